This is an optimization exercise on Yosys and OpenROAD, whose aim is small area, a short achievable clock period and few clock cycles per item, not a production implementation.
Function was checked by simulation only, so behaviour that the tests miss may differ from the original.
Order is by start time. A run may have started before the one above it ended, and the first run may already hold edits.
The series may have gaps, and a smaller design here may also do less where the tests do not look.

==> design.v <==
package fvn_pkg;
    localparam int MAX_OCTAVES     = 8;
    localparam int COORD_FRAC_BITS = 16;
    localparam int FREQ_FRAC       = 12;
    localparam int CELL_LSB        = COORD_FRAC_BITS + FREQ_FRAC;
    localparam int FRAC_LSB        = CELL_LSB - 16;
    localparam int OCT_W           = 4;
    localparam int TOT_W = 35;
    localparam int SUM_W = 20;
    localparam int CNT_W = 6;
    localparam logic [31:0] MIX_C1    = 32'h7feb352d;
    localparam logic [31:0] MIX_C2    = 32'h846ca68b;
    localparam logic [31:0] CX_OFS    = 32'h9e3779b9;
    localparam logic [31:0] CZ_OFS    = 32'h85ebca6b;
    localparam logic [31:0] SEED_STEP = 32'd1013;
    localparam logic signed [15:0] ONE_OUT = 16'sd16384;
    typedef enum logic [3:0] {
        ST_IDLE,
        ST_SPLIT_X,
        ST_SPLIT_Z,
        ST_FADE,
        ST_HASH,
        ST_BLEND,
        ST_ACC,
        ST_AMP,
        ST_FREQ,
        ST_DIV,
        ST_DONE
    } t_state;
    typedef enum logic [1:0] {
        REG_SEED,
        REG_OCT,
        REG_PERS,
        REG_LAC
    } t_reg;
    function automatic logic signed [15:0] corner_value(input logic [15:0] top);
        logic [14:0] q1;
        logic [16:0] r1;
        logic [15:0] q;
        logic signed [15:0] v;
        q1 = top[15:1];
        r1 = {1'b0, top[0], 15'h7fff} + {2'b00, q1};
        q  = {1'b0, q1} + ((r1 >= 17'd65535) ? 16'd1 : 16'd0);
        v = $signed(q - 16'd16384);
        corner_value = v;
    endfunction
endpackage
module fvn_div (
    input  logic                          i_clk,
    input  logic                          i_rst_n,
    input  logic                          i_start,
    input  logic [fvn_pkg::TOT_W-1:0]     i_dividend,
    input  logic [fvn_pkg::SUM_W-1:0]     i_divisor,
    output logic                          o_done,
    output logic [fvn_pkg::TOT_W-1:0]     o_quot
);
    logic                        r_busy, n_busy;
    logic                        r_done, n_done;
    logic [fvn_pkg::CNT_W-1:0]   r_cnt, n_cnt;
    logic [fvn_pkg::SUM_W-1:0]   r_rem, n_rem;
    logic [fvn_pkg::TOT_W-1:0]   r_q, n_q;
    logic [fvn_pkg::SUM_W-1:0]   r_d, n_d;
    logic [fvn_pkg::SUM_W:0]     trial;
    logic                        ge;
    always_comb begin
        trial  = {r_rem, r_q[fvn_pkg::TOT_W-1]};
        ge     = (trial >= {1'b0, r_d});
        n_busy = r_busy;
        n_done = 1'b0;
        n_cnt  = r_cnt;
        n_rem  = r_rem;
        n_q    = r_q;
        n_d    = r_d;
        if (i_start) begin
            n_busy = 1'b1;
            n_cnt  = '0;
            n_rem  = '0;
            n_q    = i_dividend;
            n_d    = i_divisor;
        end else if (r_busy) begin
            n_rem = ge ? fvn_pkg::SUM_W'(trial - {1'b0, r_d}) : trial[fvn_pkg::SUM_W-1:0];
            n_q   = {r_q[fvn_pkg::TOT_W-2:0], ge};
            n_cnt = r_cnt + 1'b1;
            if (r_cnt == fvn_pkg::CNT_W'(fvn_pkg::TOT_W - 1)) begin
                n_busy = 1'b0;
                n_done = 1'b1;
            end
        end
    end
    always_ff @(posedge i_clk) begin
        if (!i_rst_n) begin
            r_busy <= 1'b0;
            r_done <= 1'b0;
            r_cnt  <= '0;
        end else begin
            r_busy <= n_busy;
            r_done <= n_done;
            r_cnt  <= n_cnt;
        end
    end
    always_ff @(posedge i_clk) begin
        r_rem <= n_rem;
        r_q   <= n_q;
        r_d   <= n_d;
    end
    assign o_done = r_done;
    assign o_quot = r_q;
endmodule
module fractal_value_noise_2d (
    input  logic               i_clk,
    input  logic               i_rst_n,
    input  logic               psel,
    input  logic               penable,
    input  logic               pwrite,
    input  logic [3:0]         paddr,
    input  logic [31:0]        pwdata,
    output logic [31:0]        prdata,
    output logic               pready,
    input  logic               i_in_valid,
    output logic               o_in_ready,
    input  logic signed [31:0] i_x_coord,
    input  logic signed [31:0] i_z_coord,
    output logic               o_out_valid,
    input  logic               i_out_ready,
    output logic signed [15:0] o_noise_value
);
    function automatic logic signed [32:0] uext(input logic [31:0] v);
        logic signed [32:0] r;
        r = $signed({1'b0, v});
        uext = r;
    endfunction
    logic [31:0] r_seed;
    logic [3:0]  r_oct;
    logic [15:0] r_pers;
    logic [15:0] r_lac;
    fvn_pkg::t_state r_state, n_state;
    logic [4:0]      r_step, n_step;
    logic [3:0]      r_idx, n_idx;
    logic [3:0]      r_n, n_n;
    logic            r_out_valid, n_out_valid;
    logic signed [31:0] r_x, n_x, r_z, n_z;
    logic [31:0] r_freq, n_freq;
    logic [16:0] r_amp, n_amp;
    logic [fvn_pkg::SUM_W-1:0] r_amp_sum, n_amp_sum;
    logic signed [fvn_pkg::TOT_W-1:0] r_total, n_total;
    logic [31:0] r_oseed, n_oseed;
    logic [31:0] r_cx, n_cx, r_cz, n_cz;
    logic [15:0] r_fx, n_fx, r_fz, n_fz;
    logic [15:0] r_fa, n_fa;
    logic [19:0] r_fp, n_fp;
    logic [16:0] r_sx, n_sx, r_sz, n_sz;
    logic [31:0] r_v, n_v, r_h, n_h;
    logic [3:0][15:0] r_top;
    logic [3:0][15:0] n_top;
    logic signed [16:0] r_b0, n_b0, r_b1, n_b1, r_samp, n_samp;
    logic signed [15:0] r_res, n_res, r_out, n_out;
    logic signed [32:0] mul_a, mul_b;
    logic signed [65:0] prod;
    logic signed [15:0] cv [4];
    logic        cfg_wr;
    logic [15:0] frac_sel;
    logic signed [32:0] p_lin;
    logic [20:0] f_raw;
    logic signed [20:0] p_raw;
    logic [1:0]  k;
    logic [1:0]  j;
    logic [31:0] cxs, czs, mix_in, mix_pre, p32, mix_res;
    logic signed [16:0] d0, d1;
    logic signed [17:0] d2, s2;
    logic [35:0] f_next;
    logic [fvn_pkg::TOT_W-1:0] mag, dividend;
    logic        div_start, div_done;
    logic [fvn_pkg::TOT_W-1:0] div_quot;
    logic [15:0] q_clamp;
    logic        in_acc;
    logic        out_free;
    assign pready = 1'b1;
    assign cfg_wr = psel & penable & pwrite;
    always_comb begin
        unique case (paddr[3:2])
            fvn_pkg::REG_SEED: prdata = r_seed;
            fvn_pkg::REG_OCT:  prdata = {28'd0, r_oct};
            fvn_pkg::REG_PERS: prdata = {16'd0, r_pers};
            fvn_pkg::REG_LAC:  prdata = {16'd0, r_lac};
        endcase
    end
    always_ff @(posedge i_clk) begin
        if (!i_rst_n) begin
            r_seed <= 32'd0;
            r_oct  <= 4'd4;
            r_pers <= 16'd32768;
            r_lac  <= 16'd8192;
        end else if (cfg_wr) begin
            unique case (paddr[3:2])
                fvn_pkg::REG_SEED: r_seed <= pwdata;
                fvn_pkg::REG_OCT:  r_oct  <= pwdata[3:0];
                fvn_pkg::REG_PERS: r_pers <= pwdata[15:0];
                fvn_pkg::REG_LAC:  r_lac  <= pwdata[15:0];
            endcase
        end
    end
    always_comb begin
        for (int i = 0; i < 4; i++) begin
            cv[i] = fvn_pkg::corner_value(r_top[i]);
        end
    end
    always_comb begin
        frac_sel = r_step[2] ? r_fz : r_fx;
        p_lin   = $signed({15'd0, frac_sel, 2'b00}) + $signed({16'd0, frac_sel, 1'b0})
                  - 33'sd983040;
        k       = r_step[4:3];
        j       = r_step[2:1];
        cxs     = r_cx + {31'd0, k[0]};
        czs     = r_cz + {31'd0, k[1]};
        priority case (j)
            2'd0:    mix_in = cxs + fvn_pkg::CX_OFS;
            2'd2:    mix_in = czs + fvn_pkg::CZ_OFS;
            default: mix_in = r_h;
        endcase
        mix_pre = mix_in ^ (mix_in >> 16);
        d0      = 17'(cv[1]) - 17'(cv[0]);
        d1      = 17'(cv[3]) - 17'(cv[2]);
        d2      = 18'(r_b1) - 18'(r_b0);
        mul_a   = '0;
        mul_b   = '0;
        unique case (r_state)
            fvn_pkg::ST_SPLIT_X: begin mul_a = 33'(r_x); mul_b = uext(r_freq); end
            fvn_pkg::ST_SPLIT_Z: begin mul_a = 33'(r_z); mul_b = uext(r_freq); end
            fvn_pkg::ST_FADE: begin
                unique case (r_step[1:0])
                    2'd0: begin mul_a = uext(32'(frac_sel)); mul_b = uext(32'(frac_sel)); end
                    2'd1: begin mul_a = uext(32'(r_fa));     mul_b = uext(32'(frac_sel)); end
                    2'd2: begin mul_a = p_lin;               mul_b = uext(32'(frac_sel)); end
                    2'd3: begin mul_a = uext(32'(r_fa));     mul_b = uext(32'(r_fp));     end
                endcase
            end
            fvn_pkg::ST_HASH: begin
                if (!r_step[0]) begin
                    mul_a = uext(mix_pre); mul_b = uext(fvn_pkg::MIX_C1);
                end else begin
                    mul_a = uext(r_v);     mul_b = uext(fvn_pkg::MIX_C2);
                end
            end
            fvn_pkg::ST_BLEND: begin
                priority case (r_step[1:0])
                    2'd0:    begin mul_a = 33'(d0); mul_b = uext(32'(r_sx)); end
                    2'd1:    begin mul_a = 33'(d1); mul_b = uext(32'(r_sx)); end
                    default: begin mul_a = 33'(d2); mul_b = uext(32'(r_sz)); end
                endcase
            end
            fvn_pkg::ST_ACC:  begin mul_a = 33'(r_samp);        mul_b = uext(32'(r_amp)); end
            fvn_pkg::ST_AMP:  begin mul_a = uext(32'(r_amp));   mul_b = uext(32'(r_pers)); end
            fvn_pkg::ST_FREQ: begin mul_a = uext(r_freq);       mul_b = uext(32'(r_lac)); end
            default: begin end
        endcase
    end
    assign prod = mul_a * mul_b;
    always_comb begin
        p32     = prod[31:0];
        mix_res = p32 ^ (p32 >> 16);
        p_raw   = prod[36:16];
        f_raw   = prod[36:16];
        s2      = 18'(r_b0) + prod[33:16];
        f_next  = prod[47:12];
        mag     = r_total[fvn_pkg::TOT_W-1] ? fvn_pkg::TOT_W'(-r_total)
                                            : fvn_pkg::TOT_W'(r_total);
        dividend = mag + fvn_pkg::TOT_W'(r_amp_sum[fvn_pkg::SUM_W-1:1]);
        q_clamp = (div_quot > fvn_pkg::TOT_W'(16384)) ? 16'd16384 : div_quot[15:0];
    end
    assign in_acc   = i_in_valid & o_in_ready;
    assign out_free = !r_out_valid || i_out_ready;
    always_comb begin
        n_state     = r_state;
        n_step      = r_step;
        n_idx       = r_idx;
        n_n         = r_n;
        n_out_valid = r_out_valid;
        n_x = r_x; n_z = r_z;
        n_freq = r_freq; n_amp = r_amp; n_amp_sum = r_amp_sum; n_total = r_total;
        n_oseed = r_oseed;
        n_cx = r_cx; n_cz = r_cz; n_fx = r_fx; n_fz = r_fz;
        n_fa = r_fa; n_fp = r_fp; n_sx = r_sx; n_sz = r_sz;
        n_v = r_v; n_h = r_h;
        n_top = r_top;
        n_b0 = r_b0; n_b1 = r_b1; n_samp = r_samp;
        n_res = r_res; n_out = r_out;
        div_start = 1'b0;
        if (r_out_valid && i_out_ready) begin
            n_out_valid = 1'b0;
        end
        unique case (r_state)
            fvn_pkg::ST_IDLE: begin
                if (in_acc) begin
                    n_x       = i_x_coord;
                    n_z       = i_z_coord;
                    n_n       = (r_oct > 4'(fvn_pkg::MAX_OCTAVES)) ?
                                4'(fvn_pkg::MAX_OCTAVES) : r_oct;
                    n_idx     = '0;
                    n_freq    = 32'd1 << fvn_pkg::FREQ_FRAC;
                    n_amp     = 17'd65536;
                    n_amp_sum = '0;
                    n_total   = '0;
                    n_oseed   = r_seed;
                    n_res     = '0;
                    n_step    = '0;
                    n_state   = (r_oct == 4'd0) ? fvn_pkg::ST_DONE : fvn_pkg::ST_SPLIT_X;
                end
            end
            fvn_pkg::ST_SPLIT_X: begin
                n_cx    = prod[fvn_pkg::CELL_LSB+31:fvn_pkg::CELL_LSB];
                n_fx    = prod[fvn_pkg::CELL_LSB-1:fvn_pkg::FRAC_LSB];
                n_state = fvn_pkg::ST_SPLIT_Z;
            end
            fvn_pkg::ST_SPLIT_Z: begin
                n_cz    = prod[fvn_pkg::CELL_LSB+31:fvn_pkg::CELL_LSB];
                n_fz    = prod[fvn_pkg::CELL_LSB-1:fvn_pkg::FRAC_LSB];
                n_step  = '0;
                n_state = fvn_pkg::ST_FADE;
            end
            fvn_pkg::ST_FADE: begin
                unique case (r_step[1:0])
                    2'd0: n_fa = prod[31:16];
                    2'd1: n_fa = prod[31:16];
                    2'd2: n_fp = 20'(p_raw + 21'sd655360);
                    2'd3: begin
                        if (r_step[2]) n_sz = (f_raw > 21'd65536) ? 17'd65536 : f_raw[16:0];
                        else           n_sx = (f_raw > 21'd65536) ? 17'd65536 : f_raw[16:0];
                    end
                endcase
                n_step = r_step + 5'd1;
                if (r_step == 5'd7) begin
                    n_step  = '0;
                    n_state = fvn_pkg::ST_HASH;
                end
            end
            fvn_pkg::ST_HASH: begin
                if (!r_step[0]) begin
                    n_v = p32 ^ (p32 >> 15);
                end else begin
                    unique case (j)
                        2'd0: n_h = r_oseed ^ mix_res;
                        2'd1: n_h = mix_res;
                        2'd2: n_h = r_h ^ mix_res;
                        2'd3: n_top[k] = mix_res[31:16];
                    endcase
                end
                n_step = r_step + 5'd1;
                if (r_step == 5'd31) begin
                    n_step  = '0;
                    n_state = fvn_pkg::ST_BLEND;
                end
            end
            fvn_pkg::ST_BLEND: begin
                priority case (r_step[1:0])
                    2'd0: n_b0 = 17'(cv[0]) + prod[32:16];
                    2'd1: n_b1 = 17'(cv[2]) + prod[32:16];
                    default: begin
                        n_samp  = s2[16:0];
                        n_state = fvn_pkg::ST_ACC;
                    end
                endcase
                n_step = r_step + 5'd1;
            end
            fvn_pkg::ST_ACC: begin
                n_total   = r_total + prod[fvn_pkg::TOT_W-1:0];
                n_amp_sum = r_amp_sum + fvn_pkg::SUM_W'(r_amp);
                n_state   = fvn_pkg::ST_AMP;
            end
            fvn_pkg::ST_AMP: begin
                n_amp   = prod[32:16];
                n_state = fvn_pkg::ST_FREQ;
            end
            fvn_pkg::ST_FREQ: begin
                n_freq  = (f_next[35:32] != 4'd0) ? 32'hFFFF_FFFF : f_next[31:0];
                n_oseed = r_oseed + fvn_pkg::SEED_STEP;
                n_idx   = r_idx + 4'd1;
                if (r_idx + 4'd1 == r_n) begin
                    div_start = 1'b1;
                    n_state   = fvn_pkg::ST_DIV;
                end else begin
                    n_state = fvn_pkg::ST_SPLIT_X;
                end
            end
            fvn_pkg::ST_DIV: begin
                if (div_done) begin
                    n_res   = r_total[fvn_pkg::TOT_W-1] ? $signed(-q_clamp) : $signed(q_clamp);
                    n_state = fvn_pkg::ST_DONE;
                end
            end
            fvn_pkg::ST_DONE: begin
                if (out_free) begin
                    n_out       = r_res;
                    n_out_valid = 1'b1;
                    n_state     = fvn_pkg::ST_IDLE;
                end
            end
            default: n_state = fvn_pkg::ST_IDLE;
        endcase
    end
    always_ff @(posedge i_clk) begin
        if (!i_rst_n) begin
            r_state     <= fvn_pkg::ST_IDLE;
            r_step      <= '0;
            r_idx       <= '0;
            r_n         <= '0;
            r_out_valid <= 1'b0;
        end else begin
            r_state     <= n_state;
            r_step      <= n_step;
            r_idx       <= n_idx;
            r_n         <= n_n;
            r_out_valid <= n_out_valid;
        end
    end
    always_ff @(posedge i_clk) begin
        r_x <= n_x; r_z <= n_z;
        r_freq <= n_freq; r_amp <= n_amp; r_amp_sum <= n_amp_sum; r_total <= n_total;
        r_oseed <= n_oseed;
        r_cx <= n_cx; r_cz <= n_cz; r_fx <= n_fx; r_fz <= n_fz;
        r_fa <= n_fa; r_fp <= n_fp; r_sx <= n_sx; r_sz <= n_sz;
        r_v <= n_v; r_h <= n_h;
        r_top <= n_top;
        r_b0 <= n_b0; r_b1 <= n_b1; r_samp <= n_samp;
        r_res <= n_res; r_out <= n_out;
    end
    fvn_div u_div (
        .i_clk      (i_clk),
        .i_rst_n    (i_rst_n),
        .i_start    (div_start),
        .i_dividend (dividend),
        .i_divisor  (n_amp_sum),
        .o_done     (div_done),
        .o_quot     (div_quot)
    );
    assign o_in_ready    = (r_state == fvn_pkg::ST_IDLE);
    assign o_out_valid   = r_out_valid;
    assign o_noise_value = r_out;
endmodule
==> run.sh <==
#!/bin/bash
# synth_recipe.tcl (not shown) runs the flow's synth.tcl, then flattens the netlist and writes it again
# the make line also repeats each setting of config.mk as NAME=value (left out here)
make -C /OpenROAD-flow-scripts/flow DESIGN_CONFIG=/design/flow/config.mk WORK_HOME=/design/flow/orfs CLKGATE_MAP_FILE= SYNTH_SCRIPT=/design/flow/synth_recipe.tcl finish
==> config.mk <==
export PLATFORM = sky130hd
export DESIGN_NAME = fractal_value_noise_2d
export DESIGN_NICKNAME = fractal_value_noise_2d
export VERILOG_FILES = /design/flow/design.v
export SDC_FILE = /design/flow/constraint.sdc
export NUM_CORES = 4
export LEC_CHECK = 0
export CAP_MARGIN = 20
export CORE_MARGIN = 2
export CORE_UTILIZATION = 40
export SLEW_MARGIN = 20
==> constraint.sdc <==
create_clock -name core_clock -period 16.0 [get_ports {i_clk}]
set_input_delay 3.2000 -clock core_clock [delete_from_list [all_inputs] [get_ports {i_clk}]]
set_output_delay 3.2000 -clock core_clock [all_outputs]
set_load 0.01 [all_outputs]
==> results.yml, run 1 <==
run:
  maxCapViolations: 0
critical_path:
  critPathLaunchType: "flip-flop"
  timing.critical_path.arrival_ps: 15920
  setup.worst_path.end_class: "flip-flop"
  cpPeakStageDelay_ps: 750
  cp_common_cell: "fa_1"
  crit_fanout: 9
  critical_path_class: "reg -> reg"
  critPathSlowestCell: "a32oi_1"
  critical_path_required_ps: 16460
die:
  initial_core_util_pct: 40.3
  io-pin-count: 158
  chipHeight_um: 453
  die_width_um: 453
  design.die.area_mm2: 0.205
  number_of_standard_cell_rows_in_the_floorplan: 164
  design.core.area_mm2: 0.200
final_layout:
  flow.area_growth_from_synthesis_pct: 10.6
  final_layout_size_suffix_gt1_share_pct: 6.35
  nNetsFinal: 10300
  final-instance-count-excl-fill: 11400
  post_layout_inst_area_mm2: 0.0893
timing:
  slew_headroom_pct: 21.2
  fin_worst_hold_slack_ps: 421
  setup_violation_total_in_the_final_timing_report: 0
  totalNegativeSetupSlack_ps: 0
  max_freq_mhz: 64.7
  layout_min_cycle_time_ps: 15460
  setup_repair_after_global_routing_missed_its_margin: "no"
  number_of_endpoints_with_negative_hold_slack_in_the_final_report: 0
  finalClockSkew_ps: 87.0
  max_slew.worst_pin.slew_ps: 1180
  fin_crit_sh_pct: 96.6
  finalMaxSlewViolations: 0
cts:
  cts_num_sinks: 746
  h-tree-depth: 3
  cts_made_buffers: 85
  clk_slew_on_worst_s_h_paths_ps: 60
  ctsHoldBuffers: 0
  cts_tree: "done"
  clock_latency_ps: 740
  cts_max_path_buffers: 3
  cts_root_buf: "clkbuf_16"
drt:
  drt-total-wl_um: 286000
  detailroute.via_count: 64900
  post-route-drc-count: 0
  detail_route.wl_per_cell_um: 25.1
  postRouteAntennaNets: 0
  vias_per_cell: 5.70
  drtPass1Iterations: 8
  initial_drc_count: 7610
logic_synthesis:
  yosys.area_share.xor_xnor_pct: 5.47
  ys_seq_area_share_pct: 26.1
  synth_comb_area_leader: "adder cells"
  number_of_cells_produced_by_synthesis: 8587
  synth_adder_area_share_pct: 32.9
  netlist-cell-type-count: 94
  synth_compound_area_share_pct: 12.3
  synth_area_per_cell_um2: 9.40
  yosys-top-cells-area: "fa_1, edfxtp_1, ha_1"
  post-synth-top-count-cell: "inv_1"
  post_synth_and_or_nand_nor_area_fraction_pct: 13.4
  synth_largest_type_area_fraction_pct: 26.2
  synth-edff-count: 612
  synthesis.yosys.warnings: 3
  synth_fp_nets: 10200
  synth.area.mux_share_pct: 1.64
  synth.ff_latch_count: 746
  post_synth_instance_area_mm2: 0.0807
  async_flop_share_pct: 0
  synthFlopType: "edfxtp_1"
  netlist.top_cell.by_area: "fa_1"
  post_synth_most_frequent_cells: "inv_1, nand2_1, fa_1, nor2_1, edfxtp_1"
global_route:
  grt_usage_pct: 27.8
  grt_util_met3_pct: 5.23
  vias_in_the_first_global_route: 64700
  gr-usage-met2_pct: 42.6
  global_route.overflow_total: 0
  grt_first_pass_wirelength_um: 425000
  groute.layer.met1.usage_pct: 38.8
  grt_start_max_net_pins: 89
  initial_antenna_violation_count: 8
  busiest_layer: "met2"
run_status:
  run_status: "complete, no violations"
placement:
  post_dp_cell_area_mm2: 0.0862
  place_congestion: 0.983
  placed_cells_incl_taps: 11200
  detailed_place_hpwl_um: 227000
  port_buffers: 154
hold_path:
  hp-class: "reg -> reg"
## critical path: cells and delay by family (launching register included)
kind / cells / cell delay (ps)
xor+xnor: 2 / 340
simple gates: 8 / 1800
fa+ha+maj: 13 / 5630
buf+inv: 9 / 850
flops: 1 / 520
compound gates: 24 / 6050
## final timing paths
| kind | to | cells past startpoint | start | slack (ps) |
|---|---|---|---|---|
| min reg2reg | r_out[14] | 0 | r_res[14] | 420 |
| max reg2reg | r_total[33] | 56 | r_top[35] | 540 |
| min | r_out[14] | 0 | r_res[14] | 420 |
| max | r_total[33] | 56 | r_top[35] | 540 |
## cell usage in the layout, fill, tap and decap left out, types with 44 or more instances in the layout
master,count
a211oi_1,47
nor3_1,106
clkdlybuf4s50_1,153
a21boi_0,84
a22oi_1,46
o21ai_0,312
o21a_1,49
nand2b_1,49
a21oi_1,393
and2_1,102
clkbuf_16,85
a222oi_1,44
mux2i_1,75
ha_1,431
nor2_1,624
a21o_1,103
fa_1,1057
nand2_1,1096
nor2b_1,48
xor2_1,144
dfxtp_1,132
nand3_1,135
buf_4,228
inv_1,1345
edfxtp_1,612
and3_1,58
xnor2_1,337
o22ai_1,76
## flip-flops by register name, summed over array words and instances, names as in the netlist, 20 cells and up
| signal | cells |
|---|---|
| r_amp_sum | 20 |
| r_cx | 32 |
| r_cz | 32 |
| r_fp | 20 |
| r_freq | 32 |
| r_h | 32 |
| r_oseed | 32 |
| r_seed | 32 |
| r_top | 64 |
| r_total | 35 |
| r_v | 32 |
| r_x | 32 |
| r_z | 32 |
| u_div.r_d | 20 |
| u_div.r_q | 35 |
| u_div.r_rem | 20 |
## timing repair
action	in CTS	in global routing
setup buffers	0	5
gates resized for setup	0	10
endpoints found under the setup margin	0	57
## layout make-up
type                            count  area, um2
Antenna cell                        5       12.5
Clock buffer                      104       2250
Clock inverter                     50        717
Fill cell                       19300     111000
Inverter                         1353       5080
Multi-Input combinational cell   6086      53500
Sequential cell                   746      21100
Tap cell                         2656       3320
Timing Repair Buffer              389       3380
## metal layers
metal / vias to the layer above / share of wire, %
li1: 28400 / -
met1: 32700 / 41
met2: 3226 / 44
met3: 528 / 9.9
met4: 4 / 4.9
met5: - / 0.011
## cell families (layout without fill, tap and decap cells)
logic type               after synthesis  count (layout)
AND/OR/NAND/NOR                     2448            2448
buffers and inverters               1755            1896
AO/OA/AOI/OAI                       1525            1525
adder cells (fa/ha/maj)             1490            1490
flip-flops                           746             746
XOR/XNOR                             500             500
multiplexers                         122             122
other                                  1               6
## metrics by stage
stage          setup WS, ps  util [%]
3_5_place_dp            604      43.1
5_1_grt                44.1      44.6
3_3_place_gp            684      43.1
4_1_cts                 610      44.5
2_1_floorplan          2270         -
6_report                542      44.6
Testbench counts, summed over its fixed seeds: cycles 213,536, items 768.
Power of run 1 is not shown: default switching activity piles up to over one toggle a cycle in this logic, so the estimate is an artifact.
==> run 2: changes to the inputs <==
==> design.v (replaced) <==
package fvn_pkg;
    localparam int MAX_OCTAVES = 8;
    localparam int FREQ_FRAC   = 12;
    localparam int TOT_W = 35;
    localparam int SUM_W = 20;
    localparam int Q_W   = 15;    
    localparam logic [31:0] MIX_C1    = 32'h7feb352d;
    localparam logic [31:0] MIX_C2    = 32'h846ca68b;
    localparam logic [31:0] CX_OFS    = 32'h9e3779b9;
    localparam logic [31:0] CZ_OFS    = 32'h85ebca6b;
    localparam logic [31:0] SEED_STEP = 32'd1013;
    function automatic logic [31:0] mul_c1(input logic [31:0] t);
        logic [31:0] n;
        n = ~t;
        mul_c1 = t + (n << 2) + (n << 4) + (t << 6) + (t << 8) + (t << 10) + (n << 12)
               + (t << 14) + (n << 16) + (n << 18) + (n << 20) + (t << 31) + 32'h0015_1014;
    endfunction
    function automatic logic [31:0] mul_c2(input logic [31:0] t);
        logic [31:0] n;
        n = ~t;
        mul_c2 = n + (n << 2) + (t << 4) + (t << 7) + (n << 9) + (t << 11) + (t << 13)
               + (t << 15) + (n << 18) + (n << 20) + (t << 23) + (t << 26) + (t << 31)
               + 32'h0014_0205;
    endfunction
    function automatic logic [31:0] mix_a(input logic [31:0] v);
        mix_a = mul_c1(v ^ (v >> 16));
    endfunction
    function automatic logic [31:0] mix_b(input logic [31:0] v);
        logic [31:0] p;
        p = mul_c2(v ^ (v >> 15));
        mix_b = p ^ (p >> 16);
    endfunction
    function automatic logic signed [16:0] corner_value(input logic [15:0] top);
        logic [16:0] h;
        h = ({1'b0, top} + 17'd1) >> 1;
        corner_value = $signed(h - 17'd16384);
    endfunction
endpackage
module fvn_div #(
    parameter int STEPS = 3
) (
    input  logic                          i_clk,
    input  logic                          i_rst_n,
    input  logic                          i_valid,
    input  logic [fvn_pkg::TOT_W-1:0]     i_dividend,
    input  logic [fvn_pkg::SUM_W-1:0]     i_divisor,
    input  logic                          i_neg,
    output logic                          o_valid,
    output logic [fvn_pkg::Q_W-1:0]       o_quot,
    output logic                          o_neg
);
    localparam int QW = fvn_pkg::Q_W;
    localparam int SW = fvn_pkg::SUM_W;
    localparam int NST = (QW + STEPS - 1) / STEPS;
    logic          r_v   [NST];
    logic          r_neg [NST];
    logic [SW-1:0] r_rem [NST];
    logic [QW-1:0] r_qd  [NST];
    logic [SW-1:0] c_rem [NST+1];
    logic [QW-1:0] c_qd  [NST+1];
    always_comb begin
        c_rem[0] = i_dividend[QW +: SW];
        c_qd[0]  = i_dividend[QW-1:0];
        for (int s = 0; s < NST; s++) begin
            logic [SW-1:0] rem;
            logic [QW-1:0] qd;
            logic [SW:0]   tr;
            logic [SW:0]   df;
            rem = (s == 0) ? c_rem[0] : r_rem[s-1];
            qd  = (s == 0) ? c_qd[0]  : r_qd[s-1];
            for (int k = 0; k < STEPS; k++) begin
                if (s * STEPS + k < QW) begin
                    tr  = {rem, qd[QW-1]};
                    df  = tr - {1'b0, i_divisor};
                    qd  = {qd[QW-2:0], ~df[SW]};
                    rem = df[SW] ? tr[SW-1:0] : df[SW-1:0];
                end
            end
            c_rem[s+1] = rem;
            c_qd[s+1]  = qd;
        end
    end
    always_ff @(posedge i_clk) begin
        if (!i_rst_n) begin
            for (int s = 0; s < NST; s++) r_v[s] <= 1'b0;
        end else begin
            r_v[0] <= i_valid;
            for (int s = 1; s < NST; s++) r_v[s] <= r_v[s-1];
        end
    end
    always_ff @(posedge i_clk) begin
        r_neg[0] <= i_neg;
        for (int s = 1; s < NST; s++) r_neg[s] <= r_neg[s-1];
        for (int s = 0; s < NST; s++) begin
            r_rem[s] <= c_rem[s+1];
            r_qd[s]  <= c_qd[s+1];
        end
    end
    assign o_valid = r_v[NST-1];
    assign o_quot  = r_qd[NST-1];
    assign o_neg   = r_neg[NST-1];
endmodule
module fvn_mul #(
    parameter int AW = 16,
    parameter int BW = 16,
    parameter bit AS = 0,        
    parameter bit BS = 0,        
    parameter int OW = 32
) (
    input  logic [AW-1:0] a,
    input  logic [BW-1:0] b,
    input  logic [OW-1:0] c,
    output logic [OW-1:0] y
);
    localparam int BE = BS ? BW : BW + 1;           
    localparam int ND = (BE + 1) / 2;               
    localparam int BX = 2 * ND;
    localparam int W  = AW + 2;                     
    logic [BX:0]  bx;                               
    logic [W-1:0] ae;                               
    logic [OW-1:0] rows [ND];
    logic [OW-1:0] negs;
    logic [OW-1:0] kc;
    always_comb begin
        bx = '0;
        for (int i = 0; i < BX; i++)
            bx[i+1] = (i < BW) ? b[i] : (BS ? b[BW-1] : 1'b0);
        for (int i = 0; i < W; i++)
            ae[i] = (i < AW) ? a[i] : (AS ? a[AW-1] : 1'b0);
    end
    always_comb begin
        negs = '0;
        kc   = '0;
        for (int j = 0; j < ND; j++) begin
            logic one, two, neg, s;
            logic [W-1:0] pp;
            logic [OW+2*ND+W:0] wide;
            one = bx[2*j+1] ^ bx[2*j];
            two = (bx[2*j+2] & ~bx[2*j+1] & ~bx[2*j]) | (~bx[2*j+2] & bx[2*j+1] & bx[2*j]);
            neg = bx[2*j+2];
            for (int i = 0; i < W; i++)
                pp[i] = ((one & ae[i]) | (two & ((i > 0) ? ae[i-1] : 1'b0))) ^ neg;
            s = pp[W-1];
            wide = '0;
            wide[W-1:0] = {~s, pp[W-2:0]};
            wide = wide << (2 * j);
            rows[j] = wide[OW-1:0];
            if (2 * j < OW) negs[2*j] = neg;
            kc = kc - (OW'(1) << (W - 1 + 2 * j));
        end
    end
    always_comb begin
        logic [OW-1:0] acc;
        acc = c + kc + negs;
        for (int j = 0; j < ND; j++) acc = acc + rows[j];
        y = acc;
    end
endmodule
module fractal_value_noise_2d (
    input  logic               i_clk,
    input  logic               i_rst_n,
    input  logic               psel,
    input  logic               penable,
    input  logic               pwrite,
    input  logic [3:0]         paddr,
    input  logic [31:0]        pwdata,
    output logic [31:0]        prdata,
    output logic               pready,
    input  logic               i_in_valid,
    output logic               o_in_ready,
    input  logic signed [31:0] i_x_coord,
    input  logic signed [31:0] i_z_coord,
    output logic               o_out_valid,
    input  logic               i_out_ready,
    output logic signed [15:0] o_noise_value
);
    localparam int FD  = 16;     
    localparam int FAW = 4;
    logic [31:0] r_seed;
    logic [3:0]  r_oct;
    logic [15:0] r_pers;
    logic [15:0] r_lac;
    logic cfg_wr;
    assign pready = 1'b1;
    assign cfg_wr = psel & penable & pwrite;
    always_comb begin
        case (paddr[3:2])
            2'd0:    prdata = r_seed;
            2'd1:    prdata = {28'd0, r_oct};
            2'd2:    prdata = {16'd0, r_pers};
            default: prdata = {16'd0, r_lac};
        endcase
    end
    always_ff @(posedge i_clk) begin
        if (!i_rst_n) begin
            r_seed <= 32'd0;
            r_oct  <= 4'd4;
            r_pers <= 16'd32768;
            r_lac  <= 16'd8192;
        end else if (cfg_wr) begin
            case (paddr[3:2])
                2'd0:    r_seed <= pwdata;
                2'd1:    r_oct  <= pwdata[3:0];
                2'd2:    r_pers <= pwdata[15:0];
                default: r_lac  <= pwdata[15:0];
            endcase
        end
    end
    logic [2:0] last_idx;
    always_comb begin
        if (r_oct[3])           last_idx = 3'd7;
        else if (r_oct == 4'd0) last_idx = 3'd0;
        else                    last_idx = 3'(r_oct - 4'd1);
    end
    logic               r0_v, r0_first, r0_last;
    logic [2:0]         r0_idx;
    logic signed [31:0] r0_x, r0_z;
    logic [31:0]        r0_freq;
    logic               r_rdy;
    logic [FAW:0]       r_cnt;        
    logic        in_acc, out_acc, more;
    logic        n0_v, n0_last;
    logic [FAW:0] n_cnt;
    logic [47:0] fprod;
    logic [31:0] freq_next;
    assign in_acc  = i_in_valid & r_rdy;
    assign more    = r0_v & ~r0_last;
    fvn_mul #(.AW(32), .BW(16), .AS(0), .BS(0), .OW(48)) u_fq (
        .a(r0_freq), .b(r_lac), .c(48'd0), .y(fprod));
    assign freq_next = (fprod[47:44] != 4'd0) ? 32'hFFFF_FFFF : fprod[43:12];
    always_comb begin
        n0_v    = more | in_acc;
        n0_last = more ? (r0_idx + 3'd1 == last_idx) : (last_idx == 3'd0);
        n_cnt   = r_cnt + (in_acc ? 1'b1 : 1'b0) - (out_acc ? 1'b1 : 1'b0);
    end
    always_ff @(posedge i_clk) begin
        if (!i_rst_n) begin
            r0_v  <= 1'b0;
            r_cnt <= '0;
            r_rdy <= 1'b0;
        end else begin
            r0_v  <= n0_v;
            r_cnt <= n_cnt;
            r_rdy <= !(n0_v && !n0_last) && (n_cnt < (FAW+1)'(FD));
        end
    end
    always_ff @(posedge i_clk) begin
        r0_last <= n0_last;
        if (more) begin
            r0_idx   <= r0_idx + 3'd1;
            r0_first <= 1'b0;
            r0_freq  <= freq_next;
        end else begin
            r0_idx   <= 3'd0;
            r0_first <= 1'b1;
            r0_freq  <= 32'd4096;
            r0_x     <= i_x_coord;
            r0_z     <= i_z_coord;
        end
    end
    logic        r1_first, r1_last;
    logic [2:0]  r1_idx;
    logic [35:0] r1_xl, r1_zl;       
    logic [43:0] r1_xh, r1_zh;       
    logic [47:0] pxl, pzl, pxh, pzh;
    fvn_mul #(.AW(32), .BW(16), .AS(1), .BS(0), .OW(48)) u_mxl (
        .a(r0_x), .b(r0_freq[15:0]), .c(48'd0), .y(pxl));
    fvn_mul #(.AW(32), .BW(16), .AS(1), .BS(0), .OW(48)) u_mxh (
        .a(r0_x), .b(r0_freq[31:16]), .c(48'd0), .y(pxh));
    fvn_mul #(.AW(32), .BW(16), .AS(1), .BS(0), .OW(48)) u_mzl (
        .a(r0_z), .b(r0_freq[15:0]), .c(48'd0), .y(pzl));
    fvn_mul #(.AW(32), .BW(16), .AS(1), .BS(0), .OW(48)) u_mzh (
        .a(r0_z), .b(r0_freq[31:16]), .c(48'd0), .y(pzh));
    always_ff @(posedge i_clk) begin
        r1_first <= r0_first; r1_last <= r0_last; r1_idx <= r0_idx;
        r1_xl <= pxl[47:12]; r1_xh <= pxh[43:0];
        r1_zl <= pzl[47:12]; r1_zh <= pzh[43:0];
    end
    logic        r2_first, r2_last;
    logic [2:0]  r2_idx;
    logic [31:0] r2_ax0, r2_ax1, r2_az0, r2_az1;
    logic [15:0] r2_fx, r2_fz;
    logic [47:0] sx0, sx1, sz0, sz1;
    assign sx0 = {{12{r1_xl[35]}}, r1_xl} + {r1_xh, 4'd0} + {fvn_pkg::CX_OFS, 16'd0};
    assign sx1 = {{12{r1_xl[35]}}, r1_xl} + {r1_xh, 4'd0} + {fvn_pkg::CX_OFS + 32'd1, 16'd0};
    assign sz0 = {{12{r1_zl[35]}}, r1_zl} + {r1_zh, 4'd0} + {fvn_pkg::CZ_OFS, 16'd0};
    assign sz1 = {{12{r1_zl[35]}}, r1_zl} + {r1_zh, 4'd0} + {fvn_pkg::CZ_OFS + 32'd1, 16'd0};
    always_ff @(posedge i_clk) begin
        r2_first <= r1_first; r2_last <= r1_last; r2_idx <= r1_idx;
        r2_ax0 <= sx0[47:16];
        r2_ax1 <= sx1[47:16];
        r2_az0 <= sz0[47:16];
        r2_az1 <= sz1[47:16];
        r2_fx  <= sx0[15:0];
        r2_fz  <= sz0[15:0];
    end
    logic        r3_first, r3_last;
    logic [2:0]  r3_idx;
    logic [31:0] r3_mx0, r3_mx1, r3_az0, r3_az1;
    logic [31:0] r3_sqx, r3_sqz;
    logic [15:0] r3_fx, r3_fz;
    always_ff @(posedge i_clk) begin
        r3_first <= r2_first; r3_last <= r2_last; r3_idx <= r2_idx;
        r3_mx0 <= fvn_pkg::mix_a(r2_ax0);
        r3_mx1 <= fvn_pkg::mix_a(r2_ax1);
        r3_az0 <= r2_az0;
        r3_az1 <= r2_az1;
        r3_sqx <= r2_fx * r2_fx;
        r3_sqz <= r2_fz * r2_fz;
        r3_fx  <= r2_fx;
        r3_fz  <= r2_fz;
    end
    logic        r4_first, r4_last;
    logic [31:0] r4_mx0, r4_mx1, r4_mz0, r4_mz1, r4_os;
    logic [15:0] r4_t3x, r4_t3z;
    logic [19:0] r4_px, r4_pz;
    function automatic logic [15:0] fade_t3(input logic [31:0] sq, input logic [15:0] t);
        logic [31:0] p;
        p = sq[31:16] * t;
        fade_t3 = p[31:16];
    endfunction
    function automatic logic [19:0] fade_p(input logic [31:0] sq, input logic [15:0] t);
        logic [34:0] s6;
        logic [20:0] p;
        s6 = {1'b0, sq, 2'b00} + {2'b00, sq, 1'b0};
        p  = 21'(s6[34:16]) - 21'({t, 4'b0000} - {4'b0000, t}) + 21'd655360;
        fade_p = p[19:0];
    endfunction
    always_ff @(posedge i_clk) begin
        r4_first <= r3_first; r4_last <= r3_last;
        r4_mx0 <= fvn_pkg::mix_b(r3_mx0);
        r4_mx1 <= fvn_pkg::mix_b(r3_mx1);
        r4_mz0 <= fvn_pkg::mix_a(r3_az0);
        r4_mz1 <= fvn_pkg::mix_a(r3_az1);
        r4_t3x <= fade_t3(r3_sqx, r3_fx);
        r4_t3z <= fade_t3(r3_sqz, r3_fz);
        r4_px  <= fade_p(r3_sqx, r3_fx);
        r4_pz  <= fade_p(r3_sqz, r3_fz);
        r4_os  <= r_seed + 32'(r3_idx) * fvn_pkg::SEED_STEP;
    end
    logic        r5_first, r5_last;
    logic [31:0] r5_g0, r5_g1, r5_mz0, r5_mz1;
    logic [16:0] r5_sx, r5_sz;
    function automatic logic [16:0] fade_s(input logic [15:0] t3, input logic [19:0] p);
        logic [35:0] f;
        f = t3 * p;
        fade_s = (f[35:16] > 20'd65536) ? 17'd65536 : f[32:16];
    endfunction
    always_ff @(posedge i_clk) begin
        r5_first <= r4_first; r5_last <= r4_last;
        r5_g0  <= fvn_pkg::mix_a(r4_os ^ r4_mx0);
        r5_g1  <= fvn_pkg::mix_a(r4_os ^ r4_mx1);
        r5_mz0 <= fvn_pkg::mix_b(r4_mz0);
        r5_mz1 <= fvn_pkg::mix_b(r4_mz1);
        r5_sx  <= fade_s(r4_t3x, r4_px);
        r5_sz  <= fade_s(r4_t3z, r4_pz);
    end
    logic        r6_first, r6_last;
    logic [31:0] r6_g0, r6_g1, r6_mz0, r6_mz1;
    logic [16:0] r6_sx, r6_sz;
    always_ff @(posedge i_clk) begin
        r6_first <= r5_first; r6_last <= r5_last;
        r6_g0  <= fvn_pkg::mix_b(r5_g0);
        r6_g1  <= fvn_pkg::mix_b(r5_g1);
        r6_mz0 <= r5_mz0;
        r6_mz1 <= r5_mz1;
        r6_sx  <= r5_sx;
        r6_sz  <= r5_sz;
    end
    logic        r7_first, r7_last;
    logic [31:0] r7_h00, r7_h10, r7_h01, r7_h11;
    logic [16:0] r7_sx, r7_sz;
    always_ff @(posedge i_clk) begin
        r7_first <= r6_first; r7_last <= r6_last;
        r7_h00 <= fvn_pkg::mix_a(r6_g0 ^ r6_mz0);
        r7_h10 <= fvn_pkg::mix_a(r6_g1 ^ r6_mz0);
        r7_h01 <= fvn_pkg::mix_a(r6_g0 ^ r6_mz1);
        r7_h11 <= fvn_pkg::mix_a(r6_g1 ^ r6_mz1);
        r7_sx  <= r6_sx;
        r7_sz  <= r6_sz;
    end
    logic        r7b_first, r7b_last;
    logic [15:0] r7b_t00, r7b_t10, r7b_t01, r7b_t11;
    logic [16:0] r7b_sx, r7b_sz;
    function automatic logic [15:0] mix_top(input logic [31:0] v);
        logic [31:0] p;
        p = fvn_pkg::mul_c2(v ^ (v >> 15));
        mix_top = p[31:16];
    endfunction
    always_ff @(posedge i_clk) begin
        r7b_first <= r7_first; r7b_last <= r7_last;
        r7b_t00 <= mix_top(r7_h00);
        r7b_t10 <= mix_top(r7_h10);
        r7b_t01 <= mix_top(r7_h01);
        r7b_t11 <= mix_top(r7_h11);
        r7b_sx  <= r7_sx;
        r7b_sz  <= r7_sz;
    end
    logic               r8_first, r8_last;
    logic signed [16:0] r8_c00, r8_c01;
    logic signed [17:0] r8_d0, r8_d1;
    logic [16:0]        r8_sx, r8_sz;
    logic signed [16:0] c00, c10, c01, c11;
    assign c00 = fvn_pkg::corner_value(r7b_t00);
    assign c10 = fvn_pkg::corner_value(r7b_t10);
    assign c01 = fvn_pkg::corner_value(r7b_t01);
    assign c11 = fvn_pkg::corner_value(r7b_t11);
    always_ff @(posedge i_clk) begin
        r8_first <= r7b_first; r8_last <= r7b_last;
        r8_c00 <= c00;
        r8_c01 <= c01;
        r8_d0  <= 18'(c10) - 18'(c00);
        r8_d1  <= 18'(c11) - 18'(c01);
        r8_sx  <= r7b_sx;
        r8_sz  <= r7b_sz;
    end
    function automatic logic signed [16:0] lerp_d(input logic signed [16:0] a,
                                                  input logic signed [17:0] d,
                                                  input logic [16:0] f);
        logic signed [35:0] x;
        x = (36'(a) <<< 16) + 36'(d) * $signed({19'd0, f});
        lerp_d = x[32:16];
    endfunction
    logic               r9_first, r9_last;
    logic signed [16:0] r9_r0, r9_r1;
    logic [16:0]        r9_sz;
    always_ff @(posedge i_clk) begin
        r9_first <= r8_first; r9_last <= r8_last;
        r9_r0 <= lerp_d(r8_c00, r8_d0, r8_sx);
        r9_r1 <= lerp_d(r8_c01, r8_d1, r8_sx);
        r9_sz <= r8_sz;
    end
    logic               r10_first, r10_last;
    logic signed [16:0] r10_r0;
    logic signed [17:0] r10_d;
    logic [16:0]        r10_sz;
    always_ff @(posedge i_clk) begin
        r10_first <= r9_first; r10_last <= r9_last;
        r10_r0 <= r9_r0;
        r10_d  <= 18'(r9_r1) - 18'(r9_r0);
        r10_sz <= r9_sz;
    end
    logic               r11_first, r11_last;
    logic signed [16:0] r11_val;
    always_ff @(posedge i_clk) begin
        r11_first <= r10_first; r11_last <= r10_last;
        r11_val <= lerp_d(r10_r0, r10_d, r10_sz);
    end
    logic signed [fvn_pkg::TOT_W-1:0] r_total;
    logic [fvn_pkg::SUM_W-1:0]        r_asum, r_div_d;
    logic [15:0]                      r_amp;
    logic                             r_acc_done;
    logic [31:0]                      amp_p;
    logic signed [fvn_pkg::TOT_W-1:0] tot_acc, tot_next;
    logic [fvn_pkg::SUM_W-1:0]        asum_next;
    logic r1_v, r2_v, r3_v, r4_v, r5_v, r6_v, r7_v, r7b_v, r8_v, r9_v, r10_v, r11_v;
    assign tot_acc   = r_total + 35'(r11_val) * $signed({19'd0, r_amp});
    assign tot_next  = r11_first ? (35'(r11_val) <<< 16) : tot_acc;
    assign amp_p     = r_amp * r_pers;
    assign asum_next = r11_first ? fvn_pkg::SUM_W'(65536) : r_asum + fvn_pkg::SUM_W'(r_amp);
    always_ff @(posedge i_clk) begin
        if (!i_rst_n) begin
            r1_v <= 1'b0; r2_v <= 1'b0; r3_v <= 1'b0; r4_v <= 1'b0; r5_v <= 1'b0;
            r6_v <= 1'b0; r7_v <= 1'b0; r7b_v <= 1'b0; r8_v <= 1'b0; r9_v <= 1'b0; r10_v <= 1'b0;
            r11_v <= 1'b0;
            r_acc_done <= 1'b0;
        end else begin
            r1_v <= r0_v; r2_v <= r1_v; r3_v <= r2_v; r4_v <= r3_v; r5_v <= r4_v;
            r6_v <= r5_v; r7_v <= r6_v; r7b_v <= r7_v; r8_v <= r7b_v; r9_v <= r8_v; r10_v <= r9_v;
            r11_v <= r10_v;
            r_acc_done <= r11_v & r11_last;
        end
    end
    always_ff @(posedge i_clk) begin
        if (r11_v) begin
            r_total <= tot_next;
            r_asum  <= asum_next;
            r_amp   <= r11_first ? r_pers : amp_p[31:16];
            if (r11_last) r_div_d <= asum_next;
        end
    end
    logic [fvn_pkg::TOT_W-1:0] r_dvd;
    logic                      r_dneg, r_dv;
    logic                      dv_v, dv_neg;
    logic [fvn_pkg::Q_W-1:0]   dv_q;
    logic [15:0]               q_clamp;
    logic signed [15:0]        res;
    always_ff @(posedge i_clk) begin
        if (!i_rst_n) r_dv <= 1'b0;
        else          r_dv <= r_acc_done;
    end
    always_ff @(posedge i_clk) begin
        r_dneg <= r_total[fvn_pkg::TOT_W-1];
        r_dvd  <= (r_total[fvn_pkg::TOT_W-1] ? fvn_pkg::TOT_W'(-r_total)
                                             : fvn_pkg::TOT_W'(r_total))
                  + fvn_pkg::TOT_W'(r_div_d[fvn_pkg::SUM_W-1:1]);
    end
    fvn_div #(.STEPS(2)) u_div (
        .i_clk      (i_clk),
        .i_rst_n    (i_rst_n),
        .i_valid    (r_dv),
        .i_dividend (r_dvd),
        .i_divisor  (r_div_d),
        .i_neg      (r_dneg),
        .o_valid    (dv_v),
        .o_quot     (dv_q),
        .o_neg      (dv_neg)
    );
    assign q_clamp = (dv_q > 15'd16384) ? 16'd16384 : {1'b0, dv_q};
    assign res     = (r_oct == 4'd0) ? 16'sd0 :
                     dv_neg ? $signed(-q_clamp) : $signed(q_clamp);
    logic [15:0]  fifo [FD];
    logic [FAW:0] r_wp, r_rp;
    assign o_out_valid   = (r_wp != r_rp);
    assign out_acc       = o_out_valid & i_out_ready;
    assign o_noise_value = fifo[r_rp[FAW-1:0]];
    assign o_in_ready    = r_rdy;
    always_ff @(posedge i_clk) begin
        if (!i_rst_n) begin
            r_wp <= '0;
            r_rp <= '0;
        end else begin
            if (dv_v)    r_wp <= r_wp + 1'b1;
            if (out_acc) r_rp <= r_rp + 1'b1;
        end
    end
    always_ff @(posedge i_clk) begin
        if (dv_v) fifo[r_wp[FAW-1:0]] <= res;
    end
endmodule
--- a/config.mk
+++ b/config.mk
@@ -9,3 +9,3 @@
 export CORE_MARGIN = 2
-export CORE_UTILIZATION = 40
+export CORE_UTILIZATION = 50
 export SLEW_MARGIN = 20
==> run 2 against run 1 <==
  * Non-clock buffer count up 552
  * Cell count rose to 4.9 times the previous value
  * Via count rose to 4.8 times the previous value
  * Largest cell class unchanged
  * Critical path type unchanged
  * Die area rose to 4.0 times the previous value
  * First-iteration DRC count rose to 3.1 times the previous value
  * Core utilization up 8.6 points
  * Design area rose to 4.9 times the previous value
  * Maximum frequency up 54%
==> results.yml, run 2 <==
run_status:
  run_status: "complete, no violations"
logic_synthesis:
  post_synth_most_frequent_cells: "inv_1, fa_1, ha_1, nand2_1, a21oi_1"
  netlist-cell-type-count: 100
  synthesis.yosys.warnings: 12
  async_flop_share_pct: 0
  yosys-top-cells-area: "fa_1, ha_1, dfxtp_1"
  post-synth-top-count-cell: "inv_1"
  synth-edff-count: 411
  netlist.top_cell.by_area: "fa_1"
  ys_seq_area_share_pct: 13.1
  synth_area_per_cell_um2: 9.08
  synth.ff_latch_count: 2476
  post_synth_instance_area_mm2: 0.410
  number_of_cells_produced_by_synthesis: 45100
  synth_fp_nets: 56300
  synth_largest_type_area_fraction_pct: 34.1
  synthFlopType: "dfxtp_1"
final_layout:
  largest_register_ff_count: 256
  most-common-layout-cells: "inv_1, fa_1, ha_1"
  final_layout_size_suffix_gt1_share_pct: 4.29
  nNetsFinal: 55200
  filler_cell_count: 74800
  post_layout_inst_area_mm2: 0.434
  final_core_util_pct: 53.2
  most_common_cell_after_layout_fill_and_taps_aside: "inv_1"
  flow.area_growth_from_synthesis_pct: 6.00
cts:
  post-cts-setup-buffers: 0
  cts_max_path_buffers: 4
  cts_tree: "done"
  clk_slew_on_worst_s_h_paths_ps: 60
  cts_made_buffers: 315
  h-tree-depth: 5
  ctsHoldBuffers: 0
  cts_num_sinks: 2476
  count_of_instances_resized_after_the_clock_tree_is_built: 0
  cts_root_buf: "clkbuf_16"
  clock_latency_ps: 1070
critical_path:
  worstReg2RegEnd: "r1_zl[35]"
  timing.critical_path.arrival_ps: 10900
  critical_path_required_ps: 16890
  worstRegToRegCells: 26
  worstReg2RegStart: "r0_freq[6]"
  rrSetupSlack_ps: 5990
  critPathLaunchType: "flip-flop"
  crit_start: "r0_freq[6]"
  critical_path_class: "reg -> reg"
  setup.worst_path.end_class: "flip-flop"
  endpoint: "r1_zl[35]"
  crit_fanout: 35
die:
  design.die.area_mm2: 0.826
  design.core.area_mm2: 0.817
  die_width_um: 909
  number_of_standard_cell_rows_in_the_floorplan: 332
  initial_core_util_pct: 50.2
  chipHeight_um: 909
  io-pin-count: 158
timing:
  setup_repair_after_global_routing_missed_its_margin: "no"
  finalClockSkew_ps: 91.6
  layout_min_cycle_time_ps: 10010
  setup_violation_total_in_the_final_timing_report: 0
  max_slew.worst_pin.slew_ps: 1360
  totalNegativeSetupSlack_ps: 0
  max_freq_mhz: 99.9
  fin_crit_sh_pct: 62.6
  finalMaxSlewViolations: 0
  number_of_endpoints_with_negative_hold_slack_in_the_final_report: 0
  slew_headroom_pct: 9.16
drt:
  vias_per_cell: 5.60
  drt-total-wl_um: 1170000
  drtPass1Iterations: 7
  detail_route.wl_per_cell_um: 21.3
  postRouteAntennaNets: 0
  initial_drc_count: 23500
  post-route-drc-count: 0
  detailroute.via_count: 310000
placement:
  post_dp_cell_area_mm2: 0.422
  detailed_place_hpwl_um: 913000
  port_buffers: 154
  place_congestion: 0.930
global_route:
  grt_start_max_net_pins: 197
  grt_first_pass_wirelength_um: 1850000
  initial_antenna_violation_count: 58
  vias_in_the_first_global_route: 322000
  grt_usage_pct: 28.4
  global_route.overflow_total: 0
hold_path:
  hp-class: "reg -> reg"
run:
  maxCapViolations: 0
==> run 2: cell count changes in the layout (fill, tap and decap cells not counted), moves of 536 or more <==
| cell | previous run | this run |
|---|---|---|
| and2_1 | 102 | 1375 |
| inv_1 | 1345 | 8361 |
| o21ai_0 | 312 | 2010 |
| nor2_1 | 624 | 2204 |
| ha_1 | 431 | 4117 |
| dfxtp_1 | 132 | 2013 |
| xor2_1 | 144 | 844 |
| a21oi_1 | 393 | 2545 |
| xnor2_1 | 337 | 1803 |
| buf_4 | 228 | 764 |
| fa_1 | 1057 | 6986 |
| nand2_1 | 1096 | 3477 |
==> run 2: logic make-up (layout without fill, tap and decap cells) <==
group / count (synthesis) / in the layout / share of synthesized area (%)
AOI/OAI and AO/OA: 8189 / 8189 / 12.3
xor gates and xnor gates: 2672 / 2672 / 5.72
muxes: 329 / 329 / 1.12
adders and majority gates: 11400 / 11400 / 47.4
DFF: 2476 / 2476 / 13.1
other: 1 / 168 / 0.000916
and+or+nand+nor: 9272 / 9272 / 10.4
buffers and inverters: 10800 / 9905 / 9.91
==> run 2: worst max-delay path: stages, from the launching register on <==
cell and delay, ps:
dfxtp_4 650, buf_4 630, xor2_1 490, and2_2 910, buf_4 550, a22oi_1 140, o21ai_0 200, fa_1 500
fa_1 500, inv_1 50, fa_1 440, ha_1 290, ha_1 290, ha_1 280, nand4_1 100, a2111oi_0 70
o311ai_0 420, a21boi_0 250, o21a_1 300, a311oi_1 580, nor3_1 210, nor3_1 610, o211ai_1 350, nand2_1 220
o21ai_0 170, a2111oi_0 420, nor3_1 110
==> run 2: stage by stage <==
stage          instances  worst slack [ps]  hold slack (ps)
6_report           55300              5990              282
5_1_grt            55200              5700              293
4_1_cts            55100              6270              289
3_5_place_dp       54500              6320              312
3_3_place_gp       54500              6380              310
2_1_floorplan      45100              8300              310
==> run 2: area by class of cell <==
type	instances	area [um2]	share of cell area, %
clock inverters	191	2590	0.597
diodes	167	418	0.0963
inverters	8384	31500	7.26
multi-input cells	31900	316000	72.7
repair buffers	941	7750	1.79
clock buffers	389	8640	1.99
well taps	10900	13600	3.13
flip-flops and latches	2476	53900	12.4
==> run 2: worst min path at each step <==
stage,start,endpoint,slack [ps],cells after the start
finish,r5_sx[15],r6_sx[15],280,0
floorplan,r9_first,r10_first,310,0
CTS,r5_sx[15],r6_sx[15],290,0
global placement,r5_last,r6_last,310,0
detailed placement,r1_xl[3],r2_fx[3],310,0
global route,r5_sx[12],r6_sx[12],290,0
==> run 2: routing by layer <==
metal  wire (um)  up-vias  global-route usage (%)
li1            -   142000                       -
met1      488000   155000                    37.4
met2      545000     9923                    47.0
met3       72100     2238                    3.40
met4       69300       22                    13.3
met5         135        -                   0.179
Testbench counts for the RTL of run 2, summed over its fixed seeds: cycles 4,608, items 768.
Power of run 2 is left out for the same reason.
==> run 3: changes to the inputs <==
--- a/design.v
+++ b/design.v
@@ -38,5 +38,3 @@
 endpackage
-module fvn_div #(
-    parameter int STEPS = 3
-) (
+module fvn_div (
     input  logic                          i_clk,
@@ -44,5 +42,5 @@
     input  logic                          i_valid,
-    input  logic [fvn_pkg::TOT_W-1:0]     i_dividend,
+    input  logic [fvn_pkg::TOT_W-1:0]     i_total,      
     input  logic [fvn_pkg::SUM_W-1:0]     i_divisor,
-    input  logic                          i_neg,
+    input  logic [fvn_pkg::SUM_W+1:0]     i_divisor3,   
     output logic                          o_valid,
@@ -53,3 +51,4 @@
     localparam int SW = fvn_pkg::SUM_W;
-    localparam int NST = (QW + STEPS - 1) / STEPS;
+    localparam int TW = fvn_pkg::TOT_W;
+    localparam int NST = 4;
     logic          r_v   [NST];
@@ -57,27 +56,31 @@
     logic [SW-1:0] r_rem [NST];
-    logic [QW-1:0] r_qd  [NST];
-    logic [SW-1:0] c_rem [NST+1];
-    logic [QW-1:0] c_qd  [NST+1];
-    always_comb begin
-        c_rem[0] = i_dividend[QW +: SW];
-        c_qd[0]  = i_dividend[QW-1:0];
-        for (int s = 0; s < NST; s++) begin
-            logic [SW-1:0] rem;
-            logic [QW-1:0] qd;
-            logic [SW:0]   tr;
-            logic [SW:0]   df;
-            rem = (s == 0) ? c_rem[0] : r_rem[s-1];
-            qd  = (s == 0) ? c_qd[0]  : r_qd[s-1];
-            for (int k = 0; k < STEPS; k++) begin
-                if (s * STEPS + k < QW) begin
-                    tr  = {rem, qd[QW-1]};
-                    df  = tr - {1'b0, i_divisor};
-                    qd  = {qd[QW-2:0], ~df[SW]};
-                    rem = df[SW] ? tr[SW-1:0] : df[SW-1:0];
-                end
-            end
-            c_rem[s+1] = rem;
-            c_qd[s+1]  = qd;
-        end
-    end
+    logic [QW-1:0] r_qd  [NST];      
+    function automatic logic [SW+1:0] r4step(input logic [SW-1:0] rem, input logic [1:0] bits,
+                                             input logic [SW-1:0] d, input logic [SW+1:0] d3);
+        logic [SW+1:0] x;
+        logic [SW+2:0] t1, t2, t3;
+        logic [SW-1:0] r;
+        logic [1:0]    q;
+        x  = {rem, bits};
+        t1 = {1'b0, x} - {3'b000, d};
+        t2 = {1'b0, x} - {2'b00, d, 1'b0};
+        t3 = {1'b0, x} - {1'b0, d3};
+        if (!t3[SW+2])      begin q = 2'd3; r = t3[SW-1:0]; end
+        else if (!t2[SW+2]) begin q = 2'd2; r = t2[SW-1:0]; end
+        else if (!t1[SW+2]) begin q = 2'd1; r = t1[SW-1:0]; end
+        else                begin q = 2'd0; r = x[SW-1:0];  end
+        r4step = {q, r};
+    endfunction
+    logic [TW-1:0] mag, dvd;
+    logic [SW+1:0] s0;
+    logic [SW+1:0] s1a, s1b, s2a, s2b, s3a, s3b;
+    assign mag = i_total[TW-1] ? TW'(-i_total) : i_total;
+    assign dvd = mag + TW'(i_divisor[SW-1:1]);
+    assign s0  = r4step(dvd[QW +: SW], dvd[QW-1 -: 2], i_divisor, i_divisor3);
+    assign s1a = r4step(r_rem[0], r_qd[0][QW-1 -: 2], i_divisor, i_divisor3);
+    assign s1b = r4step(s1a[SW-1:0], r_qd[0][QW-3 -: 2], i_divisor, i_divisor3);
+    assign s2a = r4step(r_rem[1], r_qd[1][QW-1 -: 2], i_divisor, i_divisor3);
+    assign s2b = r4step(s2a[SW-1:0], r_qd[1][QW-3 -: 2], i_divisor, i_divisor3);
+    assign s3a = r4step(r_rem[2], r_qd[2][QW-1 -: 2], i_divisor, i_divisor3);
+    assign s3b = r4step(s3a[SW-1:0], r_qd[2][QW-3 -: 2], i_divisor, i_divisor3);
     always_ff @(posedge i_clk) begin
@@ -91,11 +94,18 @@
     always_ff @(posedge i_clk) begin
-        r_neg[0] <= i_neg;
+        r_neg[0] <= i_total[TW-1];
         for (int s = 1; s < NST; s++) r_neg[s] <= r_neg[s-1];
-        for (int s = 0; s < NST; s++) begin
-            r_rem[s] <= c_rem[s+1];
-            r_qd[s]  <= c_qd[s+1];
-        end
-    end
+        r_rem[0] <= s0[SW-1:0];
+        r_qd[0]  <= {dvd[QW-3:0], s0[SW+1:SW]};
+        r_rem[1] <= s1b[SW-1:0];
+        r_qd[1]  <= {r_qd[0][QW-5:0], s1a[SW+1:SW], s1b[SW+1:SW]};
+        r_rem[2] <= s2b[SW-1:0];
+        r_qd[2]  <= {r_qd[1][QW-5:0], s2a[SW+1:SW], s2b[SW+1:SW]};
+        r_rem[3] <= s3b[SW-1:0];
+        r_qd[3]  <= {r_qd[2][QW-5:0], s3a[SW+1:SW], s3b[SW+1:SW]};
+    end
+    logic [SW:0] tr, df;
+    assign tr = {r_rem[3], r_qd[3][QW-1]};
+    assign df = tr - {1'b0, i_divisor};
     assign o_valid = r_v[NST-1];
-    assign o_quot  = r_qd[NST-1];
+    assign o_quot  = {r_qd[3][QW-2:0], ~df[SW]};
     assign o_neg   = r_neg[NST-1];
@@ -158,2 +168,42 @@
 endmodule
+module fvn_bmulp #(
+    parameter int AW = 32,       
+    parameter int ND = 8,
+    parameter int OW = 48
+) (
+    input  logic [AW-1:0] a,
+    input  logic [ND-1:0] one,
+    input  logic [ND-1:0] two,
+    input  logic [ND-1:0] neg,
+    input  logic [OW-1:0] c,
+    output logic [OW-1:0] y
+);
+    localparam int W = AW + 2;
+    logic [OW-1:0] rows [ND];
+    logic [OW-1:0] negs;
+    logic [OW-1:0] kc;
+    always_comb begin
+        negs = '0;
+        kc   = '0;
+        for (int j = 0; j < ND; j++) begin
+            logic [W-1:0] ae, pp;
+            logic [OW+2*ND+W:0] wide;
+            ae = W'(a);
+            for (int i = 0; i < W; i++)
+                pp[i] = ((one[j] & ae[i]) | (two[j] & ((i > 0) ? ae[i-1] : 1'b0))) ^ neg[j];
+            wide = '0;
+            wide[W-1:0] = {~pp[W-1], pp[W-2:0]};
+            wide = wide << (2 * j);
+            rows[j] = wide[OW-1:0];
+            if (2 * j < OW) negs[2*j] = neg[j];
+            kc = kc - (OW'(1) << (W - 1 + 2 * j));
+        end
+    end
+    always_comb begin
+        logic [OW-1:0] acc;
+        acc = c + kc + negs;
+        for (int j = 0; j < ND; j++) acc = acc + rows[j];
+        y = acc;
+    end
+endmodule
 module fractal_value_noise_2d (
@@ -214,5 +264,19 @@
     end
+    function automatic logic [15:0] booth_one(input logic [31:0] v);
+        logic [32:0] b;
+        b = {v, 1'b0};
+        for (int j = 0; j < 16; j++) booth_one[j] = b[2*j+1] ^ b[2*j];
+    endfunction
+    function automatic logic [15:0] booth_two(input logic [31:0] v);
+        logic [32:0] b;
+        b = {v, 1'b0};
+        for (int j = 0; j < 16; j++)
+            booth_two[j] = (b[2*j+2] & ~b[2*j+1] & ~b[2*j]) | (~b[2*j+2] & b[2*j+1] & b[2*j]);
+    endfunction
+    function automatic logic [15:0] booth_neg(input logic [31:0] v);
+        for (int j = 0; j < 16; j++) booth_neg[j] = v[2*j+1];
+    endfunction
     logic               r0_v, r0_first, r0_last;
     logic [2:0]         r0_idx;
-    logic signed [31:0] r0_x, r0_z;
+    logic [15:0]        r0_x1, r0_x2, r0_xn, r0_z1, r0_z2, r0_zn;    
     logic [31:0]        r0_freq;
@@ -256,4 +320,8 @@
             r0_freq  <= 32'd4096;
-            r0_x     <= i_x_coord;
-            r0_z     <= i_z_coord;
+            r0_x1    <= booth_one(i_x_coord);
+            r0_x2    <= booth_two(i_x_coord);
+            r0_xn    <= booth_neg(i_x_coord);
+            r0_z1    <= booth_one(i_z_coord);
+            r0_z2    <= booth_two(i_z_coord);
+            r0_zn    <= booth_neg(i_z_coord);
         end
@@ -265,10 +333,10 @@
     logic [47:0] pxl, pzl, pxh, pzh;
-    fvn_mul #(.AW(32), .BW(16), .AS(1), .BS(0), .OW(48)) u_mxl (
-        .a(r0_x), .b(r0_freq[15:0]), .c(48'd0), .y(pxl));
-    fvn_mul #(.AW(32), .BW(16), .AS(1), .BS(0), .OW(48)) u_mxh (
-        .a(r0_x), .b(r0_freq[31:16]), .c(48'd0), .y(pxh));
-    fvn_mul #(.AW(32), .BW(16), .AS(1), .BS(0), .OW(48)) u_mzl (
-        .a(r0_z), .b(r0_freq[15:0]), .c(48'd0), .y(pzl));
-    fvn_mul #(.AW(32), .BW(16), .AS(1), .BS(0), .OW(48)) u_mzh (
-        .a(r0_z), .b(r0_freq[31:16]), .c(48'd0), .y(pzh));
+    fvn_bmulp #(.AW(32), .ND(8), .OW(48)) u_mxl (
+        .a(r0_freq), .one(r0_x1[7:0]), .two(r0_x2[7:0]), .neg(r0_xn[7:0]), .c(48'd0), .y(pxl));
+    fvn_bmulp #(.AW(32), .ND(8), .OW(48)) u_mxh (
+        .a(r0_freq), .one(r0_x1[15:8]), .two(r0_x2[15:8]), .neg(r0_xn[15:8]), .c(48'd0), .y(pxh));
+    fvn_bmulp #(.AW(32), .ND(8), .OW(48)) u_mzl (
+        .a(r0_freq), .one(r0_z1[7:0]), .two(r0_z2[7:0]), .neg(r0_zn[7:0]), .c(48'd0), .y(pzl));
+    fvn_bmulp #(.AW(32), .ND(8), .OW(48)) u_mzh (
+        .a(r0_freq), .one(r0_z1[15:8]), .two(r0_z2[15:8]), .neg(r0_zn[15:8]), .c(48'd0), .y(pzh));
     always_ff @(posedge i_clk) begin
@@ -301,2 +369,10 @@
     logic [15:0] r3_fx, r3_fz;
+    function automatic logic [31:0] square16(input logic [15:0] t);
+        logic [31:0] acc;
+        acc = '0;
+        for (int i = 0; i < 16; i++) acc[2*i] = t[i];
+        for (int i = 0; i < 15; i++)
+            acc = acc + ((t[i] ? (32'(t) >> (i + 1)) : 32'd0) << (2 * i + 2));
+        square16 = acc;
+    endfunction
     always_ff @(posedge i_clk) begin
@@ -307,4 +383,4 @@
         r3_az1 <= r2_az1;
-        r3_sqx <= r2_fx * r2_fx;
-        r3_sqz <= r2_fz * r2_fz;
+        r3_sqx <= square16(r2_fx);
+        r3_sqz <= square16(r2_fz);
         r3_fx  <= r2_fx;
@@ -450,2 +526,3 @@
     logic [fvn_pkg::SUM_W-1:0]        r_asum, r_div_d;
+    logic [fvn_pkg::SUM_W+1:0]        r_div_d3;
     logic [15:0]                      r_amp;
@@ -458,3 +535,4 @@
     assign tot_next  = r11_first ? (35'(r11_val) <<< 16) : tot_acc;
-    assign amp_p     = r_amp * r_pers;
+    fvn_mul #(.AW(16), .BW(16), .AS(0), .BS(0), .OW(32)) u_amp (
+        .a(r_amp), .b(r_pers), .c(32'd0), .y(amp_p));
     assign asum_next = r11_first ? fvn_pkg::SUM_W'(65536) : r_asum + fvn_pkg::SUM_W'(r_amp);
@@ -478,7 +556,8 @@
             r_amp   <= r11_first ? r_pers : amp_p[31:16];
-            if (r11_last) r_div_d <= asum_next;
+            if (r11_last) begin
+                r_div_d  <= asum_next;
+                r_div_d3 <= (fvn_pkg::SUM_W+2)'(asum_next) + {1'b0, asum_next, 1'b0};
+            end
         end
     end
-    logic [fvn_pkg::TOT_W-1:0] r_dvd;
-    logic                      r_dneg, r_dv;
     logic                      dv_v, dv_neg;
@@ -487,19 +566,9 @@
     logic signed [15:0]        res;
-    always_ff @(posedge i_clk) begin
-        if (!i_rst_n) r_dv <= 1'b0;
-        else          r_dv <= r_acc_done;
-    end
-    always_ff @(posedge i_clk) begin
-        r_dneg <= r_total[fvn_pkg::TOT_W-1];
-        r_dvd  <= (r_total[fvn_pkg::TOT_W-1] ? fvn_pkg::TOT_W'(-r_total)
-                                             : fvn_pkg::TOT_W'(r_total))
-                  + fvn_pkg::TOT_W'(r_div_d[fvn_pkg::SUM_W-1:1]);
-    end
-    fvn_div #(.STEPS(2)) u_div (
+    fvn_div u_div (
         .i_clk      (i_clk),
         .i_rst_n    (i_rst_n),
-        .i_valid    (r_dv),
-        .i_dividend (r_dvd),
+        .i_valid    (r_acc_done),
+        .i_total    (r_total),
         .i_divisor  (r_div_d),
-        .i_neg      (r_dneg),
+        .i_divisor3 (r_div_d3),
         .o_valid    (dv_v),
==> flow/run.sh (new file) <==
#!/bin/bash
set -euo pipefail
bash standard.sh SETUP_SLACK_MARGIN=7.5 finish > flow_standard.log 2>&1
==> standard.sh (new file) <==
#!/bin/bash
# synth_recipe.tcl (not shown) runs the flow's synth.tcl, then flattens the netlist and writes it again
# the make line also repeats each setting of config.mk as NAME=value (left out here)
make -C /OpenROAD-flow-scripts/flow DESIGN_CONFIG=/design/flow/config.mk WORK_HOME=/design/flow/orfs CLKGATE_MAP_FILE= SYNTH_SCRIPT=/design/flow/synth_recipe.tcl "${@:-finish}"
removed: run.sh
==> run 3 against run 2 <==
  * Still clean
  * Global-route usage fell by 1.7 points
  * First-iteration DRC count fell by 20%
  * Wire length fell by 11%
  * Sequential share of layout area rose by 0.35 points
  * Clock skew barely moved
  * Non-clock buffer count fell by 119
  * Design area fell by 5.7%
  * Clock-buffer cell count fell by 22
  * Sequential cell count fell by 112
  * Worst hold slack got worse by 1.9 ps
  * Highest routed layer unchanged
==> results.yml, run 3 <==
logic_synthesis:
  netlist-cell-type-count: 114
  synthFlopType: "dfxtp_1"
  number_of_cells_produced_by_synthesis: 40400
  ys_seq_area_share_pct: 13.5
  synth-edff-count: 464
  synth.ff_latch_count: 2364
  synth_fp_nets: 51300
  netlist.top_cell.by_area: "fa_1"
  async_flop_share_pct: 0
  post_synth_most_frequent_cells: "inv_1, fa_1, ha_1, nand2_1, xnor2_1"
  yosys-top-cells-area: "fa_1, ha_1, dfxtp_1"
  synthesis.yosys.warnings: 12
  synth_area_per_cell_um2: 9.52
  synth_largest_type_area_fraction_pct: 34.4
  post-synth-top-count-cell: "inv_1"
  post_synth_instance_area_mm2: 0.385
timing:
  setup_violation_total_in_the_final_timing_report: 0
  layout_min_cycle_time_ps: 8330
  fin_crit_sh_pct: 52.1
  number_of_endpoints_with_negative_hold_slack_in_the_final_report: 0
  max_freq_mhz: 120
  setup_repair_after_global_routing_missed_its_margin: "yes"
  max_slew.worst_pin.slew_ps: 1180
  slew_headroom_pct: 20.6
  finalMaxSlewViolations: 0
  finalClockSkew_ps: 91.2
  totalNegativeSetupSlack_ps: 0
drt:
  drt-total-wl_um: 1040000
  post-route-drc-count: 0
  initial_drc_count: 18700
  detailroute.via_count: 276000
  postRouteAntennaNets: 0
  detail_route.wl_per_cell_um: 20.6
  drtPass1Iterations: 6
  vias_per_cell: 5.49
critical_path:
  crit_fanout: 26
  worstReg2RegStart: "r0_freq[2]"
  setup.worst_path.end_class: "primary output"
  critical_path_required_ps: 12800
  worstReg2RegEnd: "r1_zl[35]"
  worstRegToRegCells: 24
  critPathLaunchType: "input port"
  rrSetupSlack_ps: 7740
  critical_path_class: "in -> out"
  endpoint: "prdata[13]"
  crit_start: "paddr[2]"
  timing.critical_path.arrival_ps: 5130
final_layout:
  largest_register_ff_count: 256
  regArea_mm2: 0.0522
  flow.area_growth_from_synthesis_pct: 6.29
  final_layout_size_suffix_gt1_share_pct: 3.98
  most-common-layout-cells: "inv_1, fa_1, ha_1"
  area_occupied_by_multi_input_gates_mm2: 0.298
  nNetsFinal: 50700
  most_common_cell_after_layout_fill_and_taps_aside: "inv_1"
  filler_cell_count: 69200
placement:
  place_congestion: 0.919
  detailed_place_hpwl_um: 801000
  port_buffers: 154
global_route:
  vias_in_the_first_global_route: 293000
  initial_antenna_violation_count: 48
  grt_start_max_net_pins: 118
  global_route.overflow_total: 0
  grt_first_pass_wirelength_um: 1650000
  grt_usage_pct: 26.7
cts:
  clock_latency_ps: 1050
  cts_root_buf: "clkbuf_16"
  cts_tree: "done"
  cts_max_path_buffers: 4
  h-tree-depth: 5
  clk_slew_on_worst_s_h_paths_ps: 70
  cts_num_sinks: 2364
  cts_made_buffers: 293
die:
  io-pin-count: 158
  design.core.area_mm2: 0.768
  chipHeight_um: 882
  initial_core_util_pct: 50.1
  design.die.area_mm2: 0.777
  die_width_um: 882
  number_of_standard_cell_rows_in_the_floorplan: 322
run_status:
  run_status: "complete, no violations"
run:
  maxCapViolations: 0
hold_path:
  hp-class: "reg -> reg"
## run 3: cell count changes in the layout (fill, tap and decap cells not counted), sizes merged, moves of 341 or more
cell,before,now
nor2,2218,1495
a21oi,2546,1541
inv,8415,7760
o22ai,550,209
o21ai,2021,1329
xnor2,1819,2277
fa,6986,6616
nand2,3486,2962
xor2,851,1479
a22oi,184,1034
## run 3: final cells by class
type	count	share of cell area, %
well taps	10200	3.12
clock buffers	367	1.96
clock inverters	170	0.544
inverters	7736	7.10
repair buffers	822	1.69
flip-flops and latches	2364	12.8
diodes	34	0.0208
multi-input cells	28600	72.8
## run 3: per-stage QoR
step                instances  hold slack (ps)  cell area, um2  util [%]  worst slack [ps]
global route            50300              289          409000      53.3              7440
finish                  50300              280          409000      53.3              7670
CTS                     50300              280          409000      53.2              7500
global placement        49700              310          398000      51.8              6790
detailed placement      49700              312          398000      51.8              6710
floorplan               40400              310          385000         -              8120
## run 3: worst min path at each step
| stage | slack, ps | depth (start not counted) | startpoint | endpoint |
|---|---|---|---|---|
| floorplan | 310 | 0 | r9_first | r10_first |
| CTS | 280 | 0 | r7b_last | r8_last |
| global placement | 310 | 0 | r9_last | r10_last |
| global route | 290 | 0 | r4_first | r5_first |
| finish | 280 | 0 | r4_first | r5_first |
| detailed placement | 310 | 0 | u_div.r_qd[2][7] | u_div.r_qd[3][11] |
## run 3: cell families (layout without fill, tap and decap cells)
| kind of cell | count (synthesis) | after routing | synth area share [%] |
|---|---|---|---|
| compound gates | 6157 | 6157 | 10.3 |
| xor+xnor | 3758 | 3758 | 8.55 |
| fa+ha+maj | 11000 | 11000 | 48.5 |
| buf+inv | 9424 | 9095 | 9.19 |
| flops | 2364 | 2364 | 13.5 |
| mux | 195 | 195 | 0.788 |
| other cells | 1 | 35 | 0.000974 |
| simple gates | 7525 | 7525 | 9.18 |
## run 3: routing by layer
layer  wire length, um  GRT usage, %  share of wire, %
met1            439000          35.6                42
met2            496000          45.3                48
met3             60400          3.04               5.8
met4             44500          9.56               4.3
met5                61             0            0.0059
## run 3: critical path, stage by stage
cell and delay (ps):
clkdlybuf4s50_1 400, buf_4 240, nor2_4 250, buf_4 270, a22o_1 200, clkdlybuf4s50_1 550
## run 3: what timing repair did
action | CTS | global route
cloned | 0 | 1
pin swaps | 0 | 3
setup buffers | 9 | 23
endpoints found under the setup margin | 131 | 175
hold buffers | 0 | 0
resized for setup | 25 | 95
Testbench counts for the RTL of run 3, summed over its fixed seeds: cycles 4,448, items 768.
Power of run 3 is left out for the same reason.
==> run 4: changes to the inputs <==
--- a/design.v
+++ b/design.v
@@ -169,3 +169,4 @@
 module fvn_bmulp #(
-    parameter int AW = 32,       
+    parameter int AW = 32,
+    parameter bit AS = 0,        
     parameter int ND = 8,
@@ -190,3 +191,3 @@
             logic [OW+2*ND+W:0] wide;
-            ae = W'(a);
+            for (int i = 0; i < W; i++) ae[i] = (i < AW) ? a[i] : (AS ? a[AW-1] : 1'b0);
             for (int i = 0; i < W; i++)
@@ -226,4 +227,4 @@
 );
-    localparam int FD  = 16;     
-    localparam int FAW = 4;
+    localparam int FD  = 10;     
+    localparam int FAW = 4;      
     logic [31:0] r_seed;
@@ -533,3 +534,18 @@
     logic r1_v, r2_v, r3_v, r4_v, r5_v, r6_v, r7_v, r7b_v, r8_v, r9_v, r10_v, r11_v;
-    assign tot_acc   = r_total + 35'(r11_val) * $signed({19'd0, r_amp});
+    logic [8:0] r_amp1, r_amp2, r_ampn;       
+    logic [15:0] amp_next;
+    function automatic logic [26:0] booth_u16(input logic [15:0] v);
+        logic [18:0] b;
+        logic [8:0]  one, two, neg;
+        b = {2'b00, v, 1'b0};
+        for (int j = 0; j < 9; j++) begin
+            one[j] = b[2*j+1] ^ b[2*j];
+            two[j] = (b[2*j+2] & ~b[2*j+1] & ~b[2*j]) | (~b[2*j+2] & b[2*j+1] & b[2*j]);
+            neg[j] = b[2*j+2];
+        end
+        booth_u16 = {one, two, neg};
+    endfunction
+    fvn_bmulp #(.AW(17), .AS(1), .ND(9), .OW(fvn_pkg::TOT_W)) u_acc (
+        .a(r11_val), .one(r_amp1), .two(r_amp2), .neg(r_ampn), .c(r_total), .y(tot_acc));
+    assign amp_next  = r11_first ? r_pers : amp_p[31:16];
     assign tot_next  = r11_first ? (35'(r11_val) <<< 16) : tot_acc;
@@ -555,3 +571,4 @@
             r_asum  <= asum_next;
-            r_amp   <= r11_first ? r_pers : amp_p[31:16];
+            r_amp   <= amp_next;
+            {r_amp1, r_amp2, r_ampn} <= booth_u16(amp_next);
             if (r11_last) begin
@@ -581,6 +598,7 @@
     logic [15:0]  fifo [FD];
-    logic [FAW:0] r_wp, r_rp;
-    assign o_out_valid   = (r_wp != r_rp);
+    logic [3:0]   r_wp, r_rp;
+    logic [FAW:0] r_occ;
+    assign o_out_valid   = (r_occ != '0);
     assign out_acc       = o_out_valid & i_out_ready;
-    assign o_noise_value = fifo[r_rp[FAW-1:0]];
+    assign o_noise_value = fifo[r_rp];
     assign o_in_ready    = r_rdy;
@@ -588,7 +606,9 @@
         if (!i_rst_n) begin
-            r_wp <= '0;
-            r_rp <= '0;
+            r_wp  <= '0;
+            r_rp  <= '0;
+            r_occ <= '0;
         end else begin
-            if (dv_v)    r_wp <= r_wp + 1'b1;
-            if (out_acc) r_rp <= r_rp + 1'b1;
+            if (dv_v)    r_wp <= (r_wp == 4'(FD - 1)) ? 4'd0 : r_wp + 4'd1;
+            if (out_acc) r_rp <= (r_rp == 4'(FD - 1)) ? 4'd0 : r_rp + 4'd1;
+            r_occ <= r_occ + (dv_v ? 1'b1 : 1'b0) - (out_acc ? 1'b1 : 1'b0);
         end
@@ -596,3 +616,3 @@
     always_ff @(posedge i_clk) begin
-        if (dv_v) fifo[r_wp[FAW-1:0]] <= res;
+        if (dv_v) fifo[r_wp] <= res;
     end
==> flow/run.sh (replaced) <==
#!/bin/bash
set -euo pipefail
bash standard.sh SETUP_SLACK_MARGIN=8.5 finish > flow_standard.log 2>&1
--- a/config.mk
+++ b/config.mk
@@ -7,2 +7,3 @@
 export LEC_CHECK = 0
+export ABC_AREA = 1
 export CAP_MARGIN = 20
==> run 4 against run 3 <==
  * Still clean on timing, DRC and antenna
  * Register-to-register slack better by 950 ps
  * Clock-buffer cell count decreased by 11
  * Worst hold slack better by 24 ps
==> results.yml, run 4 <==
run_status:
  run_status: "complete, no violations"
cts:
  cts_num_sinks: 2286
  clock_latency_ps: 1060
  cts_made_buffers: 286
  cts_max_path_buffers: 4
  cts_root_buf: "clkbuf_16"
  cts_tree: "done"
  h-tree-depth: 5
  clk_slew_on_worst_s_h_paths_ps: 70
  ctsHoldBuffers: 0
die:
  die_width_um: 884
  io-pin-count: 158
  chipHeight_um: 884
  number_of_standard_cell_rows_in_the_floorplan: 323
  design.die.area_mm2: 0.781
  design.core.area_mm2: 0.772
  initial_core_util_pct: 50.1
timing:
  number_of_endpoints_with_negative_hold_slack_in_the_final_report: 0
  max_freq_mhz: 132
  setup_repair_after_global_routing_missed_its_margin: "yes"
  layout_min_cycle_time_ps: 7600
  max_slew.worst_pin.slew_ps: 1290
  fin_crit_sh_pct: 47.5
  finalClockSkew_ps: 78.8
  setup_violation_total_in_the_final_timing_report: 0
  slew_headroom_pct: 13.8
  finalMaxSlewViolations: 0
  totalNegativeSetupSlack_ps: 0
global_route:
  global_route.overflow_total: 0
  grt_usage_pct: 31.4
  grt_start_max_net_pins: 75
  grt_first_pass_wirelength_um: 1900000
  vias_in_the_first_global_route: 318000
  initial_antenna_violation_count: 90
critical_path:
  worst-path-buf-inv: 7
  critPathSlowestCell: "buf_16"
  cpPeakStageDelay_ps: 210
  crit_fanout: 4
  critical_path_class: "in -> out"
  critPathLaunchType: "input port"
  path_delay_family: "buffers and inverters"
  setup.worst_path.end_class: "primary output"
  worstPathCellList: "buf_8, nor2_4, buf_12, clkinv_16, buf_16, buf_12, buf_6, nor2_4, buf_6"
  critical_path_required_ps: 12800
  timing.critical_path.arrival_ps: 4400
final_layout:
  most-common-layout-cells: "inv_1, nand2_1, fa_1"
  flow.area_growth_from_synthesis_pct: 6.72
  final_layout_size_suffix_gt1_share_pct: 3.82
  most_common_cell_after_layout_fill_and_taps_aside: "inv_1"
  nNetsFinal: 55300
  filler_cell_count: 72100
  largest_register_ff_count: 160
logic_synthesis:
  synth_fp_nets: 55500
  synth-edff-count: 383
  netlist.top_cell.by_area: "fa_1"
  ys_seq_area_share_pct: 12.8
  synth_area_per_cell_um2: 8.63
  post_synth_most_frequent_cells: "inv_1, nand2_1, fa_1, ha_1, xor2_1"
  post_synth_instance_area_mm2: 0.387
  async_flop_share_pct: 0
  yosys-top-cells-area: "fa_1, ha_1, dfxtp_1"
  synth.ff_latch_count: 2286
  synthesis.yosys.warnings: 14
  synthFlopType: "dfxtp_1"
  netlist-cell-type-count: 83
  number_of_cells_produced_by_synthesis: 44800
  synth_largest_type_area_fraction_pct: 33.2
  post-synth-top-count-cell: "inv_1"
run:
  maxCapViolations: 0
drt:
  drt-total-wl_um: 1240000
  initial_drc_count: 23000
  detail_route.wl_per_cell_um: 22.4
  detailroute.via_count: 302000
  post-route-drc-count: 0
  drtPass1Iterations: 8
  vias_per_cell: 5.47
  postRouteAntennaNets: 0
placement:
  port_buffers: 154
  detailed_place_hpwl_um: 992000
  place_congestion: 0.988
hold_path:
  hp-class: "reg -> reg"
==> run 4: cell types whose count changed after synthesis, moves of 240 or more <==
cell | before | now
a21o_1 | 428 | 126
maj3_1 | 240 | 0
xnor2_1 | 2277 | 1250
and2_1 | 1250 | 14
a21oi_1 | 1539 | 2150
nand3_1 | 406 | 1046
inv_1 | 7721 | 10116
a22oi_1 | 1032 | 0
nor2b_1 | 274 | 0
nand2_1 | 2962 | 6541
o22ai_1 | 209 | 1483
clkbuf_1 | 1468 | 1219
xor2_1 | 1479 | 2889
==> run 4: metal layers <==
| layer | GRT usage (%) | wire length [um] | share of wire [%] | vias to the layer above |
|---|---|---|---|---|
| li1 | - | - | - | 138000 |
| met1 | 41.0 | 507000 | 41 | 150000 |
| met2 | 51.1 | 565000 | 46 | 11500 |
| met3 | 5.08 | 90900 | 7.4 | 2656 |
| met4 | 15.3 | 72600 | 5.9 | 44 |
| met5 | 0 | 280 | 0.023 | - |
==> run 4: what timing repair did <==
action                                  4_1_cts  5_1_grt
resized for setup                           152       76
gates cloned                                  2        1
pin swaps                                     5        5
endpoints found under the setup margin       70      130
setup buffers                                11       13
==> run 4: path summary, 6_finish.rpt <==
path                    from    endpoint  slack [ps]  depth (start not counted)
hold reg to reg   r5_mz0[31]  r6_mz0[31]         300                          0
hold / removal    r5_mz0[31]  r6_mz0[31]         300                          0
setup / recovery    paddr[3]  prdata[27]        8400                          9
setup reg to reg  r0_freq[9]   r1_xl[23]        8690                         21
==> run 4: logic make-up (layout without fill, tap and decap cells) <==
group / Yosys count / count (layout) / synth area share (%)
AO/OA/AOI/OAI: 5921 / 5921 / 8.76
XOR/XNOR: 4149 / 4149 / 9.42
adder cells (fa/ha/maj): 10600 / 10600 / 46.7
buffers and inverters: 11600 / 11600 / 11.3
flip-flops: 2286 / 2286 / 12.8
multiplexers: 88 / 88 / 0.240
other: 1 / 213 / 0.000969
AND/OR/NAND/NOR: 10100 / 10100 / 10.7
==> run 4: cell type report <==
type / count / area (um2) / share of cell area (%)
Multi-Input combinational cell: 30900 / 294000 / 71.2
Sequential cell: 2286 / 49700 / 12.0
Inverter: 10200 / 38500 / 9.32
Tap cell: 10200 / 12800 / 3.10
Clock buffer: 356 / 7710 / 1.87
Timing Repair Buffer: 892 / 7230 / 1.75
Clock inverter: 161 / 2380 / 0.577
Antenna cell: 212 / 531 / 0.129
==> run 4: through the flow <==
stage               instance area, um2  hold slack (ps)  setup WS, ps  util [%]  instances
finish                          413000              304          8400      53.5      55200
CTS                             412000              283          8390      53.3      55000
global route                    413000              314          8390      53.4      55200
detailed placement              401000              312          7030      52.0      54500
floorplan                       387000              310          8680         -      44800
global placement                401000              311          7110      52.0      54500
==> run 4: worst reg2reg max path, cell delays in order, from the launching register on <==
cell	delay (ps)
dfxtp_1	320
inv_2	570
buf_4	880
o22ai_1	270
xor2_1	220
fa_1	470
fa_1	520
fa_1	510
inv_1	50
fa_1	470
ha_1	380
a21oi_1	210
inv_1	60
nor2_1	90
inv_1	60
a211oi_1	530
o21ai_0	180
a21oi_1	410
o21ai_0	290
nand3_1	220
nand2_1	90
xor2_1	360
Testbench counts for the RTL of run 4, summed over its fixed seeds: cycles 4,464, items 768.
Power of run 4 is left out for the same reason.
==> run 5: changes to the inputs <==
--- a/design.v
+++ b/design.v
@@ -329,37 +329,19 @@
     end
-    logic        r1_first, r1_last;
-    logic [2:0]  r1_idx;
-    logic [35:0] r1_xl, r1_zl;       
-    logic [43:0] r1_xh, r1_zh;       
-    logic [47:0] pxl, pzl, pxh, pzh;
-    fvn_bmulp #(.AW(32), .ND(8), .OW(48)) u_mxl (
-        .a(r0_freq), .one(r0_x1[7:0]), .two(r0_x2[7:0]), .neg(r0_xn[7:0]), .c(48'd0), .y(pxl));
-    fvn_bmulp #(.AW(32), .ND(8), .OW(48)) u_mxh (
-        .a(r0_freq), .one(r0_x1[15:8]), .two(r0_x2[15:8]), .neg(r0_xn[15:8]), .c(48'd0), .y(pxh));
-    fvn_bmulp #(.AW(32), .ND(8), .OW(48)) u_mzl (
-        .a(r0_freq), .one(r0_z1[7:0]), .two(r0_z2[7:0]), .neg(r0_zn[7:0]), .c(48'd0), .y(pzl));
-    fvn_bmulp #(.AW(32), .ND(8), .OW(48)) u_mzh (
-        .a(r0_freq), .one(r0_z1[15:8]), .two(r0_z2[15:8]), .neg(r0_zn[15:8]), .c(48'd0), .y(pzh));
-    always_ff @(posedge i_clk) begin
-        r1_first <= r0_first; r1_last <= r0_last; r1_idx <= r0_idx;
-        r1_xl <= pxl[47:12]; r1_xh <= pxh[43:0];
-        r1_zl <= pzl[47:12]; r1_zh <= pzh[43:0];
-    end
     logic        r2_first, r2_last;
     logic [2:0]  r2_idx;
-    logic [31:0] r2_ax0, r2_ax1, r2_az0, r2_az1;
+    logic [31:0] r2_ax0, r2_az0;
     logic [15:0] r2_fx, r2_fz;
-    logic [47:0] sx0, sx1, sz0, sz1;
-    assign sx0 = {{12{r1_xl[35]}}, r1_xl} + {r1_xh, 4'd0} + {fvn_pkg::CX_OFS, 16'd0};
-    assign sx1 = {{12{r1_xl[35]}}, r1_xl} + {r1_xh, 4'd0} + {fvn_pkg::CX_OFS + 32'd1, 16'd0};
-    assign sz0 = {{12{r1_zl[35]}}, r1_zl} + {r1_zh, 4'd0} + {fvn_pkg::CZ_OFS, 16'd0};
-    assign sz1 = {{12{r1_zl[35]}}, r1_zl} + {r1_zh, 4'd0} + {fvn_pkg::CZ_OFS + 32'd1, 16'd0};
-    always_ff @(posedge i_clk) begin
-        r2_first <= r1_first; r2_last <= r1_last; r2_idx <= r1_idx;
-        r2_ax0 <= sx0[47:16];
-        r2_ax1 <= sx1[47:16];
-        r2_az0 <= sz0[47:16];
-        r2_az1 <= sz1[47:16];
-        r2_fx  <= sx0[15:0];
-        r2_fz  <= sz0[15:0];
+    logic [59:0] px, pz;
+    fvn_bmulp #(.AW(32), .ND(16), .OW(60)) u_mx (
+        .a(r0_freq), .one(r0_x1), .two(r0_x2), .neg(r0_xn),
+        .c({fvn_pkg::CX_OFS, 28'd0}), .y(px));
+    fvn_bmulp #(.AW(32), .ND(16), .OW(60)) u_mz (
+        .a(r0_freq), .one(r0_z1), .two(r0_z2), .neg(r0_zn),
+        .c({fvn_pkg::CZ_OFS, 28'd0}), .y(pz));
+    always_ff @(posedge i_clk) begin
+        r2_first <= r0_first; r2_last <= r0_last; r2_idx <= r0_idx;
+        r2_ax0 <= px[59:28];
+        r2_az0 <= pz[59:28];
+        r2_fx  <= px[27:12];
+        r2_fz  <= pz[27:12];
     end
@@ -381,5 +363,5 @@
         r3_mx0 <= fvn_pkg::mix_a(r2_ax0);
-        r3_mx1 <= fvn_pkg::mix_a(r2_ax1);
+        r3_mx1 <= fvn_pkg::mix_a(r2_ax0 + 32'd1);
         r3_az0 <= r2_az0;
-        r3_az1 <= r2_az1;
+        r3_az1 <= r2_az0 + 32'd1;
         r3_sqx <= square16(r2_fx);
@@ -509,12 +491,2 @@
     end
-    logic               r10_first, r10_last;
-    logic signed [16:0] r10_r0;
-    logic signed [17:0] r10_d;
-    logic [16:0]        r10_sz;
-    always_ff @(posedge i_clk) begin
-        r10_first <= r9_first; r10_last <= r9_last;
-        r10_r0 <= r9_r0;
-        r10_d  <= 18'(r9_r1) - 18'(r9_r0);
-        r10_sz <= r9_sz;
-    end
     logic               r11_first, r11_last;
@@ -522,4 +494,4 @@
     always_ff @(posedge i_clk) begin
-        r11_first <= r10_first; r11_last <= r10_last;
-        r11_val <= lerp_d(r10_r0, r10_d, r10_sz);
+        r11_first <= r9_first; r11_last <= r9_last;
+        r11_val <= lerp_d(r9_r0, 18'(r9_r1) - 18'(r9_r0), r9_sz);
     end
@@ -533,3 +505,3 @@
     logic [fvn_pkg::SUM_W-1:0]        asum_next;
-    logic r1_v, r2_v, r3_v, r4_v, r5_v, r6_v, r7_v, r7b_v, r8_v, r9_v, r10_v, r11_v;
+    logic r2_v, r3_v, r4_v, r5_v, r6_v, r7_v, r7b_v, r8_v, r9_v, r11_v;
     logic [8:0] r_amp1, r_amp2, r_ampn;       
@@ -556,4 +528,4 @@
         if (!i_rst_n) begin
-            r1_v <= 1'b0; r2_v <= 1'b0; r3_v <= 1'b0; r4_v <= 1'b0; r5_v <= 1'b0;
-            r6_v <= 1'b0; r7_v <= 1'b0; r7b_v <= 1'b0; r8_v <= 1'b0; r9_v <= 1'b0; r10_v <= 1'b0;
+            r2_v <= 1'b0; r3_v <= 1'b0; r4_v <= 1'b0; r5_v <= 1'b0;
+            r6_v <= 1'b0; r7_v <= 1'b0; r7b_v <= 1'b0; r8_v <= 1'b0; r9_v <= 1'b0;
             r11_v <= 1'b0;
@@ -561,5 +533,5 @@
         end else begin
-            r1_v <= r0_v; r2_v <= r1_v; r3_v <= r2_v; r4_v <= r3_v; r5_v <= r4_v;
-            r6_v <= r5_v; r7_v <= r6_v; r7b_v <= r7_v; r8_v <= r7b_v; r9_v <= r8_v; r10_v <= r9_v;
-            r11_v <= r10_v;
+            r2_v <= r0_v; r3_v <= r2_v; r4_v <= r3_v; r5_v <= r4_v;
+            r6_v <= r5_v; r7_v <= r6_v; r7b_v <= r7_v; r8_v <= r7b_v; r9_v <= r8_v;
+            r11_v <= r9_v;
             r_acc_done <= r11_v & r11_last;
==> run 5 against run 4 <==
  * Still clean on timing, DRC and antenna
  * Die area is 3.7% lower
  * First-iteration DRC count is 8.5% lower
  * Clock skew is 76 ps higher
  * Maximum frequency is 1.4% higher
  * Wire length is 12% lower
==> results.yml, run 5 <==
cts:
  cts_max_path_buffers: 4
  cts_made_buffers: 240
  cts_tree: "done"
  h-tree-depth: 4
  cts_root_buf: "clkbuf_16"
  clock_latency_ps: 1170
  clk_slew_on_worst_s_h_paths_ps: 60
  ctsHoldBuffers: 0
  cts_num_sinks: 2001
timing:
  fin_crit_sh_pct: 46.8
  max_freq_mhz: 133
  max_slew.worst_pin.slew_ps: 1170
  setup_violation_total_in_the_final_timing_report: 0
  layout_min_cycle_time_ps: 7490
  finalMaxSlewViolations: 0
  setup_repair_after_global_routing_missed_its_margin: "yes"
  slew_headroom_pct: 21.9
  finalClockSkew_ps: 155
  setup_ws_ps: 8510
  totalNegativeSetupSlack_ps: 0
  number_of_endpoints_with_negative_hold_slack_in_the_final_report: 0
drt:
  postRouteAntennaNets: 0
  detail_route.wl_per_cell_um: 20.8
  vias_per_cell: 5.44
  detailroute.via_count: 284000
  post-route-drc-count: 0
  initial_drc_count: 21100
  drtPass1Iterations: 9
  drt-total-wl_um: 1090000
global_route:
  grt_first_pass_wirelength_um: 1710000
  vias_in_the_first_global_route: 301000
  grt_usage_pct: 28.9
  grt_start_max_net_pins: 73
  global_route.overflow_total: 0
  initial_antenna_violation_count: 24
logic_synthesis:
  async_flop_share_pct: 0
  number_of_cells_produced_by_synthesis: 42400
  post_synth_most_frequent_cells: "inv_1, fa_1, nand2_1, ha_1, xor2_1"
  synthFlopType: "dfxtp_1"
  synth.ff_latch_count: 2001
  netlist.top_cell.by_area: "fa_1"
  post-synth-top-count-cell: "inv_1"
  netlist-cell-type-count: 80
  synth_fp_nets: 53100
  post_synth_instance_area_mm2: 0.373
  ys_seq_area_share_pct: 11.8
  synth-edff-count: 383
  synth_largest_type_area_fraction_pct: 35.2
  synthesis.yosys.warnings: 14
  yosys-top-cells-area: "fa_1, ha_1, inv_1"
  synth_area_per_cell_um2: 8.78
critical_path:
  critPathLaunchType: "input port"
  crit_start: "paddr[3]"
  rrSetupSlack_ps: 8590
  worstReg2RegEnd: "r2_az0[23]"
  setup.worst_path.end_class: "primary output"
  timing.critical_path.arrival_ps: 4290
  critical_path_class: "in -> out"
  worstReg2RegStart: "r0_freq[3]"
  endpoint: "prdata[3]"
  crit_fanout: 5
  worstRegToRegCells: 21
  critical_path_required_ps: 12800
die:
  initial_core_util_pct: 50.1
  design.die.area_mm2: 0.752
  number_of_standard_cell_rows_in_the_floorplan: 317
  io-pin-count: 158
  design.core.area_mm2: 0.744
  die_width_um: 867
  chipHeight_um: 867
placement:
  port_buffers: 154
  placed_cells_incl_taps: 51700
  detailed_place_hpwl_um: 863000
  place_congestion: 0.978
  place_worst_setup_slack_ps: 6980
final_layout:
  most_common_cell_after_layout_fill_and_taps_aside: "inv_1"
  final-instance-count-excl-fill: 52300
  nNetsFinal: 52900
  most-common-layout-cells: "inv_1, fa_1, nand2_1"
  final_layout_size_suffix_gt1_share_pct: 4.34
  flow.area_growth_from_synthesis_pct: 6.62
  largest_register_ff_count: 160
run_status:
  run_status: "complete, no violations"
run:
  maxCapViolations: 0
hold_path:
  hp-class: "reg -> reg"
-- run 5: cell count changes in the layout (fill, tap and decap cells not counted), moves of 143 or more --
| cell | before | now |
|---|---|---|
| a21oi_1 | 2140 | 1897 |
| diode_2 | 212 | 19 |
| nor2_1 | 1676 | 1533 |
| inv_1 | 10092 | 9849 |
| o21ai_0 | 1287 | 986 |
| nand2_1 | 6533 | 5662 |
| nand3_1 | 1045 | 810 |
| dfxtp_1 | 1859 | 1567 |
-- run 5: logic make-up (layout without fill, tap and decap cells) --
kind of cell / Yosys count / in the layout / synth area share, %
AOI/OAI and AO/OA: 5429 / 5429 / 8.45
xor gates and xnor gates: 4000 / 4000 / 9.41
adders and majority gates: 10600 / 10600 / 48.8
buffers and inverters: 11400 / 11400 / 11.5
DFF: 2001 / 2001 / 11.8
muxes: 82 / 82 / 0.231
other: 1 / 20 / 0.00101
and+or+nand+nor: 8899 / 8900 / 9.79
-- run 5: worst min-delay path by stage --
stage,cells past startpoint,to,start
detailed placement,0,r3_idx[0],r2_idx[0]
finish,0,r6_mz1[9],r5_mz1[9]
global placement,0,r7b_last,r7_last
global route,0,r6_mz1[9],r5_mz1[9]
floorplan,0,r11_first,r9_first
CTS,0,r6_mz1[9],r5_mz1[9]
-- run 5: what timing repair did --
item / in CTS / in global routing
pin swaps: 10 / 73
setup buffers: 22 / 74
setup endpoints to repair: 163 / 265
gates cloned: 3 / 3
resized for setup: 227 / 335
endpoints found under the hold margin: 0 / 0
-- run 5: layout make-up --
type                    instances  area, um2
diodes                         19       47.5
clock inverters               136       1670
well taps                    9889      12400
repair inverters                5       35.0
fillers                     69400     347000
repair buffers                920       7720
inverters                   10000      37800
clock buffers                 312       6850
flip-flops and latches       2001      44000
multi-input cells           29000     287000
-- run 5: routing by layer --
layer	GRT usage, %	part of all wire [%]	routed length (um)
met5	0	0.0048	52
met4	10.9	4.4	48100
met3	4.30	7.1	77600
met2	48.3	47	511000
met1	38.2	42	452000
-- run 5: metrics by stage --
step                hold WS [ps]  area [um2]  utilization, %
finish                       283      397000            53.4
global route                 296      397000            53.4
CTS                          285      396000            53.2
detailed placement           312      386000            51.9
global placement             311      386000            51.9
floorplan                    310      373000               -
-- run 5: worst max-delay path, stage by stage --
cell and delay (ps):
buf_2 150, inv_2 70, buf_4 130, nand2_2 120
o21ai_0 90, a21oi_1 220, o21ai_1 130, buf_2 170
Testbench counts for the RTL of run 5, summed over its fixed seeds: cycles 4,384, items 768.
Power of run 5 is left out for the same reason.
==> run 6: changes to the inputs <==
--- a/config.mk
+++ b/config.mk
@@ -10,3 +10,3 @@
 export CORE_MARGIN = 2
-export CORE_UTILIZATION = 50
+export CORE_UTILIZATION = 60
 export SLEW_MARGIN = 20
==> run 6 against run 5 <==
  * Clock skew fell by 28 ps
  * Area after synthesis unchanged
  * Non-clock buffer count is 45 higher
==> results.yml, run 6 <==
timing:
  max_slew.worst_pin.slew_ps: 1290
  layout_min_cycle_time_ps: 7420
  finalClockSkew_ps: 128
  fin_crit_sh_pct: 46.4
  totalNegativeSetupSlack_ps: 0
  setup_violation_total_in_the_final_timing_report: 0
  setup_repair_after_global_routing_missed_its_margin: "yes"
  max_freq_mhz: 135
  slew_headroom_pct: 13.6
  finalMaxSlewViolations: 0
  number_of_endpoints_with_negative_hold_slack_in_the_final_report: 0
logic_synthesis:
  synth_largest_type_area_fraction_pct: 35.2
  synth-edff-count: 383
  post_synth_most_frequent_cells: "inv_1, fa_1, nand2_1, ha_1, xor2_1"
  ys_seq_area_share_pct: 11.8
  synth_fp_nets: 53100
  synth_area_per_cell_um2: 8.78
  async_flop_share_pct: 0
  post-synth-top-count-cell: "inv_1"
  number_of_cells_produced_by_synthesis: 42400
  synthesis.yosys.warnings: 14
  netlist.top_cell.by_area: "fa_1"
  yosys-top-cells-area: "fa_1, ha_1, inv_1"
  synth.ff_latch_count: 2001
  netlist-cell-type-count: 80
  post_synth_instance_area_mm2: 0.373
  synthFlopType: "dfxtp_1"
die:
  number_of_standard_cell_rows_in_the_floorplan: 289
  design.die.area_mm2: 0.627
  die_width_um: 792
  io-pin-count: 158
  design.core.area_mm2: 0.619
  chipHeight_um: 792
  initial_core_util_pct: 60.2
drt:
  initial_drc_count: 21100
  vias_per_cell: 5.62
  post-route-drc-count: 0
  drtPass1Iterations: 9
  drt-total-wl_um: 1070000
  detailroute.via_count: 285000
  postRouteAntennaNets: 0
  detail_route.wl_per_cell_um: 21.0
critical_path:
  worstReg2RegStart: "r0_freq[13]"
  critPathLaunchType: "input port"
  rrSetupSlack_ps: 8610
  worstRegToRegCells: 23
  setup.worst_path.end_class: "primary output"
  critical_path_class: "in -> out"
  crit_start: "paddr[2]"
  worstReg2RegEnd: "r2_ax0[5]"
  crit_fanout: 6
  timing.critical_path.arrival_ps: 4220
  endpoint: "prdata[19]"
  critical_path_required_ps: 12800
global_route:
  global_route.overflow_total: 0
  vias_in_the_first_global_route: 301000
  grt_first_pass_wirelength_um: 1690000
  grt_usage_pct: 34.2
  initial_antenna_violation_count: 19
  grt_start_max_net_pins: 88
cts:
  clock_latency_ps: 1070
  cts_num_sinks: 2001
  ctsHoldBuffers: 0
  cts_root_buf: "clkbuf_16"
  h-tree-depth: 4
  cts_tree: "done"
  clk_slew_on_worst_s_h_paths_ps: 60
  cts_made_buffers: 229
  cts_max_path_buffers: 4
final_layout:
  final_layout_size_suffix_gt1_share_pct: 4.38
  regArea_mm2: 0.0440
  area_occupied_by_multi_input_gates_mm2: 0.287
  nNetsFinal: 52900
  largest_register_ff_count: 160
  most_common_cell_after_layout_fill_and_taps_aside: "inv_1"
  most-common-layout-cells: "inv_1, fa_1, nand2_1"
  filler_cell_count: 53600
  flow.area_growth_from_synthesis_pct: 6.04
hold_path:
  hp-class: "reg -> reg"
  min_delay_path_depth: 0
run:
  maxCapViolations: 0
run_status:
  run_status: "complete, no violations"
placement:
  port_buffers: 154
  place_congestion: 0.975
  detailed_place_hpwl_um: 855000
[run 6: cell counts after synthesis]
No cell type changed its count.
[run 6: worst min path at each step]
| stage | start | end |
|---|---|---|
| global route | u_div.r_neg[1] | u_div.r_neg[2] |
| CTS | u_div.r_neg[1] | u_div.r_neg[2] |
| global placement | r7b_sx[5] | r8_sx[5] |
| floorplan | r9_first | r11_first |
| finish | u_div.r_neg[1] | u_div.r_neg[2] |
| detailed placement | r5_mz0[10] | r6_mz0[10] |
[run 6: logic make-up (layout without fill, tap and decap cells)]
| family | after synthesis | count (layout) | share of synthesized area (%) |
|---|---|---|---|
| muxes | 82 | 82 | 0.231 |
| and+or+nand+nor | 8899 | 8900 | 9.79 |
| other | 1 | 8 | 0.00101 |
| adders and majority gates | 10600 | 10600 | 48.8 |
| xor gates and xnor gates | 4000 | 4000 | 9.41 |
| DFF | 2001 | 2001 | 11.8 |
| AOI/OAI and AO/OA | 5429 | 5429 | 8.45 |
| buffers and inverters | 11400 | 11400 | 11.5 |
[run 6: routing by layer]
| metal | vias to the layer above | routed length, um | track usage, % |
|---|---|---|---|
| met2 | 11000 | 501000 | 57.1 |
| met4 | 6 | 49900 | 13.1 |
| met3 | 2524 | 78500 | 5.15 |
| met5 | - | 41 | 0 |
| li1 | 130000 | - | - |
| met1 | 141000 | 438000 | 45.3 |
[run 6: per-stage QoR]
step | util, % | hold WS, ps | instance area (um2) | setup WS [ps] | instances
finish | 63.8 | 293 | 395000 | 8580 | 50700
global route | 63.8 | 291 | 395000 | 8440 | 50700
CTS | 63.6 | 285 | 394000 | 8500 | 50600
detailed placement | 62.1 | 312 | 385000 | 7230 | 50200
floorplan | - | 310 | 373000 | 8660 | 42400
global placement | 62.1 | 310 | 385000 | 7270 | 50200
[run 6: area by class of cell]
class / instances / share of cell area, %
repair inverters: 6 / 0.0101
clock inverters: 133 / 0.437
well taps: 8293 / 2.63
inverters: 10000 / 9.56
flip-flops and latches: 2001 / 11.1
diodes: 7 / 0.00443
repair buffers: 965 / 2.03
clock buffers: 289 / 1.63
multi-input cells: 29000 / 72.6
[run 6: repair_timing]
item,CTS,global route
gates cloned,4,3
resized for setup,256,303
pin swaps,12,67
endpoints found under the setup margin,172,239
setup buffers,31,65
[run 6: worst max-delay path: stages]
cell and delay (ps):
buf_2 140, nor2_2 120, buf_6 160, buf_4 140, clkinvlp_4 110, nor2_1 100
clkdlybuf4s15_1 240
Power of run 6 is left out for the same reason.

==> what the ideal ports hide <==
How much do the figures lean on ideal ports? The routed layouts below were timed once more, with nothing changed but the port constraints.
Step 1 sets driving cells, clkbuf_16 on the clock port and buf_2 on the other inputs (assumed; they add their load-dependent delay and slew).
Step 2 also shifts input and output timing later by t, the mid clock arrival at the registers, as if the neighbouring blocks saw the same clock.
Three values: ideal ports, drivers, drivers and shift; two values: the first two.
run	shift t [ns]	setup WS [ns]	worst setup path at the end
run 1	0.770	0.542 / 0.542 / 0.542	register to register
run 2	1.180	5.989 / 5.989 / 5.989	register to register
run 3	1.161	7.672 / 7.645 / 7.645	input to output
run 4	1.176	8.403 / 8.352 / 8.352	input to output
run 5	1.196	8.509 / 8.478 / 8.478	input to output
run 6	1.162	8.578 / 8.554 / 8.554	input to output
After both steps setup and hold are still met in every run listed. The setup slack of run 4, which loses most, moves by -0.051 ns with the drivers and by -0.051 ns with both steps.
